Context: an optimization exercise on an open-source flow, tuned for small area. The choices shown serve that exercise and are no tape-out recipe. The RTL was checked by simulation tests, not by an equivalence proof against the original design. Order is by start time. A run may have started before the one above it ended, and the first run may already hold edits. The series may have gaps, and a smaller design here may also do less where the tests do not look. Power figures rest on the tool's default switching activity, not on a simulated workload.

$ cat flow/config.mk
export PLATFORM = sky130hd
export DESIGN_NAME = rs_param_age
export DESIGN_NICKNAME = rs_param_age
export VERILOG_FILES = /design/flow/design.v
export SDC_FILE = /design/flow/constraint.sdc
export NUM_CORES = 4
export LEC_CHECK = 0
export CAP_MARGIN = 20
export CORE_MARGIN = 2
export CORE_UTILIZATION = 35
export PLACE_DENSITY = 0.42
export SLEW_MARGIN = 20
$ cat flow/constraint.sdc
create_clock -name core_clock -period 7.0 [get_ports {clk_in}]
set_input_delay 1.4000 -clock core_clock [delete_from_list [all_inputs] [get_ports {clk_in}]]
set_output_delay 1.4000 -clock core_clock [all_outputs]
set_load 0.01 [all_outputs]
$ cat flow/design.v
module rs_param_age #(
    parameter int DEPTH   = 16,
    parameter int DATA_W  = 32,
    parameter int ROB_W   = 4,
    parameter int TYPE_W  = 6,
    parameter int NUM_CDB = 2
) (
    input  logic                      clk_in,
    input  logic                      rst_n_in,
    input  logic                      rdy_in,
    input  logic                      flush_in,
    output logic                      full_out,
    input  logic                      disp_valid,
    input  logic [TYPE_W-1:0]         disp_type,
    input  logic [DATA_W-1:0]         disp_pc,
    input  logic [DATA_W-1:0]         disp_imm,
    input  logic [ROB_W-1:0]          disp_rob,
    input  logic                      disp_rdy_j,
    input  logic                      disp_rdy_k,
    input  logic [DATA_W-1:0]         disp_v_j,
    input  logic [DATA_W-1:0]         disp_v_k,
    input  logic [ROB_W-1:0]          disp_q_j,
    input  logic [ROB_W-1:0]          disp_q_k,
    input  logic                      issue_stall,
    output logic                      issue_valid,
    output logic [TYPE_W-1:0]         issue_type,
    output logic [DATA_W-1:0]         issue_pc,
    output logic [DATA_W-1:0]         issue_imm,
    output logic [DATA_W-1:0]         issue_rs1,
    output logic [DATA_W-1:0]         issue_rs2,
    output logic [ROB_W-1:0]          issue_rob,
    input  logic [NUM_CDB-1:0]        cdb_valid,
    input  logic [NUM_CDB*ROB_W-1:0]  cdb_rob,
    input  logic [NUM_CDB*DATA_W-1:0] cdb_value
);
    localparam int IW = $clog2(DEPTH);
    function automatic logic [DATA_W:0] cdb_lookup(
        input logic [ROB_W-1:0]          tag,
        input logic [NUM_CDB-1:0]        vld,
        input logic [NUM_CDB*ROB_W-1:0]  tags,
        input logic [NUM_CDB*DATA_W-1:0] vals
    );
        logic [DATA_W:0] res;
        res = '0;
        for (int c = NUM_CDB - 1; c >= 0; c = c - 1) begin
            res = (vld[c] && (tags[c*ROB_W +: ROB_W] == tag)) ?
                  {1'b1, vals[c*DATA_W +: DATA_W]} : res;
        end
        cdb_lookup = res;
    endfunction
    logic [DEPTH-1:0]  busy_r;
    logic [DEPTH-1:0]  rdy_j_r;
    logic [DEPTH-1:0]  rdy_k_r;
    logic [TYPE_W-1:0] type_r  [DEPTH];
    logic [DATA_W-1:0] pc_r    [DEPTH];
    logic [DATA_W-1:0] imm_r   [DEPTH];
    logic [ROB_W-1:0]  rob_r   [DEPTH];
    logic [DATA_W-1:0] v_j_r   [DEPTH];
    logic [DATA_W-1:0] v_k_r   [DEPTH];
    logic [ROB_W-1:0]  q_j_r   [DEPTH];
    logic [ROB_W-1:0]  q_k_r   [DEPTH];
    logic [DEPTH-1:0]  older_r [DEPTH];
    logic              issue_valid_r;
    logic [TYPE_W-1:0] issue_type_r;
    logic [DATA_W-1:0] issue_pc_r;
    logic [DATA_W-1:0] issue_imm_r;
    logic [DATA_W-1:0] issue_rs1_r;
    logic [DATA_W-1:0] issue_rs2_r;
    logic [ROB_W-1:0]  issue_rob_r;
    logic [DATA_W:0]   lk_j_s [DEPTH];
    logic [DATA_W:0]   lk_k_s [DEPTH];
    logic [DATA_W:0]   dlk_j_s;
    logic [DATA_W:0]   dlk_k_s;
    logic [DEPTH-1:0]  ready_s;
    logic [DEPTH-1:0]  blocked_s;
    logic [DEPTH-1:0]  sel_oh_s;
    logic              any_ready_s;
    logic [IW-1:0]     sel_idx_s;
    logic [IW-1:0]     alloc_idx_s;
    logic              disp_acc_s;
    logic              issue_en_s;
    assign full_out    = &busy_r;
    assign disp_acc_s  = disp_valid && !full_out;
    assign issue_en_s  = !issue_stall || !issue_valid_r;
    assign issue_valid = issue_valid_r;
    assign issue_type  = issue_type_r;
    assign issue_pc    = issue_pc_r;
    assign issue_imm   = issue_imm_r;
    assign issue_rs1   = issue_rs1_r;
    assign issue_rs2   = issue_rs2_r;
    assign issue_rob   = issue_rob_r;
    always_comb begin
        for (int i = 0; i < DEPTH; i++) begin
            lk_j_s[i] = cdb_lookup(q_j_r[i], cdb_valid, cdb_rob, cdb_value);
            lk_k_s[i] = cdb_lookup(q_k_r[i], cdb_valid, cdb_rob, cdb_value);
        end
        dlk_j_s = cdb_lookup(disp_q_j, cdb_valid, cdb_rob, cdb_value);
        dlk_k_s = cdb_lookup(disp_q_k, cdb_valid, cdb_rob, cdb_value);
    end
    always_comb begin
        ready_s     = '0;
        blocked_s   = '0;
        sel_oh_s    = '0;
        sel_idx_s   = '0;
        alloc_idx_s = '0;
        for (int i = 0; i < DEPTH; i++) begin
            ready_s[i] = busy_r[i] & rdy_j_r[i] & rdy_k_r[i];
        end
        for (int i = 0; i < DEPTH; i++) begin
            for (int j = 0; j < DEPTH; j++) begin
                blocked_s[i] = blocked_s[i] | (ready_s[j] & older_r[j][i]);
            end
            sel_oh_s[i] = ready_s[i] & ~blocked_s[i];
        end
        for (int i = 0; i < DEPTH; i++) begin
            sel_idx_s = sel_oh_s[i] ? IW'(i) : sel_idx_s;
        end
        for (int i = DEPTH - 1; i >= 0; i = i - 1) begin
            alloc_idx_s = !busy_r[i] ? IW'(i) : alloc_idx_s;
        end
        any_ready_s = |ready_s;
    end
    always_ff @(posedge clk_in or negedge rst_n_in) begin
        if (!rst_n_in) begin
            busy_r  <= '0;
            rdy_j_r <= '0;
            rdy_k_r <= '0;
            for (int i = 0; i < DEPTH; i++) begin
                type_r[i]  <= '0;
                pc_r[i]    <= '0;
                imm_r[i]   <= '0;
                rob_r[i]   <= '0;
                v_j_r[i]   <= '0;
                v_k_r[i]   <= '0;
                q_j_r[i]   <= '0;
                q_k_r[i]   <= '0;
                older_r[i] <= '0;
            end
        end else if (flush_in) begin
            busy_r <= '0;
        end else if (rdy_in) begin
            for (int i = 0; i < DEPTH; i++) begin
                if (busy_r[i] && !rdy_j_r[i] && lk_j_s[i][DATA_W]) begin
                    rdy_j_r[i] <= 1'b1;
                    v_j_r[i]   <= lk_j_s[i][DATA_W-1:0];
                end
                if (busy_r[i] && !rdy_k_r[i] && lk_k_s[i][DATA_W]) begin
                    rdy_k_r[i] <= 1'b1;
                    v_k_r[i]   <= lk_k_s[i][DATA_W-1:0];
                end
            end
            if (issue_en_s && any_ready_s) begin
                busy_r[sel_idx_s] <= 1'b0;
            end
            if (disp_acc_s) begin
                busy_r[alloc_idx_s]  <= 1'b1;
                type_r[alloc_idx_s]  <= disp_type;
                pc_r[alloc_idx_s]    <= disp_pc;
                imm_r[alloc_idx_s]   <= disp_imm;
                rob_r[alloc_idx_s]   <= disp_rob;
                q_j_r[alloc_idx_s]   <= disp_q_j;
                q_k_r[alloc_idx_s]   <= disp_q_k;
                rdy_j_r[alloc_idx_s] <= disp_rdy_j | dlk_j_s[DATA_W];
                rdy_k_r[alloc_idx_s] <= disp_rdy_k | dlk_k_s[DATA_W];
                v_j_r[alloc_idx_s]   <= (!disp_rdy_j && dlk_j_s[DATA_W]) ?
                                        dlk_j_s[DATA_W-1:0] : disp_v_j;
                v_k_r[alloc_idx_s]   <= (!disp_rdy_k && dlk_k_s[DATA_W]) ?
                                        dlk_k_s[DATA_W-1:0] : disp_v_k;
                older_r[alloc_idx_s] <= '0;
                for (int j = 0; j < DEPTH; j++) begin
                    older_r[j][alloc_idx_s] <= busy_r[j];
                end
            end
        end
    end
    always_ff @(posedge clk_in or negedge rst_n_in) begin
        if (!rst_n_in) begin
            issue_valid_r <= 1'b0;
            issue_type_r  <= '0;
            issue_pc_r    <= '0;
            issue_imm_r   <= '0;
            issue_rs1_r   <= '0;
            issue_rs2_r   <= '0;
            issue_rob_r   <= '0;
        end else if (flush_in) begin
            issue_valid_r <= 1'b0;
        end else if (rdy_in && issue_en_s) begin
            issue_valid_r <= any_ready_s;
            if (any_ready_s) begin
                issue_type_r <= type_r[sel_idx_s];
                issue_pc_r   <= pc_r[sel_idx_s];
                issue_imm_r  <= imm_r[sel_idx_s];
                issue_rs1_r  <= v_j_r[sel_idx_s];
                issue_rs2_r  <= v_k_r[sel_idx_s];
                issue_rob_r  <= rob_r[sel_idx_s];
            end
        end
    end
endmodule
$ cat flow/run.sh
#!/bin/bash
# synth_recipe.tcl (not shown) runs the flow's synth.tcl, then flattens the netlist and writes it again
# the make line also repeats each setting of config.mk as NAME=value (left out here)
make -C /OpenROAD-flow-scripts/flow DESIGN_CONFIG=/design/flow/config.mk WORK_HOME=/design/flow/orfs CLKGATE_MAP_FILE= SYNTH_SCRIPT=/design/flow/synth_recipe.tcl finish
==> run summary, run 1 <==
- Dividing total power by cell area gives a power density of 242.9 nW/um2.
- For the pin with the worst max-slew slack, the measured transition is 1.258 ns.
- The final route contains 129600 vias.
- The tightest hold path in the finished design has a slack of 0.4446 ns.
- The critical path runs through a total of 16 cells.
- The worst-case IR drop observed on VDD is 190.6 uV.
- The final count of hold timing violations is 0.
- On the final layout, the worst clock skew is 0.05423 ns.
- Of the post-synthesis cell area, the dominant cell type holds 0.4745.
- The number of cells on the worst reg-to-reg path is 16.
- After clock tree synthesis, the setup repair step added 0 buffers.
- The number of cell rows is 236.
- In this run the worst hold path is classified as input pin to asynchronous set/reset pin.
- The via count normalized by instance count is 6.496.
- The deepest level of the CTS H-tree is 5.
- The root buffer cell chosen for the clock tree is clkbuf_16.
- The core region is 414000 um2.
- At the end of the flow the core is filled with cells to 0.4077.
- The dominant cell type by area after synthesis is dfrtp_1.
- The number of I/O pins is 368.
- The max-slew violation count was 0.
- The port buffer count is 367.
- Setup violations remaining at the end of the flow were counted as 0.
- The number of unique standard cell types used by synthesis is 80.
- The HPWL after detailed placement is 432.8 mm.
- Setup repair after global routing left no endpoint under its margin.
- The minimum clock period after layout is 6.361 ns.
- The routed design has 753.6 mm of wire.
- The worst slew margin relative to its limit is 0.1616.
- The Yosys step of the flow raised 12 warnings.
- For this run the aggregate overflow at the end of global routing stands at 0.
- The initial detailed-routing violation count is 16580.
- For this run, design rule violations remaining after detail routing come to 0.
- The worst setup path is of the flip-flop to flip-flop kind.
- The number of nets in the synthesized netlist is 14760.
- Averaged over all synthesized cells, the footprint is 10.03 um2.
- After clock tree synthesis, the clock-pin slew on the worst setup and hold paths is 0.06 ns.
- The slowest stage of the critical path is the a2111oi_4 cell.
- In this design, the stage delay of the slowest critical-path cell is 0.73 ns.
- The run finished with no timing, DRC or antenna violations.
- Based on the critical path, the design can be clocked at up to 157.2 MHz.
- The clock reaches the later pin of the worst-skew pair after 0.98 ns.
- The most used flip-flop cell after synthesis is dfrtp_1.
- The worst setup path is launched from a flip-flop.
- The net count of the finished layout is 14440.
- In this run the cell area of the synthesized design comes to 145700 um2.
- The worst setup path is captured at a flip-flop.
- The CTS tree is done.
- In this run the worst path has a maximum fanout of 26.
- The share of the Yosys chip area taken by registers is 0.4745.
- At the end of routability-driven placement, the weighted congestion stood at 0.9412.
- The design draws 0.04100 W.
- The data required time of the critical path is 7.90 ns.
- In the global route stage, overall resource usage came out at 0.3458.
- The layout has 40040 filler cells.
- The number of buffers and inverters on the critical path is 5.
- The largest net degree at the start of global routing is 176.
- The detail-routed net length per standard cell is 37.78 um.
- The die covers 421500 um2.
- The number of antenna violations at the first check in global routing is 34.
- Walking the worst path, the cells encountered are buf_4, and4b_1, o2111ai_1, nor4_1, buf_4, nor2_1, a221oi_1, a21bo_1, inv_2, ha_4, a2111oi_4, buf_4, buf_12, a22oi_1, nand4_1, o22a_1.
- In the final layout, the share of cells above drive strength 1 is 0.1909.
- The register bit count reported by yosys is 2763.
- The floorplan step set the die width to 649.2 um.
- Synthesis produced a netlist whose cell count is 14520.
- The global-route wire length before repair is 1048 mm.
- By area the synthesized netlist is led by dfrtp_1, mux2_2, mux2i_1.
- The number of violations of the max-capacitance limit is 0.
- Hold repair after CTS inserted 0 buffers.
- The y dimension of the die is 649.2 um.
- The accumulated negative setup slack is 0 ns.
- The number of placed instances, taps included, is 19330.
- The effective utilization at floorplan is 0.3520.
- The detail route stage leaves a number of antenna-violating nets equal to 0.
- The cell family contributing the most delay on the critical path is compound AO/OA/AOI/OAI gates.
- Counting the buffers created by CTS gives 340.
- The total of cells resized after clock tree synthesis is 0.
- For this design, the sink count on the clock tree is 2763.
- In this design, the critical path's most frequently occurring cell is buf_4.
- Counting flops with an async set or reset pin after synthesis yields a share of 1.000.
- Compared with the post-synthesis result, the final layout area differs by 15.82%.
- Summed over all cells, the static leakage comes to 71.18 nW.
- The via count of the first global-routing pass was 128400.
- The deepest clock path buffer count is 4.
- For the worst setup path, the data arrival time is 7.26 ns.
- Counting flops with a built-in enable in the synthesized netlist gives 0.
- For this run, the detailed router's first-pass iteration total came to 12.
- The finished layout holds 19950 standard cells, fillers aside.
- Dividing the final minimum period by the clock period gives 0.9087.
sequential cells by signal, indices dropped and copies added, names as in the netlist:
name and flops:
busy_r 16, imm_r 512, issue_imm_r 32, issue_pc_r 32, issue_rob_r 4, issue_rs1_r 32
issue_rs2_r 32, issue_type_r 6, issue_valid_r 1, older_r 240, pc_r 512, q_j_r 64
q_k_r 64, rdy_j_r 16, rdy_k_r 16, rob_r 64, type_r 96, v_j_r 512
v_k_r 512
final cells by class:
class / count / area, um2 / share of cell area
antenna: 13 / 32.53 / 0.0001928
clock inverter: 95 / 939.7 / 0.005568
clock buffer: 505 / 10090 / 0.05977
tap: 5474 / 6849 / 0.04058
inverter: 100 / 382.9 / 0.002269
timing repair buffer: 1039 / 10520 / 0.06234
sequential: 2763 / 69150 / 0.4097
multi-input combinational: 9957 / 70800 / 0.4196
cell usage after synthesis, drive strengths merged, types with 8 or more instances:
master / n
dfrtp: 2763
clkbuf: 1361
mux2: 1312
o21ai: 1252
nor2: 1213
a21oi: 1142
mux2i: 1129
nand3: 1107
a22oi: 532
nand2: 414
buf: 341
nand4: 281
a22o: 210
xor2: 205
a221oi: 201
o22a: 157
o2111ai: 113
inv: 99
nor4: 91
o2bb2ai: 81
xnor2: 69
a32o: 60
a222oi: 56
a221o: 42
a21o: 28
nor3: 28
a31oi: 21
o211ai: 21
o221ai: 17
and4b: 15
a211oi: 14
and3: 13
or3: 10
and2: 9
or4: 9
ha: 8
nand2b: 8
nor2b: 8
through the flow:
step	area (um2)	setup WS, ns
final	168800	0.6394
after global routing	168700	0.7400
after CTS	168700	0.9911
after detailed placement	157600	0.9837
after global placement	157600	0.8921
after floorplan	145700	2.964
cells in the final DEF, fill, tap and decap left out, drive strengths merged, types with 56 or more instances in the layout:
cell           instances
xor2                 205
nor4                  91
o22a                 157
a222oi                56
mux2i               1129
nand3               1107
dfrtp               2763
nand2                414
a221oi               201
buf                  686
clkdlybuf4s50        352
a21oi               1142
xnor2                 69
nand4                281
a32o                  60
mux2                1312
clkbuf               506
clkinv                70
o2111ai              113
a22o                 210
inv                  109
o2bb2ai               81
nor2                1213
a22oi                532
o21ai               1252
where the power goes:
part           switching (W)  internal [W]  leakage, nW
sequential           0.00113        0.0169         37.7
combinational        0.00291       0.00207         28.0
clock                0.00754        0.0104         5.48
final timing paths:
kind	from	endpoint	slack, ns
worst max-delay path	busy_r[9]	issue_rs1_r[30]	0.64
worst min-delay path	rst_n_in	older_r[10][13]	0.44
worst max register to register	busy_r[9]	issue_rs1_r[30]	0.64
worst min register to register	older_r[1][4]	older_r[1][4]	0.48
max in group asynchronous	rst_n_in	imm_r[13][10]	4.56
min in group core_clock	older_r[1][4]	older_r[1][4]	0.48
cells by family (layout without fill, tap and decap cells):
| logic type | count (synthesis) | after routing | synth area share |
|---|---|---|---|
| AOI/OAI and AO/OA | 4015 | 4015 | 0.1764 |
| and+or+nand+nor | 3219 | 3219 | 0.1037 |
| DFF | 2763 | 2763 | 0.4745 |
| muxes | 2441 | 2441 | 0.1790 |
| buffers and inverters | 1802 | 1739 | 0.04934 |
| xor gates and xnor gates | 274 | 274 | 0.01647 |
| adders and majority gates | 8 | 8 | 0.0006870 |
| other | 0 | 13 | 0 |
per-layer routing:
metal / up-vias / global-route usage / wire [um]
met1: 67770 / 0.4657 / 314400
met4: 12 / 0.1675 / 42640
met3: 1904 / 0.07943 / 68850
met2: 7285 / 0.5234 / 327600
met5: - / 0 / 67
li1: 52600 / - / -
==> run 2: changes to the inputs <==
==> flow/design.v (replaced) <==
module rs_param_age #(
    parameter int DEPTH   = 16,
    parameter int DATA_W  = 32,
    parameter int ROB_W   = 4,
    parameter int TYPE_W  = 6,
    parameter int NUM_CDB = 2
) (
    input  logic                      clk_in,
    input  logic                      rst_n_in,
    input  logic                      rdy_in,
    input  logic                      flush_in,
    output logic                      full_out,
    input  logic                      disp_valid,
    input  logic [TYPE_W-1:0]         disp_type,
    input  logic [DATA_W-1:0]         disp_pc,
    input  logic [DATA_W-1:0]         disp_imm,
    input  logic [ROB_W-1:0]          disp_rob,
    input  logic                      disp_rdy_j,
    input  logic                      disp_rdy_k,
    input  logic [DATA_W-1:0]         disp_v_j,
    input  logic [DATA_W-1:0]         disp_v_k,
    input  logic [ROB_W-1:0]          disp_q_j,
    input  logic [ROB_W-1:0]          disp_q_k,
    input  logic                      issue_stall,
    output logic                      issue_valid,
    output logic [TYPE_W-1:0]         issue_type,
    output logic [DATA_W-1:0]         issue_pc,
    output logic [DATA_W-1:0]         issue_imm,
    output logic [DATA_W-1:0]         issue_rs1,
    output logic [DATA_W-1:0]         issue_rs2,
    output logic [ROB_W-1:0]          issue_rob,
    input  logic [NUM_CDB-1:0]        cdb_valid,
    input  logic [NUM_CDB*ROB_W-1:0]  cdb_rob,
    input  logic [NUM_CDB*DATA_W-1:0] cdb_value
);
    localparam int PW = TYPE_W + 2*DATA_W + ROB_W;    
    logic [DEPTH-1:0]  busy_r;
    logic [DEPTH-1:0]  rdy_j_r;
    logic [DEPTH-1:0]  rdy_k_r;
    logic [PW-1:0]     pay_r [DEPTH];
    logic [DATA_W-1:0] v_j_r [DEPTH];    
    logic [DATA_W-1:0] v_k_r [DEPTH];
    logic [DEPTH-1:0]  age_r [DEPTH];
    logic              issue_valid_r;
    logic [PW-1:0]     issue_pay_r;
    logic [DATA_W-1:0] issue_rs1_r;
    logic [DATA_W-1:0] issue_rs2_r;
    logic [NUM_CDB-1:0] dh_j, dh_k;
    logic [DATA_W-1:0]  dv_j, dv_k;
    logic               dr_j, dr_k;
    always_comb begin
        for (int c = 0; c < NUM_CDB; c++) begin
            dh_j[c] = cdb_valid[c] && (cdb_rob[c*ROB_W +: ROB_W] == disp_q_j);
            dh_k[c] = cdb_valid[c] && (cdb_rob[c*ROB_W +: ROB_W] == disp_q_k);
        end
        dv_j = {{(DATA_W-ROB_W){1'b0}}, disp_q_j};
        dv_k = {{(DATA_W-ROB_W){1'b0}}, disp_q_k};
        for (int c = NUM_CDB - 1; c >= 0; c = c - 1) begin
            if (dh_j[c]) dv_j = cdb_value[c*DATA_W +: DATA_W];
            if (dh_k[c]) dv_k = cdb_value[c*DATA_W +: DATA_W];
        end
        if (disp_rdy_j) dv_j = disp_v_j;
        if (disp_rdy_k) dv_k = disp_v_k;
        dr_j = disp_rdy_j | (|dh_j);
        dr_k = disp_rdy_k | (|dh_k);
    end
    logic [DEPTH-1:0] ready_s, blocked_s, sel_oh_s, free_oh_s;
    logic             any_ready_s, issue_ld_s, issue_go_s, acc_s;
    always_comb begin
        ready_s = busy_r & rdy_j_r & rdy_k_r;
        for (int i = 0; i < DEPTH; i++) begin
            blocked_s[i] = 1'b0;
            for (int j = 0; j < DEPTH; j++) begin
                if (j < i) blocked_s[i] = blocked_s[i] | (ready_s[j] &  age_r[j][i]);
                if (j > i) blocked_s[i] = blocked_s[i] | (ready_s[j] & ~age_r[i][j]);
            end
        end
        sel_oh_s = ready_s & ~blocked_s;
        any_ready_s = |ready_s;
        for (int i = 0; i < DEPTH; i++) begin
            free_oh_s[i] = !busy_r[i];
            for (int j = 0; j < i; j++) free_oh_s[i] = free_oh_s[i] & busy_r[j];
        end
    end
    assign full_out   = &busy_r;
    assign issue_ld_s = rdy_in && (!issue_stall || !issue_valid_r);
    assign issue_go_s = issue_ld_s && !flush_in;
    assign acc_s      = rdy_in && !flush_in && disp_valid;
    always_ff @(posedge clk_in or negedge rst_n_in) begin
        if (!rst_n_in) begin
            busy_r <= '0;
        end else if (flush_in) begin
            busy_r <= '0;
        end else if (rdy_in) begin
            busy_r <= (busy_r & ~(issue_go_s ? sel_oh_s : '0)) | (disp_valid ? free_oh_s : '0);
        end
    end
    logic [DEPTH-1:0] wk_s;
    logic [DEPTH-1:0] j0_s, j1_s, jh_s, k0_s, k1_s, kh_s;
    always_comb begin
        for (int i = 0; i < DEPTH; i++) begin
            wk_s[i] = busy_r[i] && rdy_in && !flush_in;
            j0_s[i] = wk_s[i] && !rdy_j_r[i] && cdb_valid[0] &&
                      (cdb_rob[0 +: ROB_W] == v_j_r[i][ROB_W-1:0]);
            j1_s[i] = wk_s[i] && !rdy_j_r[i] && !j0_s[i] && cdb_valid[1] &&
                      (cdb_rob[ROB_W +: ROB_W] == v_j_r[i][ROB_W-1:0]);
            k0_s[i] = wk_s[i] && !rdy_k_r[i] && cdb_valid[0] &&
                      (cdb_rob[0 +: ROB_W] == v_k_r[i][ROB_W-1:0]);
            k1_s[i] = wk_s[i] && !rdy_k_r[i] && !k0_s[i] && cdb_valid[1] &&
                      (cdb_rob[ROB_W +: ROB_W] == v_k_r[i][ROB_W-1:0]);
            jh_s[i] = busy_r[i] && !j0_s[i] && !j1_s[i];
            kh_s[i] = busy_r[i] && !k0_s[i] && !k1_s[i];
        end
    end
    always_ff @(posedge clk_in) begin
        for (int i = 0; i < DEPTH; i++) begin
            if (!busy_r[i]) begin
                pay_r[i]   <= {disp_type, disp_pc, disp_imm, disp_rob};
                rdy_j_r[i] <= dr_j;
                rdy_k_r[i] <= dr_k;
            end else begin
                if (j0_s[i] || j1_s[i]) rdy_j_r[i] <= 1'b1;
                if (k0_s[i] || k1_s[i]) rdy_k_r[i] <= 1'b1;
            end
            v_j_r[i] <= (dv_j & {DATA_W{!busy_r[i]}}) |
                        (cdb_value[0 +: DATA_W] & {DATA_W{j0_s[i]}}) |
                        (cdb_value[DATA_W +: DATA_W] & {DATA_W{j1_s[i]}}) |
                        (v_j_r[i] & {DATA_W{jh_s[i]}});
            v_k_r[i] <= (dv_k & {DATA_W{!busy_r[i]}}) |
                        (cdb_value[0 +: DATA_W] & {DATA_W{k0_s[i]}}) |
                        (cdb_value[DATA_W +: DATA_W] & {DATA_W{k1_s[i]}}) |
                        (v_k_r[i] & {DATA_W{kh_s[i]}});
        end
    end
    always_ff @(posedge clk_in) begin
        for (int i = 0; i < DEPTH; i++) begin
            for (int j = i + 1; j < DEPTH; j++) begin
                if (free_oh_s[j])      age_r[i][j] <= 1'b1;
                else if (free_oh_s[i]) age_r[i][j] <= 1'b0;
            end
        end
    end
    logic [PW-1:0]     rd_pay_s;
    logic [DATA_W-1:0] rd_j_s, rd_k_s;
    always_comb begin
        rd_pay_s = '0;
        rd_j_s   = '0;
        rd_k_s   = '0;
        for (int i = 0; i < DEPTH; i++) begin
            rd_pay_s = rd_pay_s | (pay_r[i] & {PW{sel_oh_s[i]}});
            rd_j_s   = rd_j_s   | (v_j_r[i] & {DATA_W{sel_oh_s[i]}});
            rd_k_s   = rd_k_s   | (v_k_r[i] & {DATA_W{sel_oh_s[i]}});
        end
    end
    always_ff @(posedge clk_in or negedge rst_n_in) begin
        if (!rst_n_in) begin
            issue_valid_r <= 1'b0;
        end else if (flush_in) begin
            issue_valid_r <= 1'b0;
        end else if (issue_ld_s) begin
            issue_valid_r <= any_ready_s;
        end
    end
    always_ff @(posedge clk_in) begin
        if (issue_ld_s) begin
            issue_pay_r <= rd_pay_s;
            issue_rs1_r <= rd_j_s;
            issue_rs2_r <= rd_k_s;
        end
    end
    assign issue_valid = issue_valid_r;
    assign {issue_type, issue_pc, issue_imm, issue_rob} = issue_pay_r;
    assign issue_rs1   = issue_rs1_r;
    assign issue_rs2   = issue_rs2_r;
endmodule
==> run summary, run 2 <==
- The total instance count after detailed placement was 13210 (-32%).
- The CTS clock-pin slew for the worst setup and hold paths came to 0.06 ns (about the same).
- The count of final setup violators is 0 (unchanged).
- The detail-routed net length per standard cell is 40.51 um (+7.2%).
- The port buffer count is 367 (unchanged).
- The min-delay analysis places its worst path in the category flip-flop to flip-flop.
- The synthesized net count is 9712 (-34%).
- The data required time of the critical path is 5.60 ns (-2.30 ns).
- The fraction of the yosys area taken by sequential cells came to 0.5856 (+0.1111).
- The total of cells resized after clock tree synthesis is 0 (unchanged).
- The logic depth of the worst register-to-register path is 7 (-9).
- The maximum achievable frequency was 167.9 MHz (+6.8%).
- The yosys synthesis warning count is 5 (-7).
- The setup slack on the worst flop-to-flop path came to 1.73 ns (+1.09 ns).
- The share of the clock period used by the worst path after layout is 0.8509 (-0.05774).
- The flow ran to the end and the layout has no timing, DRC or antenna violations.
- The number of I/O pins came to 368 (unchanged).
- For this run, the leading register cell type out of synthesis is edfxtp_1.
- The total die area is 316700 um2 (-25%).
- The top cell types in the final layout, fill and taps aside, are edfxtp_1, dfxtp_1, a22o_1, nand2_1, a221oi_1.
- The post-synthesis instance area is 109300 um2 (-25%).
- The fraction of layout cells with a size suffix above 1 is 0.1080 (-0.08290).
- The number of unique standard cell types used by synthesis was 68 (-15%).
- The number of antenna violations at the first check in global routing is 70 (+110%).
- The post-detailed-routing wire length is 557.4 mm (-26%).
- The global-route wire length before repair is 757.0 mm (-28%).
- The die boundary width is 562.7 um (-13%).
- The delay contributed by the slowest stage of the critical path came to 1.06 ns (+0.33 ns).
- The area taken by multi-input logic gates is 39850 um2 (-44%).
- The fraction of registers with async set or reset after synthesis was 0.006759 (-0.9932).
- Yosys attributes the largest share of cell area to edfxtp_1, dfxtp_1, a22o_1.
- The critical path arrival is 4.56 ns (-2.70 ns).
- The total of hold buffers inserted after clock tree synthesis is 0 (unchanged).
- The non-filler instance count after layout came to 13760 (-31%).
- The first-pass detailed-route iteration total is 10 (-2).
- The via count of the first global-routing pass came to 89930 (-30%).
- The accumulated negative setup slack is 0 ns (unchanged).
- The number of cell rows is 205 (-13%).
- The global placer's final weighted congestion came to 0.9223 (-2.0%).
- The remaining global-route overflow is 0 (unchanged).
- The total buffers and inverters traversed by the critical path is 1 (-4).
- The detailed placer's ending HPWL is 305.9 mm (-29%).
- The areal power density over the cells is 276.4 nW/um2 (+14%).
- The placeable core region is 311100 um2 (-25%).
- The largest net degree at the start of global routing is 90 (-49%).
- The worst setup path is launched from a flip-flop.
- The post-route DRC violation count is 0 (unchanged).
- The total via count after detailed routing is 93340 (-28%).
- The actual slew at the worst max-slew pin is 1.241 ns (-0.01622 ns).
- Setup repair after global routing left no endpoint under its margin.
- The number of violations of the max-capacitance limit is 0 (unchanged).
- The effective utilization at floorplan is 0.3512 (-0.0007806).
- Yosys instantiated no cell more often than edfxtp_1.
- Leaving out fill and tap cells, the most frequent cell in the layout is edfxtp_1.
- The largest registers in the layout are pay_r: 1184 flops, v_j_r: 512 flops, v_k_r: 512 flops.
- The worst clock skew is 0.06633 ns (+0.01210 ns).
- The critical-path maximum fanout is 44 (+69%).
- The register area is 64050 um2 (-7.4%).
- The minimum clock period after layout is 5.956 ns (-0.4042 ns).
- The via count normalized by instance count is 6.783 (+4.4%).
- The launch point of the worst hold path is age_r[1][2].
- The number of synthesized flops with an enable pin is 1354 (+1354).
- The register bit count reported by yosys was 2515 (-9.0%).
- The number of buffers created by CTS was 297 (-13%).
- The setup fix buffers added after clock tree synthesis is 0 (unchanged).
- Traced cell by cell, the critical path runs through and4_1, nand4_1, nor3_1, nand3_1, nor2_1, clkdlybuf4s50_1.
- After synthesis, the most frequently instantiated cells are edfxtp_1, dfxtp_1, a22o_1.
- The deepest clock path buffer count is 4 (unchanged).
- The slowest stage cell on the critical path is dfrtp_4.
- The top-area cell type share of the netlist area came to 0.3721 (-0.1024).
- The final count of hold timing violations is 0 (unchanged).
- The clock network latency to the later pin of the worst-skew pair is 0.95 ns (-0.03 ns).
- The endpoint of the worst hold path is age_r[1][2].
- More flip-flops sit in one register than any other, and that register is pay_r.
- The number of standard cells after synthesis is 9484 (-35%).
- The synthesized area per cell came to 11.52 um2 (+15%).
- The worst hold path depth is 2.
- The worst slew margin relative to its limit came to 0.1698 (+0.008221).
- On the critical path the largest part of the delay comes from simple AND/OR/NAND/NOR gates.
- The layout-stage area growth over the synthesis result is 16.30%.
- The number of inserted filler cells in the final layout came to 29210 (-27%).
- The tree is rooted in a clkbuf_16.
- The static leakage is 44.12 nW (-38%).
- The worst setup path is captured at an output port.
- The worst register-to-register path ends at issue_rs2_r[6].
- In this run the critical register-to-register path is launched from busy_r[11].
- The biggest area contributor in the post-synthesis netlist is edfxtp_1.
- The register with the most flip-flops in the layout has 1184 of them.
- The clock sink total is 2515 (-9.0%).
- The initial detailed-routing violation count was 13280 (-20%).
- The final net count was 9594 (-34%).
- The final instance area came to 127100 um2 (-25%).
- The y dimension of the die is 562.7 um (-13%).
- The CTS tree is done.
- The total track usage is 0.3395 (-0.006232).
- The standard cell area after detailed placement was 117300 um2 (-26%).
- The worst supply voltage drop on vdd is 182.5 uV (-4.2%).
- The max-slew violation count is 0 (unchanged).
- The critical path in this run is classified as flip-flop to output port.
- The final antenna-violating net count was 0 (unchanged).
- The deepest level of the CTS H-tree is 5 (unchanged).
==> run 2: metal layers <==
layer  global-route usage  wire length (um)  share of wire  vias up
li1                     -                 -              -    37590
met1               0.4385            220600           0.40    47870
met2               0.5205            245800           0.44     6236
met3              0.08962             58220           0.10     1578
met4               0.1786             32400          0.058       69
met5                    0               468        0.00084        -
==> run 2: worst min-delay path, cell delays in order, from the launching register on <==
cell and delay, ns:
dfxtp_1 0.32, nand2_1 0.06, nand2_1 0.04
==> run 2: kinds of logic after synthesis <==
family	Yosys count	share of synthesized area
mux	12	0.001282
xor+xnor	269	0.02156
buf+inv	1523	0.05623
compound gates	3764	0.2672
flops	2515	0.5856
simple gates	1401	0.06816
==> run 2: final cells by class <==
type	count	share of cell area
antenna	17	0.0003348
clock buffer	423	0.06696
clock inverter	113	0.009029
inverter	359	0.01145
multi-input combinational	5446	0.3136
sequential	2515	0.5040
tap	4140	0.04076
timing repair buffer	747	0.05385
==> run 2: how the worst max path moves through the flow <==
stage	from	to	slack, ns	cells after the start
global placement	rdy_in	v_j_r[10][15]	1.31	8
floorplan	rdy_in	issue_valid_r	1.13	4
finish	busy_r[0]	full_out	1.04	6
CTS	busy_r[0]	full_out	0.98	6
global route	busy_r[0]	full_out	0.84	6
detailed placement	rdy_in	v_j_r[13][4]	1.40	9
==> run 2: metrics by stage <==
stage	utilization	hold WS (ns)	setup WS, ns	power (W)
floorplan	-	0.4258	1.128	0.01839
global placement	0.3767	0.4410	1.305	0.01953
detailed placement	0.3771	0.4462	1.404	0.01961
CTS	0.4082	0.4563	0.9847	0.03524
global route	0.4083	0.4705	0.8403	0.03605
finish	0.4084	0.4594	1.044	0.03513
==> run 2: power by group <==
group / switching [W] / internal, W
clock network: 0.00661 / 0.00912
logic: 0.00154 / 0.000751
registers: 0.000561 / 0.0165
total: 0.00871 / 0.0264
==> run 3: changes to the inputs <==
--- a/flow/design.v
+++ b/flow/design.v
@@ -114,8 +114,9 @@
     end
     always_ff @(posedge clk_in) begin
         for (int i = 0; i < DEPTH; i++) begin
+            pay_r[i] <= ({disp_type, disp_pc, disp_imm, disp_rob} & {PW{free_oh_s[i]}}) |
+                        (pay_r[i] & {PW{busy_r[i]}});
             if (!busy_r[i]) begin
-                pay_r[i]   <= {disp_type, disp_pc, disp_imm, disp_rob};
                 rdy_j_r[i] <= dr_j;
                 rdy_k_r[i] <= dr_k;
             end else begin
@@ -142,14 +143,18 @@
     end
     logic [PW-1:0]     rd_pay_s;
     logic [DATA_W-1:0] rd_j_s, rd_k_s;
+    logic [DEPTH-1:0] rd_oh_s;
+    logic             hold_s;
+    assign rd_oh_s = issue_ld_s ? sel_oh_s : '0;
+    assign hold_s  = !issue_ld_s;
     always_comb begin
-        rd_pay_s = '0;
-        rd_j_s   = '0;
-        rd_k_s   = '0;
+        rd_pay_s = issue_pay_r & {PW{hold_s}};
+        rd_j_s   = issue_rs1_r & {DATA_W{hold_s}};
+        rd_k_s   = issue_rs2_r & {DATA_W{hold_s}};
         for (int i = 0; i < DEPTH; i++) begin
-            rd_pay_s = rd_pay_s | (pay_r[i] & {PW{sel_oh_s[i]}});
-            rd_j_s   = rd_j_s   | (v_j_r[i] & {DATA_W{sel_oh_s[i]}});
-            rd_k_s   = rd_k_s   | (v_k_r[i] & {DATA_W{sel_oh_s[i]}});
+            rd_pay_s = rd_pay_s | (pay_r[i] & {PW{rd_oh_s[i]}});
+            rd_j_s   = rd_j_s   | (v_j_r[i] & {DATA_W{rd_oh_s[i]}});
+            rd_k_s   = rd_k_s   | (v_k_r[i] & {DATA_W{rd_oh_s[i]}});
         end
     end
     always_ff @(posedge clk_in or negedge rst_n_in) begin
@@ -162,11 +167,9 @@
         end
     end
     always_ff @(posedge clk_in) begin
-        if (issue_ld_s) begin
-            issue_pay_r <= rd_pay_s;
-            issue_rs1_r <= rd_j_s;
-            issue_rs2_r <= rd_k_s;
-        end
+        issue_pay_r <= rd_pay_s;
+        issue_rs1_r <= rd_j_s;
+        issue_rs2_r <= rd_k_s;
     end
     assign issue_valid = issue_valid_r;
     assign {issue_type, issue_pc, issue_imm, issue_rob} = issue_pay_r;
==> flow/config.mk (replaced) <==
export PLATFORM = sky130hd
export DESIGN_NAME = rs_param_age
export DESIGN_NICKNAME = rs_param_age
export VERILOG_FILES = /design/flow/design.v
export SDC_FILE = /design/flow/constraint.sdc
export NUM_CORES = 4
export LEC_CHECK = 0
export CAP_MARGIN = 0
export CORE_MARGIN = 2
export CORE_UTILIZATION = 60
export CTS_BUF_LIST = sky130_fd_sc_hd__clkbuf_8
export CTS_CLUSTER_DIAMETER = 60
export CTS_CLUSTER_SIZE = 16
export PLACE_DENSITY = 0.65
export SLEW_MARGIN = 0
==> run summary, run 3 <==
- The accumulated negative setup slack came to 0 ns (unchanged).
- The worst clock skew was 0.04458 ns (-0.02175 ns).
- By area the synthesized netlist is led by dfxtp_1, a22o_1, o21ai_0.
- The launching element of the worst setup path is busy_r[1].
- The final net count is 11150 (+16%).
- The worst slew margin relative to its limit is -0.07263 (-0.2425).
- The post-route DRC violation count is 0 (unchanged).
- The detail-routed net length per standard cell is 36.20 um (-11%).
- The deepest level of the CTS H-tree is 4 (-1).
- The flow ran to the end, but the layout failed its checks.
- The placeable core region came to 178400 um2 (-43%).
- The clock network latency to the later pin of the worst-skew pair was 1.07 ns (+0.12 ns).
- The clock sink total is 2515 (unchanged).
- The CTS clock-pin slew for the worst setup and hold paths came to 0.10 ns (+0.04 ns).
- The data required time of the critical path is 5.60 ns (about the same).
- The final total power is 0.02584 W (-26%).
- The maximum achievable frequency was 169.0 MHz (+0.69%).
- The effective utilization at floorplan is 0.6039 (+0.2527).
- The fraction of the yosys area taken by sequential cells is 0.4779 (-0.1077).
- The non-filler instance count after layout was 13430 (-2.4%).
- dfxtp_1 is the most common cell in the netlist.
- The number of standard cells after synthesis came to 11490 (+21%).
- The post-synthesis instance area is 107700 um2 (-1.4%).
- The post-detailed-routing wire length is 486.3 mm (-13%).
- The largest net degree at the start of global routing came to 126 (+40%).
- The total of cells resized after clock tree synthesis is 0 (unchanged).
- The most flop-heavy register is pay_r.
- The first-pass detailed-route iteration total is 16 (+6).
- The final worst-path setup slack is 1.085 ns (+0.04089 ns).
- The max-slew violation count is 32 (+32).
- The die boundary width was 427.8 um (-24%).
- The number of synthesized flops with an enable pin is 106 (-92%).
- From synthesis to final layout, the design area changed by 7.646%.
- The static leakage came to 41.51 nW (-5.9%).
- The yosys synthesis warning count is 5 (unchanged).
- The number of cell rows is 155 (-24%).
- The worst setup path is captured at an output port.
- The total instance count after detailed placement is 13080 (-0.98%).
- The total via count after detailed routing was 106200 (+14%).
- The critical-path maximum fanout came to 37 (-16%).
- In this run the most critical hold path is launched from pay_r[10][60].
- The initial detailed-routing violation count was 23540 (+77%).
- The number of flip-flops in the largest register was 1110 (-6.3%).
- The CTS tree is done.
- The number of I/O pins is 368 (unchanged).
- The count of final setup violators is 0 (unchanged).
- The worst supply voltage drop on vdd is 208.2 uV (+14%).
- The detailed placer's ending HPWL was 262.5 mm (-14%).
- The fraction of layout cells with a size suffix above 1 came to 0.07513 (-0.03286).
- The total track usage is 0.5064 (+0.1669).
- dfxtp_1 takes more of the synthesized area than any other cell.
- The register bit count reported by yosys is 2515 (unchanged).
- The setup fix buffers added after clock tree synthesis is 0 (unchanged).
- The number of unique standard cell types used by synthesis is 64 (-5.9%).
- The largest registers in the layout are pay_r: 1110 flops, v_j_r: 512 flops, v_k_r: 512 flops.
- The via count normalized by instance count is 7.907 (+17%).
- The remaining global-route overflow is 0 (unchanged).
- The actual slew at the worst max-slew pin is 1.607 ns (+0.3659 ns).
- The top-area cell type share of the netlist area is 0.4444 (+0.07233).
- The y dimension of the die is 427.8 um (-24%).
- STA classifies the critical path startpoint as a flip-flop.
- The startpoint identified for the worst register-to-register timing path is busy_r[5].
- The share of the clock period used by the worst path after layout is 0.8451 (-0.005841).
- Setup repair after global routing left no endpoint under its margin.
- The checks that failed: capacitance limit, slew limit.
- The minimum clock period after layout was 5.915 ns (-0.04089 ns).
- The port buffer count is 367 (unchanged).
- The most used flip-flop cell after synthesis is dfxtp_1.
- The final antenna-violating net count came to 0 (unchanged).
- The deepest clock path buffer count is 3 (-1).
- The total die area was 183000 um2 (-42%).
- The setup slack at placement is 1.301 ns (-0.1034 ns).
- The total of hold buffers inserted after clock tree synthesis is 0 (unchanged).
- The worst hold slack across all endpoints is 0.4672 ns (+0.007708 ns).
- After synthesis, the most frequently instantiated cells are dfxtp_1, a22o_1, o21ai_0.
- The synthesized net count is 11720 (+21%).
- The number of violations of the max-capacitance limit was 2 (+2).
- The number of antenna violations at the first check in global routing was 40 (-43%).
- Leaving out fill and tap cells, the most frequent cell in the layout is dfxtp_1.
- The number of buffers created by CTS came to 193 (-35%).
- The synthesized area per cell is 9.379 um2 (-19%).
- The global placer's final weighted congestion is 1.008 (+9.3%).
- The global-route wire length before repair is 688.4 mm (-9.1%).
- The final count of hold timing violations is 0 (unchanged).
- The critical path arrival is 4.52 ns (-0.04 ns).
- The areal power density over the cells came to 222.8 nW/um2 (-19%).
- The tree is rooted in a clkbuf_8.
- The class of the worst hold path is flip-flop to flip-flop.
- The critical path in this run is classified as flip-flop to output port.
- In the layout the commonest cells are dfxtp_1, a22o_1, o21ai_0, nand2_1, a22oi_1.
- The via count of the first global-routing pass was 99180 (+10%).
- The fraction of registers with async set or reset after synthesis is 0.006759 (unchanged).
[run 3: cell count changes after synthesis, moves of 407 or more]
cell      previous run  this run
a22o_1             949      1587
nand2_1            728      1145
a221oi_1           642        73
dfxtp_1           1144      2392
a21oi_1            303       714
a222oi_1            13       420
o21ai_0            342      1287
edfxtp_1          1354       106
[run 3: through the flow]
step                        util  instance area (um2)
final                     0.6500               116000
after global routing      0.6499               116000
after CTS                 0.6496               115900
after detailed placement  0.6280               112100
after global placement    0.6280               112100
after floorplan                -               107700
[run 3: routing by layer]
metal | global-route usage | up-vias | routed length (um)
li1 | - | 42540 | -
met1 | 0.6344 | 50920 | 170400
met2 | 0.7193 | 10120 | 197200
met3 | 0.1773 | 2618 | 76220
met4 | 0.3711 | 26 | 42250
met5 | 0 | - | 178
[run 3: final timing paths]
path / end / slack (ns) / depth (start not counted)
max: full_out / 1.08 / 5
min reg2reg: pay_r[10][60] / 0.47 / 2
min in group asynchronous: issue_valid_r / 0.89 / 1
max reg2reg: issue_rs1_r[21] / 2.37 / 9
min: pay_r[10][60] / 0.47 / 2
max in group asynchronous: busy_r[6] / 5.38 / 1
[run 3: cells by family after synthesis]
logic type | after synthesis | synth area share
AO/OA/AOI/OAI | 5145 | 0.3404
flip-flops | 2515 | 0.4779
AND/OR/NAND/NOR | 1957 | 0.09635
buffers and inverters | 1557 | 0.05934
XOR/XNOR | 269 | 0.02187
multiplexers | 44 | 0.004088
[run 3: where the power goes]
part | total (W) | leakage, nW | internal [W] | switching, W
clock | 0.00852 | 2.15 | 0.00331 | 0.00521
sequential | 0.0155 | 20.9 | 0.0150 | 0.000494
combinational | 0.00180 | 18.4 | 0.000601 | 0.00120
[run 3: critical path: stages (launching register included)]
cell and delay [ns]:
dfrtp_4 0.91, and4_4 0.81, nand4_2 0.43, nor4_2 0.39, and4_1 0.33, clkdlybuf4s50_1 0.57
[run 3: cell type report]
cell class | instances | area, um2
Sequential cell | 2515 | 51550
Multi-Input combinational cell | 7415 | 50560
Clock inverter | 121 | 1040
Timing Repair Buffer | 714 | 6696
Clock buffer | 204 | 2808
Inverter | 79 | 301.5
Antenna cell | 31 | 77.57
Tap cell | 2355 | 2947
Fill cell | 14680 | 62440
==> run 4: changes to the inputs <==
--- a/flow/design.v
+++ b/flow/design.v
@@ -48,19 +48,22 @@
     logic [NUM_CDB-1:0] dh_j, dh_k;
     logic [DATA_W-1:0]  dv_j, dv_k;
     logic               dr_j, dr_k;
+    logic               dd_j, dd_k, d0_j, d0_k, d1_j, d1_k;
     always_comb begin
         for (int c = 0; c < NUM_CDB; c++) begin
             dh_j[c] = cdb_valid[c] && (cdb_rob[c*ROB_W +: ROB_W] == disp_q_j);
             dh_k[c] = cdb_valid[c] && (cdb_rob[c*ROB_W +: ROB_W] == disp_q_k);
         end
-        dv_j = {{(DATA_W-ROB_W){1'b0}}, disp_q_j};
-        dv_k = {{(DATA_W-ROB_W){1'b0}}, disp_q_k};
-        for (int c = NUM_CDB - 1; c >= 0; c = c - 1) begin
-            if (dh_j[c]) dv_j = cdb_value[c*DATA_W +: DATA_W];
-            if (dh_k[c]) dv_k = cdb_value[c*DATA_W +: DATA_W];
-        end
-        if (disp_rdy_j) dv_j = disp_v_j;
-        if (disp_rdy_k) dv_k = disp_v_k;
+        d0_j = !disp_rdy_j && dh_j[0];
+        d1_j = !disp_rdy_j && !dh_j[0] && dh_j[1];
+        dd_j = !d0_j && !d1_j;
+        d0_k = !disp_rdy_k && dh_k[0];
+        d1_k = !disp_rdy_k && !dh_k[0] && dh_k[1];
+        dd_k = !d0_k && !d1_k;
+        dv_j = disp_v_j;
+        dv_k = disp_v_k;
+        if (!disp_rdy_j) dv_j[ROB_W-1:0] = disp_q_j;
+        if (!disp_rdy_k) dv_k[ROB_W-1:0] = disp_q_k;
         dr_j = disp_rdy_j | (|dh_j);
         dr_k = disp_rdy_k | (|dh_k);
     end
@@ -97,6 +100,7 @@
     end
     logic [DEPTH-1:0] wk_s;
     logic [DEPTH-1:0] j0_s, j1_s, jh_s, k0_s, k1_s, kh_s;
+    logic [DEPTH-1:0] jd_s, jc0_s, jc1_s, kd_s, kc0_s, kc1_s;
     always_comb begin
         for (int i = 0; i < DEPTH; i++) begin
             wk_s[i] = busy_r[i] && rdy_in && !flush_in;
@@ -110,12 +114,48 @@
                       (cdb_rob[ROB_W +: ROB_W] == v_k_r[i][ROB_W-1:0]);
             jh_s[i] = busy_r[i] && !j0_s[i] && !j1_s[i];
             kh_s[i] = busy_r[i] && !k0_s[i] && !k1_s[i];
+            jd_s[i]  = !busy_r[i] && dd_j;
+            jc0_s[i] = j0_s[i] || (!busy_r[i] && d0_j);
+            jc1_s[i] = j1_s[i] || (!busy_r[i] && d1_j);
+            kd_s[i]  = !busy_r[i] && dd_k;
+            kc0_s[i] = k0_s[i] || (!busy_r[i] && d0_k);
+            kc1_s[i] = k1_s[i] || (!busy_r[i] && d1_k);
+        end
+    end
+    logic [DATA_W-1:0] vj_d_s [DEPTH];
+    logic [DATA_W-1:0] vk_d_s [DEPTH];
+    logic [DATA_W-1:0] vj_n_s [DEPTH];
+    logic [DATA_W-1:0] vk_n_s [DEPTH];
+    for (genvar gi = 0; gi < DEPTH; gi++) begin : g_vw
+        for (genvar gb = 0; gb < DATA_W; gb++) begin : g_b
+            rs_aoi222 u_j (.a0(dv_j[gb]), .b0(jd_s[gi]),
+                           .a1(cdb_value[gb]), .b1(jc0_s[gi]),
+                           .a2(cdb_value[DATA_W+gb]), .b2(jc1_s[gi]),
+                           .y(vj_n_s[gi][gb]));
+            rs_aoi222 u_k (.a0(dv_k[gb]), .b0(kd_s[gi]),
+                           .a1(cdb_value[gb]), .b1(kc0_s[gi]),
+                           .a2(cdb_value[DATA_W+gb]), .b2(kc1_s[gi]),
+                           .y(vk_n_s[gi][gb]));
+            logic jq_n, kq_n;
+            rs_nand2 u_jq (.a(v_j_r[gi][gb]), .b(jh_s[gi]), .y(jq_n));
+            rs_nand2 u_kq (.a(v_k_r[gi][gb]), .b(kh_s[gi]), .y(kq_n));
+            rs_nand2 u_jd (.a(vj_n_s[gi][gb]), .b(jq_n), .y(vj_d_s[gi][gb]));
+            rs_nand2 u_kd (.a(vk_n_s[gi][gb]), .b(kq_n), .y(vk_d_s[gi][gb]));
+        end
+    end
+    logic [PW-1:0] pay_d_s [DEPTH];
+    logic [PW-1:0] disp_pay_s;
+    assign disp_pay_s = {disp_type, disp_pc, disp_imm, disp_rob};
+    for (genvar gi = 0; gi < DEPTH; gi++) begin : g_pw
+        for (genvar gb = 0; gb < PW; gb++) begin : g_b
+            rs_a22o u_p (.a0(disp_pay_s[gb]), .b0(free_oh_s[gi]),
+                         .a1(pay_r[gi][gb]), .b1(busy_r[gi]),
+                         .y(pay_d_s[gi][gb]));
         end
     end
     always_ff @(posedge clk_in) begin
         for (int i = 0; i < DEPTH; i++) begin
-            pay_r[i] <= ({disp_type, disp_pc, disp_imm, disp_rob} & {PW{free_oh_s[i]}}) |
-                        (pay_r[i] & {PW{busy_r[i]}});
+            pay_r[i] <= pay_d_s[i];
             if (!busy_r[i]) begin
                 rdy_j_r[i] <= dr_j;
                 rdy_k_r[i] <= dr_k;
@@ -123,14 +163,8 @@
                 if (j0_s[i] || j1_s[i]) rdy_j_r[i] <= 1'b1;
                 if (k0_s[i] || k1_s[i]) rdy_k_r[i] <= 1'b1;
             end
-            v_j_r[i] <= (dv_j & {DATA_W{!busy_r[i]}}) |
-                        (cdb_value[0 +: DATA_W] & {DATA_W{j0_s[i]}}) |
-                        (cdb_value[DATA_W +: DATA_W] & {DATA_W{j1_s[i]}}) |
-                        (v_j_r[i] & {DATA_W{jh_s[i]}});
-            v_k_r[i] <= (dv_k & {DATA_W{!busy_r[i]}}) |
-                        (cdb_value[0 +: DATA_W] & {DATA_W{k0_s[i]}}) |
-                        (cdb_value[DATA_W +: DATA_W] & {DATA_W{k1_s[i]}}) |
-                        (v_k_r[i] & {DATA_W{kh_s[i]}});
+            v_j_r[i] <= vj_d_s[i];
+            v_k_r[i] <= vk_d_s[i];
         end
     end
     always_ff @(posedge clk_in) begin
@@ -141,21 +175,38 @@
             end
         end
     end
-    logic [PW-1:0]     rd_pay_s;
-    logic [DATA_W-1:0] rd_j_s, rd_k_s;
+    logic [PW+2*DATA_W-1:0] rd_pay_s;
     logic [DEPTH-1:0] rd_oh_s;
     logic             hold_s;
     assign rd_oh_s = issue_ld_s ? sel_oh_s : '0;
     assign hold_s  = !issue_ld_s;
-    always_comb begin
-        rd_pay_s = issue_pay_r & {PW{hold_s}};
-        rd_j_s   = issue_rs1_r & {DATA_W{hold_s}};
-        rd_k_s   = issue_rs2_r & {DATA_W{hold_s}};
-        for (int i = 0; i < DEPTH; i++) begin
-            rd_pay_s = rd_pay_s | (pay_r[i] & {PW{rd_oh_s[i]}});
-            rd_j_s   = rd_j_s   | (v_j_r[i] & {DATA_W{rd_oh_s[i]}});
-            rd_k_s   = rd_k_s   | (v_k_r[i] & {DATA_W{rd_oh_s[i]}});
-        end
+    localparam int RW = PW + 2*DATA_W;
+    logic [RW-1:0] rd_src_s [DEPTH+1];
+    logic [RW-1:0] rd_q_s;
+    logic [RW-1:0] rd_y_s [6];
+    logic [DEPTH:0] rd_en_s;
+    assign rd_q_s = {issue_pay_r, issue_rs1_r, issue_rs2_r};
+    always_comb begin
+        for (int i = 0; i < DEPTH; i++) rd_src_s[i] = {pay_r[i], v_j_r[i], v_k_r[i]};
+        rd_src_s[DEPTH] = rd_q_s;
+    end
+    assign rd_en_s = {hold_s, rd_oh_s};
+    for (genvar gb = 0; gb < RW; gb++) begin : g_rd
+        for (genvar gg = 0; gg < 5; gg++) begin : g_g
+            rs_aoi222 u_a (.a0(rd_src_s[3*gg][gb]),   .b0(rd_en_s[3*gg]),
+                           .a1(rd_src_s[3*gg+1][gb]), .b1(rd_en_s[3*gg+1]),
+                           .a2(rd_src_s[3*gg+2][gb]), .b2(rd_en_s[3*gg+2]),
+                           .y(rd_y_s[gg][gb]));
+        end
+        rs_aoi22 u_b (.a0(rd_src_s[15][gb]), .b0(rd_en_s[15]),
+                      .a1(rd_src_s[16][gb]), .b1(rd_en_s[16]),
+                      .y(rd_y_s[5][gb]));
+    end
+    logic [RW-1:0] rd_a_s;
+    for (genvar gb = 0; gb < RW; gb++) begin : g_rc
+        rs_and3  u_c (.a(rd_y_s[0][gb]), .b(rd_y_s[1][gb]), .c(rd_y_s[2][gb]), .y(rd_a_s[gb]));
+        rs_nand4 u_d (.a(rd_a_s[gb]), .b(rd_y_s[3][gb]), .c(rd_y_s[4][gb]), .d(rd_y_s[5][gb]),
+                      .y(rd_pay_s[gb]));
     end
     always_ff @(posedge clk_in or negedge rst_n_in) begin
         if (!rst_n_in) begin
@@ -167,12 +218,46 @@
         end
     end
     always_ff @(posedge clk_in) begin
-        issue_pay_r <= rd_pay_s;
-        issue_rs1_r <= rd_j_s;
-        issue_rs2_r <= rd_k_s;
+        {issue_pay_r, issue_rs1_r, issue_rs2_r} <= rd_pay_s;
     end
     assign issue_valid = issue_valid_r;
     assign {issue_type, issue_pc, issue_imm, issue_rob} = issue_pay_r;
     assign issue_rs1   = issue_rs1_r;
     assign issue_rs2   = issue_rs2_r;
 endmodule
+module rs_aoi222 (
+    input  logic a0, b0, a1, b1, a2, b2,
+    output logic y
+);
+    assign y = !((a0 && b0) || (a1 && b1) || (a2 && b2));
+endmodule
+module rs_aoi22 (
+    input  logic a0, b0, a1, b1,
+    output logic y
+);
+    assign y = !((a0 && b0) || (a1 && b1));
+endmodule
+module rs_a22o (
+    input  logic a0, b0, a1, b1,
+    output logic y
+);
+    assign y = (a0 && b0) || (a1 && b1);
+endmodule
+module rs_nand2 (
+    input  logic a, b,
+    output logic y
+);
+    assign y = !(a && b);
+endmodule
+module rs_and3 (
+    input  logic a, b, c,
+    output logic y
+);
+    assign y = a && b && c;
+endmodule
+module rs_nand4 (
+    input  logic a, b, c, d,
+    output logic y
+);
+    assign y = !(a && b && c && d);
+endmodule
==> flow/config.mk (replaced) <==
export PLATFORM = sky130hd
export DESIGN_NAME = rs_param_age
export DESIGN_NICKNAME = rs_param_age
export VERILOG_FILES = /design/flow/design.v
export SDC_FILE = /design/flow/constraint.sdc
export NUM_CORES = 4
export LEC_CHECK = 0
export CAP_MARGIN = 20
export CORE_MARGIN = 2
export CORE_UTILIZATION = 40
export CTS_BUF_LIST = sky130_fd_sc_hd__clkbuf_8
export CTS_CLUSTER_DIAMETER = 50
export CTS_CLUSTER_SIZE = 14
export PLACE_DENSITY = 0.45
export SLEW_MARGIN = 20
export SYNTH_HIERARCHICAL = 1
export SYNTH_MINIMUM_KEEP_SIZE = 0
==> run summary, run 4 <==
- The flow ran to the end and the layout has no timing, DRC or antenna violations.
- The actual slew at the worst max-slew pin is 1.242 ns (-0.3652 ns).
- The most common cell after layout, fill and taps aside is dfxtp_1.
- The number of synthesized flops with an enable pin is 32 (-70%).
- The number of standard cells after synthesis is 9269 (-19%).
- The global-route wire length before repair is 703.8 mm (+2.2%).
- The max-slew violation count was 0 (-100%).
- The final worst-path setup slack is 1.550 ns (+0.4658 ns).
- The complex-gate fraction of the synthesized area was 0.3122 (-0.02823).
- The yosys synthesis warning count is 23 (+18).
- The synthesized area per cell was 10.56 um2 (+13%).
- The port buffer count was 367 (unchanged).
- The most common cell in the synthesized netlist is dfxtp_1.
- The final antenna-violating net count is 0 (unchanged).
- The deepest level of the CTS H-tree was 5 (+1).
- The effective utilization at floorplan is 0.4026 (-0.2013).
- The number of buffers created by CTS was 313 (+62%).
- The part of the power in the clock network is 0.404 (+0.074).
- The minimum clock period after layout was 5.450 ns (-0.4658 ns).
- Setup repair after global routing left no endpoint under its margin.
- The worst slew margin relative to its limit is 0.1688 (+0.2414).
- The maximum achievable frequency is 183.5 MHz (+8.5%).
- The register bit count reported by yosys is 2515 (unchanged).
- The total instance count after detailed placement was 13000 (-0.59%).
- In the layout the commonest cells are dfxtp_1, nand2_1, a222oi_1, a22o_1, clkdlybuf4s50_1.
- The first-pass detailed-route iteration total is 15 (-1).
- The setup slack at placement is 1.252 ns (-0.04904 ns).
- The most flop-heavy register is pay_r.
- The global placer's final weighted congestion is 0.9318 (-7.5%).
- The worst setup path is of the flip-flop to output port kind.
- The data required time of the critical path came to 5.60 ns (about the same).
- The fraction of registers with async set or reset after synthesis is 0.006759 (unchanged).
- The y dimension of the die was 498.8 um (+17%).
- The count of final setup violators is 0 (unchanged).
- The share of cell area taken by muxes after synthesis is 0.006644 (+0.002557).
- The deepest clock path buffer count is 4 (+1).
- The number of cell rows is 181 (+17%).
- The number of flip-flops in the largest register is 1184 (+6.7%).
- The worst clock skew is 0.06776 ns (+0.02318 ns).
- The accumulated negative setup slack is 0 ns (unchanged).
- The total of cells resized after clock tree synthesis was 0 (unchanged).
- The post-detailed-routing wire length came to 499.2 mm (+2.7%).
- The xor and xnor area share after synthesis is 0.02433 (+0.002461).
- The most used flip-flop cell after synthesis is dfxtp_1.
- The critical path arrival is 4.05 ns (-0.47 ns).
- The reg-to-reg endpoint is issue_rs1_r[0].
- The simple-gate share of the synthesized area came to 0.1308 (+0.03441).
- The post-synthesis instance area is 97920 um2 (-9.1%).
- The number of unique standard cell types used by synthesis came to 63 (-1.6%).
- The clock network latency to the later pin of the worst-skew pair is 1.11 ns (+0.04 ns).
- The CTS tree is done.
- The clock sink total came to 2515 (unchanged).
- The most critical setup path has its startpoint at busy_r[2].
- The critical-path maximum fanout is 33 (-11%).
- The final net count is 10340 (-7.2%).
- The detail-routed net length per standard cell is 36.86 um (+1.8%).
- The placeable core region came to 243200 um2 (+36%).
- The worst supply voltage drop on vdd is 185.2 uV (-11%).
- The number of violations of the max-capacitance limit was 0 (-2).
- The adder-cell share of the synthesized area is 0 (unchanged).
- The non-filler instance count after layout is 13550 (+0.83%).
- The most critical setup path has its endpoint at full_out.
- The startpoint of the worst-slack reg-to-reg timing path is busy_r[15].
- The CTS clock-pin slew for the worst setup and hold paths is 0.09 ns (about the same).
- The detailed placer's ending HPWL is 272.4 mm (+3.8%).
- The fraction of the yosys area taken by sequential cells is 0.5183 (+0.04037).
- The switching power of the nets came to 0.008155 W (+18%).
- The top-area cell type share of the netlist area came to 0.5042 (+0.05970).
- The total track usage is 0.3804 (-0.1260).
- The die boundary width came to 498.8 um (+17%).
- The largest registers in the layout are pay_r: 1184 flops, v_j_r: 512 flops, v_k_r: 512 flops.
- The switching fraction of total power is 0.2736 (+0.006570).
- The tree is rooted in a clkbuf_8.
- The synthesized net count is 9497 (-19%).
- The logic depth of the worst register-to-register path is 8 (-1).
- The setup fix buffers added after clock tree synthesis is 0 (unchanged).
- The share of the clock period used by the worst path after layout was 0.7785 (-0.06654).
- The via count of the first global-routing pass is 95810 (-3.4%).
- The startpoint type of the worst setup path is a flip-flop.
- The initial detailed-routing violation count is 19850 (-16%).
- The fraction of layout cells with a size suffix above 1 is 0.1112 (+0.03607).
- The layout-stage area growth over the synthesis result is 18.07%.
- The areal power density over the cells is 257.8 nW/um2 (+16%).
- The total die area came to 248800 um2 (+36%).
- The endpoint type of the worst setup path is an output port.
- The number of antenna violations at the first check in global routing is 25 (-38%).
- The total via count after detailed routing is 98130 (-7.6%).
- The number of I/O pins is 368 (unchanged).
- The tightest min-delay check is of the flip-flop to flip-flop type.
- The via count normalized by instance count is 7.245 (-8.4%).
- The part of the power in registers is 0.517 (-0.084).
- Ranked by total cell area, the synthesized netlist is headed by dfxtp_1, a222oi_1, a22o_1.
- The largest net degree at the start of global routing is 91 (-28%).
- The static leakage is 42.82 nW (+3.1%).
- The post-route DRC violation count came to 0 (unchanged).
- The setup slack on the worst flop-to-flop path is 2.07 ns (-0.30 ns).
- The combinational share of power is 0.079 (+0.009).
- The internal cell power came to 0.02165 W (+14%).
- Counting instances in the post-synthesis netlist gives the leading cell types as dfxtp_1, nand2_1, a222oi_1.
- After synthesis, the largest family of logic cells by area is compound AO/OA/AOI/OAI gates.
- The total of hold buffers inserted after clock tree synthesis is 0 (unchanged).
- The final count of hold timing violations came to 0 (unchanged).
- The remaining global-route overflow is 0 (unchanged).
- dfxtp_1 takes more of the synthesized area than any other cell.
## run 4: cell count changes after synthesis, sizes merged, moves of 121 or more
| cell | before | now |
|---|---|---|
| a21oi | 714 | 26 |
| a222oi | 420 | 1714 |
| a22o | 1587 | 1191 |
| a22oi | 775 | 164 |
| and3 | 19 | 188 |
| buf | 425 | 54 |
| clkbuf | 1053 | 73 |
| nand2 | 1146 | 2274 |
| o21ai | 1403 | 23 |
| xor2 | 75 | 196 |
## run 4: cell families (layout without fill, tap and decap cells)
kind of cell    Yosys count  in the layout
simple gates           3010           3010
flops                  2515           2515
buf+inv                 182           1246
mux                      64             64
xor+xnor                272            272
compound gates         3226           3226
other cells               0             10
## run 4: stage by stage
stage / utilization / instance area (um2) / total power (W) / hold WS [ns]
floorplan: - / 97920 / 0.01671 / 0.4185
global placement: 0.4469 / 108700 / 0.01794 / 0.4268
detailed placement: 0.4473 / 108800 / 0.01799 / 0.4318
CTS: 0.4751 / 115600 / 0.02982 / 0.4484
global route: 0.4753 / 115600 / 0.03064 / 0.4618
finish: 0.4754 / 115600 / 0.02981 / 0.4485
## run 4: cell type report
cell class	instances	area [um2]
clock buffer	350	4817
timing repair buffer	658	6238
clock inverter	183	1958
antenna	10	25.02
tap	3202	4006
inverter	55	251.5
sequential	2515	50810
fill	22600	127600
multi-input combinational	6572	47510
## run 4: worst min path at each step
stage                     cells after the start      endpoint    startpoint
after floorplan                               2  v_j_r[0][10]  v_j_r[0][10]
after global placement                        2  v_j_r[6][19]  v_j_r[6][19]
after detailed placement                      2   v_k_r[6][6]   v_k_r[6][6]
after CTS                                     2   v_j_r[2][5]   v_j_r[2][5]
after global routing                          2   v_j_r[9][7]   v_j_r[9][7]
final                                         2  v_j_r[9][10]  v_j_r[9][10]
## run 4: modules after synthesis, one instance, submodules excluded
module	flip-flops and latches	copies in the design	cell area [um2]	cells
rs_param_age	2515	1	59250	3909
rs_aoi22	0	138	12.51	1
rs_aoi222	0	1714	10.01	1
rs_a22o	0	1184	8.758	1
rs_and3	0	138	6.256	1
rs_nand4	0	138	6.256	1
rs_nand2	0	2048	3.754	1
## run 4: per-layer routing
| metal | share of wire | vias to the layer above | GRT usage | wire, um |
|---|---|---|---|---|
| li1 | - | 40440 | - | - |
| met1 | 0.38 | 48880 | 0.4754 | 190000 |
| met2 | 0.45 | 7273 | 0.5995 | 222800 |
| met3 | 0.11 | 1507 | 0.09471 | 56920 |
| met4 | 0.059 | 24 | 0.2105 | 29340 |
| met5 | 0.00028 | - | 0 | 141 |
## run 4: worst max-delay path: stages, from the launching register on
cell and delay [ns]:
dfrtp_4 0.64, buf_4 0.61, and4_1 0.40, nand3_1 0.18, nor2_1 0.22, and3_1 0.28, clkdlybuf4s50_1 0.57
## run 4: power groups by stage
stage	logic, W	clock network [W]	registers [W]
after floorplan	0.00112	0	0.0156
after global placement	0.00222	0	0.0157
after detailed placement	0.00226	0	0.0157
after CTS	0.00227	0.0122	0.0154
after global routing	0.00245	0.0127	0.0155
final	0.00235	0.0120	0.0154
==> run 5: changes to the inputs <==
==> flow/flow/run.sh (new file) <==
#!/bin/bash
# Standard synthesis unchanged, then the standard ORFS layout with these
# changes: combinational cells are set back to drive 1 after floorplan (the
# placement repair resizes where needed), port buffers are buf_1 instead of
# clkdlybuf4s50_1, CTS inserts no dummy loads, and power recovery downsizes
# non-critical cells after global routing.
set -euo pipefail
bash standard.sh synth > synth.log 2>&1
CTS="-sink_clustering_enable -repair_clock_nets -sink_clustering_size 14 -sink_clustering_max_diameter 50 -buf_list sky130_fd_sc_hd__clkbuf_8 -dont_use_dummy_load"
bash standard.sh "POST_FLOORPLAN_TCL=$PWD/flow/downsize.tcl" \
    "BUFFER_PORTS_ARGS=-buffer_cell sky130_fd_sc_hd__buf_1" \
    "CTS_ARGS=$CTS" RECOVER_POWER=100 finish > layout.log 2>&1
==> flow/flow/downsize.tcl (new file) <==
# Set every combinational cell that synthesis gave more than the minimum drive
# back to drive 1; the placement-stage repair resizes or buffers again where
# slew, capacitance or timing need it. Registers keep their cells.
set n_down 0
foreach inst [[ord::get_db_block] getInsts] {
  set m [[$inst getMaster] getName]
  if {![regexp {^(sky130_fd_sc_hd__[a-z0-9]+)_([0-9]+)$} $m -> base d]} { continue }
  if {$d <= 1} { continue }
  if {[regexp {__(df|edf|sdf|dl|clk|tap|fill|decap|diode|conb)} $base]} { continue }
  set new "${base}_1"
  if {[[ord::get_db] findMaster $new] eq "NULL"} { continue }
  replace_cell [$inst getName] $new
  incr n_down
}
puts "downsize: $n_down cells set to drive 1"
==> flow/standard.sh (new file) <==
#!/bin/bash
# synth_recipe.tcl (not shown) runs the flow's synth.tcl, then flattens the netlist and writes it again
# the make line also repeats each setting of config.mk as NAME=value (left out here)
make -C /OpenROAD-flow-scripts/flow DESIGN_CONFIG=/design/flow/config.mk WORK_HOME=/design/flow/orfs CLKGATE_MAP_FILE= SYNTH_SCRIPT=/design/flow/synth_recipe.tcl "${@:-finish}"
removed: flow/run.sh
==> run summary, run 5 <==
- The run finished, with violations left.
- The checks that failed: capacitance limit, slew limit.
- Setup repair after global routing left no endpoint under its margin.
- The final net count was 10300 (-0.43%).
- The final antenna-violating net count was 0 (unchanged).
- The global-route wire length before repair is 705.7 mm (+0.26%).
- The via count normalized by instance count is 7.338 (+1.3%).
- The clock network latency to the later pin of the worst-skew pair is 1.10 ns (about the same).
- The class of the worst hold path is input pin to asynchronous set/reset pin.
- STA classifies the critical path startpoint as a flip-flop.
- The minimum clock period after layout came to 6.634 ns (+1.185 ns).
- The final instance area is 109800 um2 (-5.1%).
- The y dimension of the die is 498.8 um (unchanged).
- The top-area cell type share of the netlist area is 0.5042 (unchanged).
- The effective utilization at floorplan is 0.4026 (unchanged).
- The total of cells resized after clock tree synthesis is 0 (unchanged).
- The total track usage is 0.3832 (+0.002796).
- The static leakage is 40.47 nW (-5.5%).
- The remaining global-route overflow came to 0 (unchanged).
- The synthesized area per cell is 10.56 um2 (unchanged).
- dfxtp_1 is the most common cell in the netlist.
- The synthesized net count is 9497 (unchanged).
- The post-route DRC violation count came to 0 (unchanged).
- The yosys synthesis warning count is 23 (unchanged).
- The number of unique standard cell types used by synthesis is 63 (unchanged).
- The post-detailed-routing wire length came to 502.4 mm (+0.64%).
- The detail-routed net length per standard cell is 37.75 um (+2.4%).
- The max-slew violation count is 1851 (+1851).
- The standard cell area after detailed placement came to 105600 um2 (-3.0%).
- The critical-path maximum fanout came to 60 (+82%).
- The count of final setup violators was 0 (unchanged).
- The final core area utilization came to 0.4513 (-0.02407).
- The total of hold buffers inserted after clock tree synthesis is 0 (unchanged).
- The clock sink total was 2515 (unchanged).
- The fraction of layout cells with a size suffix above 1 is 0.07290 (-0.03830).
- The critical path arrival came to 7.63 ns (+3.58 ns).
- The area growth from synthesis to layout is 12.09%.
- The most used flip-flop cell after synthesis is dfxtp_1.
- The worst supply voltage drop on vdd came to 171.8 uV (-7.2%).
- The most flop-heavy register is pay_r.
- The number of synthesized flops with an enable pin is 32 (unchanged).
- The number of cell rows is 181 (unchanged).
- The deepest clock path buffer count was 4 (unchanged).
- The largest net degree at the start of global routing is 101 (+11%).
- The number of buffers created by CTS is 321 (+2.6%).
- The endpoint type of the worst setup path is a flip-flop.
- The commonest cells after synthesis are dfxtp_1, nand2_1, a222oi_1.
- The global placer's final weighted congestion is 0.9279 (-0.42%).
- The type of the setup path with the least slack is flip-flop to flip-flop.
- The final count of hold timing violations is 0 (unchanged).
- The post-synthesis instance area came to 97920 um2 (unchanged).
- The detailed placer's ending HPWL is 272.9 mm (+0.21%).
- The number of flip-flops in the largest register is 1184 (unchanged).
- The number of antenna violations at the first check in global routing is 39 (+56%).
- The total via count after detailed routing is 97660 (-0.47%).
- The root buffer cell is clkbuf_8.
- The actual slew at the worst max-slew pin is 3.457 ns (+2.215 ns).
- The via count of the first global-routing pass is 94160 (-1.7%).
- The worst slew margin relative to its limit came to -1.305 (-1.474).
- The total die area came to 248800 um2 (unchanged).
- The CTS clock-pin slew for the worst setup and hold paths is 0.08 ns (about the same).
- The port buffer count is 367 (unchanged).
- The worst clock skew is 0.1367 ns (+0.06895 ns).
- The share of the clock period used by the worst path after layout is 0.9478 (+0.1692).
- The CTS tree is done.
- The deepest level of the CTS H-tree is 5 (unchanged).
- Leaving out fill and tap cells, the most frequent cells in the layout are dfxtp_1, nand2_1, a222oi_1, a22o_1, clkbuf_8.
- The most common cell after layout, fill and taps aside is dfxtp_1.
- The number of standard cells after synthesis is 9269 (unchanged).
- The initial detailed-routing violation count was 20340 (+2.5%).
- The number of I/O pins is 368 (unchanged).
- Sorting the synthesized cells by area gives the leading types as dfxtp_1, a222oi_1, a22o_1.
- The largest registers in the layout are pay_r: 1184 flops, v_j_r: 512 flops, v_k_r: 512 flops.
- The data required time of the critical path is 7.99 ns (+2.39 ns).
- Summed over all instances, the cell type with the most area after synthesis is dfxtp_1.
- The fraction of registers with async set or reset after synthesis is 0.006759 (unchanged).
- The first-pass detailed-route iteration total is 17 (+2).
- The die boundary width is 498.8 um (unchanged).
- The placeable core region is 243200 um2 (unchanged).
- The number of violations of the max-capacitance limit is 60 (+60).
- The areal power density over the cells is 246.2 nW/um2 (-4.5%).
- The setup fix buffers added after clock tree synthesis is 0 (unchanged).
- The register bit count reported by yosys was 2515 (unchanged).
- The total instance count after detailed placement came to 12940 (-0.44%).
- The fraction of the yosys area taken by sequential cells is 0.5183 (unchanged).
- The non-filler instance count after layout is 13310 (-1.7%).
- The maximum achievable frequency came to 150.7 MHz (-18%).
run 5: cell counts after synthesis:
No cell type changed its count.
run 5: stage by stage:
step / power [W] / setup TNS, ns / setup slack, ns / hold slack (ns)
2_1_floorplan: 0.01671 / -1031.45 / -7.474 / 0.4185
3_3_place_gp: 0.01777 / 0 / 1.816 / 0.4270
3_5_place_dp: 0.01783 / 0 / 1.817 / 0.4325
4_1_cts: 0.02707 / 0 / 1.153 / 0.4259
5_1_grt: 0.02783 / 0 / 0.5188 / 0.1935
6_report: 0.02702 / 0 / 0.3657 / 0.2267
run 5: kinds of logic after synthesis:
kind of cell / synth area share
muxes: 0.006644
DFF: 0.5183
AOI/OAI and AO/OA: 0.3122
and+or+nand+nor: 0.1308
xor gates and xnor gates: 0.02433
buffers and inverters: 0.007769
run 5: worst max-delay path, cell delays in order, from the launching register on:
cell and delay [ns]:
dfrtp_1 1.79, and3_1 0.90, o21ai_0 0.19, nor4_1 0.55, nand2_1 0.28, nor2_4 0.16, clkbuf_2 1.59, a222oi_1 0.47
and3_1 0.41, nand4_1 0.10
run 5: worst paths after layout:
| path | from | endpoint | slack, ns | depth (start not counted) |
|---|---|---|---|---|
| worst min register to register | v_k_r[5][14] | v_k_r[5][14] | 0.44 | 2 |
| max in group asynchronous | rst_n_in | busy_r[6] | 5.75 | 2 |
| worst max-delay path | busy_r[1] | issue_rs2_r[4] | 0.37 | 9 |
| worst min-delay path | rst_n_in | busy_r[0] | 0.23 | 1 |
| worst max register to register | busy_r[1] | issue_rs2_r[4] | 0.37 | 9 |
| min in group core_clock | v_k_r[5][14] | v_k_r[5][14] | 0.44 | 2 |
run 5: layer usage:
metal	global-route usage	part of all wire
met1	0.4831	0.38
met2	0.5975	0.44
met3	0.09283	0.11
met4	0.2194	0.062
met5	0	0.00025
run 5: per-module statistics from Yosys (local to each module, per instance), excerpt:
module / area [um2] / copies in the design
rs_and3: 6.256 / 138
rs_nand4: 6.256 / 138
rs_nand2: 3.754 / 2048
rs_param_age: 59250 / 1
rs_a22o: 8.758 / 1184
rs_aoi222: 10.01 / 1714
run 5: power by group:
part	internal (W)	switching (W)	total [W]	leakage, nW
combinational	0.000757	0.00143	0.00219	17.3
clock	0.00407	0.00535	0.00942	2.31
sequential	0.0150	0.000464	0.0154	20.8
total	0.0198	0.00724	0.0270	40.5
run 5: layout make-up:
| class | instances | area (um2) |
|---|---|---|
| antenna | 38 | 95.09 |
| clock buffer | 321 | 4418 |
| fill | 23090 | 133500 |
| inverter | 55 | 246.5 |
| multi-input combinational | 6572 | 46660 |
| sequential | 2515 | 50810 |
| tap | 3202 | 4006 |
| timing repair buffer | 606 | 3536 |
==> run 6: changes to the inputs <==
==> flow/flow/run.sh (replaced) <==
#!/bin/bash
# Standard synthesis unchanged, then the standard ORFS layout with these
# changes: combinational cells are set back to drive 1 after floorplan (the
# placement repair resizes where needed), port buffers are buf_1 instead of
# clkdlybuf4s50_1, and CTS inserts no dummy loads.
set -euo pipefail
bash standard.sh synth > synth.log 2>&1
CTS="-sink_clustering_enable -repair_clock_nets -sink_clustering_size 14 -sink_clustering_max_diameter 60 -buf_list sky130_fd_sc_hd__clkbuf_8 -dont_use_dummy_load"
bash standard.sh "POST_FLOORPLAN_TCL=$PWD/flow/downsize.tcl" \
    "BUFFER_PORTS_ARGS=-buffer_cell sky130_fd_sc_hd__buf_1" \
    "CTS_ARGS=$CTS" finish > layout.log 2>&1
--- a/flow/config.mk
+++ b/flow/config.mk
@@ -7,11 +7,11 @@
 export LEC_CHECK = 0
 export CAP_MARGIN = 20
 export CORE_MARGIN = 2
-export CORE_UTILIZATION = 40
+export CORE_UTILIZATION = 30
 export CTS_BUF_LIST = sky130_fd_sc_hd__clkbuf_8
-export CTS_CLUSTER_DIAMETER = 50
+export CTS_CLUSTER_DIAMETER = 60
 export CTS_CLUSTER_SIZE = 14
-export PLACE_DENSITY = 0.45
+export PLACE_DENSITY = 0.35
 export SLEW_MARGIN = 20
 export SYNTH_HIERARCHICAL = 1
 export SYNTH_MINIMUM_KEEP_SIZE = 0
==> run summary, run 6 <==
- The switching fraction of total power is 0.2802 (+0.01213).
- The most common cell after layout, fill and taps aside is dfxtp_1.
- The effective utilization at floorplan is 0.3017 (-0.1009).
- The critical path arrival is 6.28 ns (-1.35 ns).
- The startpoint type of the worst setup path is a flip-flop.
- The area growth from synthesis to layout is 13.92%.
- The number of violations of the max-capacitance limit is 0 (-100%).
- The setup fix buffers added after clock tree synthesis is 0 (unchanged).
- The areal power density over the cells is 241.1 nW/um2 (-2.1%).
- After synthesis, the cell types taking the most area are dfxtp_1, a222oi_1, a22o_1.
- The number of synthesized flops with an enable pin came to 32 (unchanged).
- The total buffers and inverters traversed by the critical path was 1 (unchanged).
- The number of buffers created by CTS is 287 (-11%).
- The part of the power in the clock network is 0.342 (-0.007).
- The minimum clock period after layout was 5.298 ns (-1.336 ns).
- The total of hold buffers inserted after clock tree synthesis was 0 (unchanged).
- Ranked by instance count, the synthesized netlist is headed by dfxtp_1, nand2_1, a222oi_1.
- The maximum achievable frequency was 188.8 MHz (+25%).
- The switching power of the nets is 0.007536 W (+4.0%).
- Clock tree synthesis selected as its root buffer the cell clkbuf_8.
- The most frequent cell after synthesis is dfxtp_1.
- Among all flip-flop cells after synthesis, the most frequent one is dfxtp_1.
- The met1 capacity usage during global routing is 0.4276 (-0.05546).
- The via count of the first global-routing pass is 95030 (+0.93%).
- The data required time of the critical path is 7.99 ns (about the same).
- The accumulated negative setup slack was 0 ns (unchanged).
- The final antenna-violating net count is 0 (unchanged).
- The fraction of the yosys area taken by sequential cells is 0.5183 (unchanged).
- The register bit count reported by yosys is 2515 (unchanged).
- The largest registers in the layout are pay_r: 1184 flops, v_j_r: 512 flops, v_k_r: 512 flops.
- The synthesized area per cell is 10.56 um2 (unchanged).
- The number of standard cells after synthesis was 9269 (unchanged).
- The worst clock skew is 0.09965 ns (-0.03706 ns).
- The fraction of layout cells with a size suffix above 1 came to 0.08368 (+0.01078).
- The max-slew violation count is 0 (-100%).
- The initial detailed-routing violation count was 18930 (-6.9%).
- The placeable core region was 324500 um2 (+33%).
- TritonCTS built the clock tree.
- The die boundary width came to 575.3 um (+15%).
- The library cells used most frequently in the layout, excluding fill and tap cells, are dfxtp_1, nand2_1, a222oi_1, a22o_1, buf_1.
- The busiest metal layer after global routing is met2.
- The setup slack on the worst flop-to-flop path is 1.70 ns (+1.34 ns).
- The total die area is 331000 um2 (+33%).
- Setup repair after global routing left no endpoint under its margin.
- The y dimension of the die was 575.3 um (+15%).
- The global routing met2 resource utilization is 0.5417 (-0.05575).
- The critical path goes through and3_1, o21ai_0, nor4_1, and3_1, and2_4, buf_4, a222oi_1, and3_1, nand4_1.
- The yosys synthesis warning count was 23 (unchanged).
- The post-route DRC violation count is 0 (unchanged).
- The final count of hold timing violations is 0 (unchanged).
- The critical-path maximum fanout is 42 (-30%).
- The top-area cell type share of the netlist area is 0.5042 (unchanged).
- The port buffer count is 367 (unchanged).
- The number of flip-flops in the largest register is 1184 (unchanged).
- The final total power is 0.02690 W (-0.46%).
- On the critical path the largest part of the delay comes from simple AND/OR/NAND/NOR gates.
- The actual slew at the worst max-slew pin is 1.226 ns (-2.231 ns).
- The delay contributed by the slowest stage of the critical path is 1.00 ns (-0.79 ns).
- The global placer's final weighted congestion was 0.8687 (-6.4%).
- The min-delay analysis places its worst path in the category input pin to asynchronous set/reset pin.
- The detail-routed net length per standard cell is 40.22 um (+6.5%).
- The biggest area contributor in the post-synthesis netlist is dfxtp_1.
- The largest net degree at the start of global routing is 109 (+7.9%).
- The combinational share of power is 0.084 (+0.003).
- The total of cells resized after clock tree synthesis is 0 (unchanged).
- The number of cell rows is 209 (+15%).
- The most flop-heavy register is pay_r.
- The post-synthesis instance area is 97920 um2 (unchanged).
- The deepest clock path buffer count is 4 (unchanged).
- The endpoint type of the worst setup path is a flip-flop.
- The run finished with no timing, DRC or antenna violations.
- The deepest level of the CTS H-tree is 5 (unchanged).
- The slowest stage of the critical path is the dfrtp_4 cell.
- The reg-to-reg endpoint is issue_pay_r[0].
- The first-pass detailed-route iteration total was 15 (-2).
- The standard cell area after detailed placement is 107500 um2 (+1.9%).
- The worst supply voltage drop on vdd is 156.3 uV (-9.0%).
- The CTS clock-pin slew for the worst setup and hold paths is 0.09 ns (about the same).
- The clock network latency to the later pin of the worst-skew pair is 1.11 ns (about the same).
- The post-detailed-routing wire length was 580.9 mm (+16%).
- The critical path is of the flip-flop to flip-flop type.
- The static leakage is 40.78 nW (+0.77%).
- The global-route wire length before repair is 792.5 mm (+12%).
- The number of I/O pins is 368 (unchanged).
- The startpoint identified for the worst register-to-register timing path is busy_r[6].
- The clock sink total is 2515 (unchanged).
- The number of antenna violations at the first check in global routing came to 50 (+28%).
- The detailed placer's ending HPWL is 323.7 mm (+19%).
- The worst slew margin relative to its limit is 0.1828 (+1.488).
- The fraction of registers with async set or reset after synthesis is 0.006759 (unchanged).
- The internal cell power is 0.01936 W (-2.1%).
- The share of the clock period used by the worst path after layout is 0.7568 (-0.1909).
- Counting stages on the worst path, the most repeated cell is and3_1.
- The number of unique standard cell types used by synthesis is 63 (unchanged).
- The total track usage was 0.3337 (-0.04945).
- The final net count is 10330 (+0.28%).
- The remaining global-route overflow came to 0 (unchanged).
- The total via count after detailed routing was 97930 (+0.27%).
- The count of final setup violators was 0 (unchanged).
- The final instance area was 111600 um2 (+1.6%).
- The logic depth of the worst register-to-register path is 9 (unchanged).
- The via count normalized by instance count came to 6.781 (-7.6%).
- The synthesized net count is 9497 (unchanged).
- The global routing usage on met3 came to 0.06153 (-0.03130).
- The part of the power in registers is 0.574 (+0.003).
## run 6: cell counts after synthesis
No cell type changed its count.
## run 6: power by group through the flow
stage,Combinational [W],Sequential [W],Clock [W]
after floorplan,0.00112,0.0156,0
after global placement,0.00218,0.0157,0
after CTS,0.00222,0.0154,0.00944
after global routing,0.00239,0.0155,0.00993
after detailed placement,0.00221,0.0157,0
final,0.00227,0.0154,0.00919
## run 6: worst max path at each step
stage / startpoint / endpoint / slack [ns] / cells past startpoint
global placement: cdb_rob[7] / v_k_r[15][0] / 1.69 / 10
detailed placement: cdb_rob[7] / v_k_r[15][0] / 1.74 / 10
global route: busy_r[4] / pay_r[13][7] / 1.51 / 7
CTS: busy_r[6] / full_out / 1.54 / 6
finish: busy_r[6] / issue_pay_r[0] / 1.70 / 9
floorplan: rdy_in / issue_pay_r[0] / -7.47 / 6
## run 6: worst reg2reg max path, cell delays in order, from the launching register on
cell and delay (ns):
dfrtp_4 1.00, and3_1 0.75, o21ai_0 0.28, nor4_1 0.35, and3_1 0.32, and2_4 0.90, buf_4 0.85, a222oi_1 0.34
and3_1 0.33, nand4_1 0.12
## run 6: layout make-up
| cell class | instances | area (um2) |
|---|---|---|
| flip-flops and latches | 2515 | 50810 |
| clock buffers | 287 | 3950 |
| diodes | 20 | 50.05 |
| well taps | 4325 | 5411 |
| multi-input cells | 6572 | 46850 |
| fillers | 32640 | 213000 |
| repair buffers | 669 | 4224 |
| inverters | 55 | 254.0 |
## run 6: modules after synthesis (local to each module, per instance)
module / copies in the design / cells inside / flip-flops and latches
rs_and3: 138 / 1 / 0
rs_param_age: 1 / 3909 / 2515
rs_aoi22: 138 / 1 / 0
rs_aoi222: 1714 / 1 / 0
rs_nand2: 2048 / 1 / 0
rs_nand4: 138 / 1 / 0
rs_a22o: 1184 / 1 / 0
## run 6: per-layer routing
metal	wire length [um]	vias to the layer above
li1	-	40210
met1	234300	50120
met2	266300	6208
met3	51170	1361
met4	28860	26
met5	167	-
## run 6: cells by family after synthesis
family | share of synthesized area
multiplexers | 0.006644
AO/OA/AOI/OAI | 0.3122
buffers and inverters | 0.007769
AND/OR/NAND/NOR | 0.1308
XOR/XNOR | 0.02433
flip-flops | 0.5183
## run 6: stage by stage
stage | worst slack, ns | utilization | instances | hold WS [ns]
after floorplan | -7.474 | - | 9269 | 0.4185
after global placement | 1.688 | 0.3310 | 14130 | 0.4270
after detailed placement | 1.743 | 0.3313 | 14140 | 0.4328
after CTS | 1.537 | 0.3435 | 14420 | 0.4190
after global routing | 1.513 | 0.3437 | 14430 | 0.2411
final | 1.702 | 0.3438 | 14440 | 0.2790

separate check: timing with driven ports:
No port has a modelled driver above. Below, the same layouts with a new extraction and two added sets of constraints.
Step 1 (the two cells are an assumption about what drives the block):
set clk [get_ports {clk_in}]
set_driving_cell -lib_cell sky130_fd_sc_hd__clkbuf_16 $clk
set_driving_cell -lib_cell sky130_fd_sc_hd__buf_2 [delete_from_list [all_inputs] $clk]
Step 2 adds t to the input delays and takes it off the output delays; t is the mean of the earliest and latest rising clock arrival at the registers after step 1. Input paths then give back, and output paths get back, about the clock's delay inside the block.
a / b / c = no drivers / after step 1 / after step 2; a / b = the first two.
run	t (ns)	slack for setup (ns)	worst register clock-pin slew, ns	worst data-port slew with drivers (ns)	cell pins on the clock port's net
run 1	1.063	0.639 / 0.639 / 0.639	0.07 / 0.07	0.31	1
run 2	1.024	1.044 / 0.933 / 1.160	0.07 / 0.07	0.20	1
run 3	1.148	1.085 / 0.979 / 0.917	0.12 / 0.12	0.19	1
run 4	1.171	1.550 / 1.453 / 0.891	0.10 / 0.10	0.17	1
run 5	1.141	0.366 / 0.366 / -0.710	0.10 / 0.10	0.31	1
run 6	1.165	1.702 / 1.614 / 1.528	0.10 / 0.10	0.22	1
For run 5, which loses most, drivers alone change the setup slack by 0.000 ns; drivers and shift together by -1.076 ns.
